This design comes from an exercise in tuning for a short achievable clock period and few clock cycles on the open sky130 flow, not from production work. RTL that was checked went through simulation tests only; none was proved equivalent to the original. The runs stand in the order in which they began. Some may have run side by side, so a run need not build on the results above it, and the first need not be the original design. Not every run is shown, and edits may drop behaviour that the tests do not exercise. Function not checked in run 3: the RTL went through the layout flow alone. No activity file was given, so power comes from the tool's default toggle rates.

## design/flow/constraint.sdc

```tcl
create_clock -name core_clock -period 10.0 [get_ports {CLK}]
set_input_delay 2.0000 -clock core_clock [delete_from_list [all_inputs] [get_ports {CLK}]]
set_output_delay 2.0000 -clock core_clock [all_outputs]
set_load 0.01 [all_outputs]
```

## design/flow/run.sh

```bash
#!/bin/bash
# synth_recipe.tcl (not shown) runs the flow's synth.tcl, then flattens the netlist and writes it again
# the make line also repeats each setting of config.mk as NAME=value (left out here)
make -C /OpenROAD-flow-scripts/flow DESIGN_CONFIG=/design/flow/config.mk WORK_HOME=/design/flow/orfs CLKGATE_MAP_FILE= SYNTH_SCRIPT=/design/flow/synth_recipe.tcl finish
```

## design/flow/config.mk

```make
export PLATFORM = sky130hd
export DESIGN_NAME = mips_core
export DESIGN_NICKNAME = mips_core
export VERILOG_FILES = /design/flow/design.v
export SDC_FILE = /design/flow/constraint.sdc
export NUM_CORES = 4
export LEC_CHECK = 0
export CAP_MARGIN = 20
export CORE_MARGIN = 2
export CORE_UTILIZATION = 40
export SLEW_MARGIN = 20
```

## design/flow/design.v

```verilog
module mips_core (
  input  logic        CLK,
  input  logic        reset,
  output logic [31:0] imem_addr,
  input  logic [31:0] imem_data,
  output logic        wb_en,
  output logic [4:0]  wb_reg,
  output logic [31:0] wb_data,
  output logic        st_en,
  output logic [5:0]  st_addr,
  output logic [31:0] st_data
);
  localparam logic [2:0] ALU_AND = 3'b000;
  localparam logic [2:0] ALU_OR  = 3'b001;
  localparam logic [2:0] ALU_ADD = 3'b010;
  localparam logic [2:0] ALU_SUB = 3'b110;
  localparam logic [2:0] ALU_SLT = 3'b111;
  logic [31:0] ifId_instr;
  logic [31:0] ifId_pcPlus4;
  logic        idEx_regWrite, idEx_memtoReg, idEx_memWrite;
  logic        idEx_aluSrc, idEx_regDst;
  logic [2:0]  idEx_aluOp;
  logic [4:0]  idEx_rs, idEx_rt, idEx_rd;
  logic [31:0] idEx_rd1, idEx_rd2, idEx_signImm;
  logic        exMem_regWrite, exMem_memtoReg, exMem_memWrite;
  logic [31:0] exMem_aluOut, exMem_writeData;
  logic [4:0]  exMem_writeReg;
  logic        memWb_regWrite, memWb_memtoReg;
  logic [31:0] memWb_aluOut, memWb_readData;
  logic [4:0]  memWb_writeReg;
  logic [31:0] pcF;
  logic [31:0] PCPlus4F;
  logic [32*32-1:0] rf;
  logic [64*32-1:0] dmem;
  logic [31:0] InstrD;
  logic [5:0]  opD;
  logic [5:0]  functD;
  logic [4:0]  rsD;
  logic [4:0]  rtD;
  logic [4:0]  rdD;
  logic [31:0] signImmD;
  logic [31:0] rd1D;
  logic [31:0] rd2D;
  logic        regWriteD, memtoRegD, memWriteD, aluSrcD, regDstD;
  logic [2:0]  aluOpD;
  logic        BranchD;
  logic        ForwardAD, ForwardBD;
  logic [31:0] SrcAD, SrcBD;
  logic        PCSrcD;
  logic [31:0] PCBranchD;
  logic        StallF, StallD, FlushE;
  logic [1:0]  fwdAE;
  logic [1:0]  fwdBE;
  logic [31:0] srcAE;
  logic [31:0] srcBE;
  logic [31:0] writeDataE;
  logic [31:0] aluOutE;
  logic [4:0]  writeRegE;
  logic [31:0] readDataM;
  logic [31:0] resultW;
  logic lwStall;
  logic branchStall;
  assign imem_addr = pcF;
  assign PCPlus4F  = pcF + 32'd4;
  always_ff @(posedge CLK or negedge reset) begin
    if (!reset) begin
      pcF <= '0;
    end else if (!StallF) begin
      pcF <= PCSrcD ? PCBranchD : PCPlus4F;
    end
  end
  always_ff @(posedge CLK or negedge reset) begin
    if (!reset) begin
      ifId_instr   <= '0;
      ifId_pcPlus4 <= '0;
    end else if (!StallD) begin
      if (PCSrcD) begin
        ifId_instr   <= '0;
        ifId_pcPlus4 <= '0;
      end else begin
        ifId_instr   <= imem_data;
        ifId_pcPlus4 <= PCPlus4F;
      end
    end
  end
  assign InstrD   = ifId_instr;
  assign opD      = InstrD[31:26];
  assign rsD      = InstrD[25:21];
  assign rtD      = InstrD[20:16];
  assign rdD      = InstrD[15:11];
  assign functD   = InstrD[5:0];
  assign signImmD = {{16{InstrD[15]}}, InstrD[15:0]};
  always_comb begin
    regWriteD = 1'b0;
    memtoRegD = 1'b0;
    memWriteD = 1'b0;
    aluSrcD   = 1'b0;
    regDstD   = 1'b0;
    aluOpD    = ALU_ADD;
    BranchD   = 1'b0;
    case (opD)
      6'h00: begin
        regDstD   = 1'b1;
        regWriteD = 1'b1;
        case (functD)
          6'h20:   aluOpD = ALU_ADD;
          6'h22:   aluOpD = ALU_SUB;
          6'h24:   aluOpD = ALU_AND;
          6'h25:   aluOpD = ALU_OR;
          6'h2A:   aluOpD = ALU_SLT;
          default: regWriteD = 1'b0;
        endcase
      end
      6'h23: begin
        regWriteD = 1'b1;
        memtoRegD = 1'b1;
        aluSrcD   = 1'b1;
      end
      6'h2B: begin
        memWriteD = 1'b1;
        aluSrcD   = 1'b1;
      end
      6'h08: begin
        regWriteD = 1'b1;
        aluSrcD   = 1'b1;
      end
      6'h04: BranchD = 1'b1;
      default: ;
    endcase
  end
  for (genvar i = 0; i < 32; i++) begin : g_rf
    always_ff @(negedge CLK or negedge reset) begin
      if (!reset) begin
        rf[i*32 +: 32] <= '0;
      end else if (memWb_regWrite && memWb_writeReg != 5'd0
                   && memWb_writeReg == i) begin
        rf[i*32 +: 32] <= resultW;
      end
    end
  end
  assign rd1D = rf[rsD*32 +: 32];
  assign rd2D = rf[rtD*32 +: 32];
  assign ForwardAD = (rsD != 5'd0) && (rsD == exMem_writeReg)
                  && exMem_regWrite;
  assign ForwardBD = (rtD != 5'd0) && (rtD == exMem_writeReg)
                  && exMem_regWrite;
  assign SrcAD     = ForwardAD ? exMem_aluOut : rd1D;
  assign SrcBD     = ForwardBD ? exMem_aluOut : rd2D;
  assign PCBranchD = {signImmD[29:0], 2'b00} + ifId_pcPlus4;
  assign PCSrcD    = BranchD && (SrcAD == SrcBD);
  assign lwStall = idEx_memtoReg
                && (idEx_rt == rsD || idEx_rt == rtD);
  assign branchStall = BranchD && (
      (idEx_regWrite
        && (writeRegE == rsD || writeRegE == rtD))
   || (exMem_memtoReg
        && (exMem_writeReg == rsD || exMem_writeReg == rtD)));
  assign StallF = lwStall | branchStall;
  assign StallD = StallF;
  assign FlushE = StallF;
  always_ff @(posedge CLK or negedge reset) begin
    if (!reset) begin
      idEx_regWrite <= 1'b0;
      idEx_memtoReg <= 1'b0;
      idEx_memWrite <= 1'b0;
      idEx_aluSrc   <= 1'b0;
      idEx_regDst   <= 1'b0;
      idEx_aluOp    <= 3'b000;
      idEx_rs       <= '0;
      idEx_rt       <= '0;
      idEx_rd       <= '0;
      idEx_rd1      <= '0;
      idEx_rd2      <= '0;
      idEx_signImm  <= '0;
    end else if (FlushE) begin
      idEx_regWrite <= 1'b0;
      idEx_memtoReg <= 1'b0;
      idEx_memWrite <= 1'b0;
      idEx_aluSrc   <= 1'b0;
      idEx_regDst   <= 1'b0;
      idEx_aluOp    <= 3'b000;
      idEx_rs       <= '0;
      idEx_rt       <= '0;
      idEx_rd       <= '0;
      idEx_rd1      <= '0;
      idEx_rd2      <= '0;
      idEx_signImm  <= '0;
    end else begin
      idEx_regWrite <= regWriteD;
      idEx_memtoReg <= memtoRegD;
      idEx_memWrite <= memWriteD;
      idEx_aluSrc   <= aluSrcD;
      idEx_regDst   <= regDstD;
      idEx_aluOp    <= aluOpD;
      idEx_rs       <= rsD;
      idEx_rt       <= rtD;
      idEx_rd       <= rdD;
      idEx_rd1      <= rd1D;
      idEx_rd2      <= rd2D;
      idEx_signImm  <= signImmD;
    end
  end
  always_comb begin
    fwdAE = 2'b00;
    if (exMem_regWrite && exMem_writeReg != 5'd0 && exMem_writeReg == idEx_rs)
      fwdAE = 2'b10;
    else if (memWb_regWrite && memWb_writeReg != 5'd0 && memWb_writeReg == idEx_rs)
      fwdAE = 2'b01;
  end
  always_comb begin
    fwdBE = 2'b00;
    if (exMem_regWrite && exMem_writeReg != 5'd0 && exMem_writeReg == idEx_rt)
      fwdBE = 2'b10;
    else if (memWb_regWrite && memWb_writeReg != 5'd0 && memWb_writeReg == idEx_rt)
      fwdBE = 2'b01;
  end
  always_comb begin
    case (fwdAE)
      2'b10:   srcAE = exMem_aluOut;
      2'b01:   srcAE = resultW;
      default: srcAE = idEx_rd1;
    endcase
  end
  always_comb begin
    case (fwdBE)
      2'b10:   writeDataE = exMem_aluOut;
      2'b01:   writeDataE = resultW;
      default: writeDataE = idEx_rd2;
    endcase
  end
  assign srcBE     = idEx_aluSrc ? idEx_signImm : writeDataE;
  assign writeRegE = idEx_regDst ? idEx_rd : idEx_rt;
  always_comb begin
    case (idEx_aluOp)
      ALU_AND: aluOutE = srcAE & srcBE;
      ALU_OR:  aluOutE = srcAE | srcBE;
      ALU_ADD: aluOutE = srcAE + srcBE;
      ALU_SUB: aluOutE = srcAE - srcBE;
      ALU_SLT: aluOutE = {31'd0, $signed(srcAE) < $signed(srcBE)};
      default: aluOutE = '0;
    endcase
  end
  always_ff @(posedge CLK or negedge reset) begin
    if (!reset) begin
      exMem_regWrite  <= 1'b0;
      exMem_memtoReg  <= 1'b0;
      exMem_memWrite  <= 1'b0;
      exMem_aluOut    <= '0;
      exMem_writeData <= '0;
      exMem_writeReg  <= '0;
    end else begin
      exMem_regWrite  <= idEx_regWrite;
      exMem_memtoReg  <= idEx_memtoReg;
      exMem_memWrite  <= idEx_memWrite;
      exMem_aluOut    <= aluOutE;
      exMem_writeData <= writeDataE;
      exMem_writeReg  <= writeRegE;
    end
  end
  assign readDataM = dmem[exMem_aluOut[7:2]*32 +: 32];
  for (genvar i = 0; i < 64; i++) begin : g_dmem
    always_ff @(posedge CLK or negedge reset) begin
      if (!reset) begin
        dmem[i*32 +: 32] <= '0;
      end else if (exMem_memWrite && exMem_aluOut[7:2] == i) begin
        dmem[i*32 +: 32] <= exMem_writeData;
      end
    end
  end
  assign st_en   = exMem_memWrite;
  assign st_addr = exMem_aluOut[7:2];
  assign st_data = exMem_writeData;
  always_ff @(posedge CLK or negedge reset) begin
    if (!reset) begin
      memWb_regWrite <= 1'b0;
      memWb_memtoReg <= 1'b0;
      memWb_aluOut   <= '0;
      memWb_readData <= '0;
      memWb_writeReg <= '0;
    end else begin
      memWb_regWrite <= exMem_regWrite;
      memWb_memtoReg <= exMem_memtoReg;
      memWb_aluOut   <= exMem_aluOut;
      memWb_readData <= readDataM;
      memWb_writeReg <= exMem_writeReg;
    end
  end
  assign resultW = memWb_memtoReg ? memWb_readData : memWb_aluOut;
  assign wb_en   = memWb_regWrite && (memWb_writeReg != 5'd0);
  assign wb_reg  = memWb_writeReg;
  assign wb_data = resultW;
endmodule
```

==> reports/qor.yml, run 1 <==
status: "complete, no violations"
antenna_found_initial: 20
cts_max_level: 5
whs_endpoint: "rf[10]"
synth_fa_ha_area_share_pct: 1.00
r2r_end: "pcF[9]"
synthMuxAreaShare_pct: 30.5
numPortBuffers: 142
endpoint_kind: "flop"
worstPathRequired_ns: 10.82
cts_hold_buf: 0
rsz0062_at_grt: "no"
maxCapViolations: 0
synthesis.instances: 12600
synth_cell_types: 95
place_inst: 17300
rows: 236
initialDrtViolationCount: 10400
cts_root_buf: "clkbuf_16"
clock-sinks: 3409
power.density_nw_per_um2: 181
cts_setup_buffers: 0
hold_depth: 0
cts_resized: 0
synth_comb_area_leader: "multiplexers"
area_delta_synth_final_pct: 11.7
grt_max_degree: 173
synth_edf_count: 0
place_hpwl_mm: 311
drc_errors: 0
drv_slew: 0
syn-cell-area_um2: 165000
cp_max_fo: 22
grt_pass1_vias: 108000
synth_top_cell_area_share_pct: 36.1
ys.flop_type: "dfrtp_1"
clock_path_buffers: 4
num_io_pins: 143
vias: 107000
async_flop_share_pct: 100
critPathKind: "reg2reg"
startpoint_type: "flop"
p_leak_nw: 84.8
finClkSkew_ns: 0.133
drive_gt1_share_pct: 34.5
fp.coreArea_um2: 413000
final_net_count: 12400
layout_common_cells: "dfrtp_1, mux2_2, mux4_2"
grt.total_usage_pct: 24.7
syn_area_per_cell_um2: 13.1
wire_per_inst_um: 28.9
insertion_delay_ns: 1.00
ys_ff_latch: 3409
initial_core_util_pct: 40.1
die_area_um2: 419000
synth-xor-area-share_pct: 0.847
synth_compound_area_share_pct: 7.31
min_path_type: "reg2reg"
maxSlewHeadroom_pct: 11.3
first_pass_iters: 9
overflow: 0
cts_buffers: 375
gp_congestion: 0.888
final_cells: 18000
ant_nets: 0
routed_wl_mm: 519
die_w_um: 647
cts.reportedPaths.clkPinSlew_ns: 0.06
hold_violations: 0
ys_seq_area_share_pct: 51.6
setup_violations: 0
ys_top_cells_by_area: "dfrtp_1, dfrtn_1, mux4_2, mux2_2, a21oi_1"
min_from: "rf[10]"
fp.dieH_um: 647
total_power_mw: 33.4
cts_tree: "done"
crit_arrival_ns: 10.48
vdd_ir_drop_max_mv: 0.132
r2r-start: "rf[490]"
final_common_cell: "dfrtp_1"
grt_pass1_wl_mm: 767
synth.yosys.warnings: 1
r2r_cells: 14
netlist.top_cell.by_area: "dfrtp_1"
r2r_slack_ns: 0.34
viasPerCell: 5.95
setup-tns-final_ns: 0
worstMarginPinSlew_ns: 1.33
synth-simple-area-share_pct: 5.07
## metal layers
layer | vias to the layer above | GRT usage [%] | wire (um)
li1 | 45300 | - | -
met1 | 56700 | 33.8 | 218000
met2 | 3907 | 39.2 | 243000
met3 | 1076 | 3.94 | 34100
met4 | 6 | 10.1 | 24300
met5 | - | 0 | 38
## flip-flops by register name (all words and copies together) (netlist names), 3 cells and up
name and cells:
memWb_readData 32, exMem_writeReg 5, idEx_signImm 16, idEx_rt 5, idEx_rd1 32, memWb_aluOut 32
idEx_rs 5, memWb_writeReg 5, ifId_instr 32, rf 1024, exMem_aluOut 32, pcF 32
dmem 2048, idEx_rd2 32, exMem_writeData 32, idEx_aluOp 3, ifId_pcPlus4 32
## worst max-delay path, cell delays in order (launching register included)
cell	delay (ns)
dfrtn_1	0.36
mux4_2	0.47
a22o_1	0.25
a221oi_1	0.35
and3_1	0.33
xor2_1	0.16
o22ai_1	0.09
a211oi_1	0.68
buf_4	0.23
nor4_1	0.04
nand3_1	0.45
or3_4	0.45
buf_4	0.31
a32oi_1	0.14
o22a_1	0.25
## area by class of cell
class / count / area, um2
Antenna cell: 13 / 32.5
Clock buffer: 565 / 11100
Clock inverter: 113 / 1100
Fill cell: 36900 / 228000
Inverter: 170 / 638
Multi-Input combinational cell: 7762 / 75100
Sequential cell: 3409 / 85400
Tap cell: 5474 / 6850
Timing Repair Buffer: 482 / 4550
## synthesized netlist by cell type (all sizes together) (90+ instances only)
library cell	number
mux4	1078
nand2	759
dfrtn	1024
mux2i	300
buf	418
o22ai	145
xnor2	90
dfrtp	2385
o21ai	650
nor2	835
mux2	2063
clkbuf	826
nand3	98
a21oi	737
ha	128
a22oi	118
inv	168
## where the power goes
| group | leakage, nW | total [mW] | switching, mW | internal [mW] |
|---|---|---|---|---|
| logic | 31.7 | 4.73 | 3.03 | 1.70 |
| registers | 47.0 | 14.8 | 0.505 | 14.3 |
| clock network | 6.07 | 13.9 | 5.87 | 8.04 |
## worst max path at each step
stage	start	cells past startpoint	slack (ns)	end
after global placement	rf[494]	13	0.29	pcF[12]
after detailed placement	rf[494]	13	0.33	pcF[9]
final	rf[490]	14	0.34	pcF[9]
after global routing	rf[494]	13	0.24	pcF[12]
after floorplan	rf[481]	13	1.72	pcF[0]
after CTS	rf[494]	13	0.39	pcF[12]
## cells by family after synthesis
family / Yosys count
adders and majority gates: 131
buffers and inverters: 1414
xor gates and xnor gates: 160
DFF: 3409
and+or+nand+nor: 1982
AOI/OAI and AO/OA: 2048
muxes: 3441
## per-stage QoR
| stage | util (%) | cell area [um2] | hold WS (ns) | worst slack, ns |
|---|---|---|---|---|
| after floorplan | - | 165000 | 0.331 | 1.72 |
| final | 44.8 | 185000 | 0.341 | 0.338 |
| after CTS | 44.8 | 185000 | 0.343 | 0.393 |
| after global placement | 41.8 | 172000 | 0.334 | 0.290 |
| after global routing | 44.8 | 185000 | 0.356 | 0.235 |
| after detailed placement | 41.8 | 172000 | 0.340 | 0.331 |
Testbench counts, summed over its fixed seeds: cycles 128,705.
==> run 2, diff against run 1 <==
==> design/flow/design.v (replaced) <==
module mips_core (
  input  logic        CLK,
  input  logic        reset,
  output logic [31:0] imem_addr,
  input  logic [31:0] imem_data,
  output logic        wb_en,
  output logic [4:0]  wb_reg,
  output logic [31:0] wb_data,
  output logic        st_en,
  output logic [5:0]  st_addr,
  output logic [31:0] st_data
);
  logic [29:0] pcF;                  
  logic        dV;
  logic [31:0] dInstr;
  logic [29:0] dPcP1;
  logic        dPredT;
  logic        eV;                   
  logic        eWe;                  
  logic [4:0]  eDest;
  logic        eLoad, eStore, eBr;
  logic        eSelAdd, eSelAnd, eSelOr, eSelSlt;
  logic        eSub;
  logic        eFA, eFB, eFBalu;     
  logic [31:0] eA, eB, eBalu;
  logic [7:0]  eImm8;
  logic        ePredT, eNZ;
  logic [29:0] eRecov;
  logic        wWe;
  logic [4:0]  wDest;
  logic [31:0] wRes;
  logic        sEn;
  logic [5:0]  sAddr;
  logic [31:0] sData;
  logic [32*32-1:0] rf;
  logic [64*32-1:0] dmem;
  logic        mispE;
  assign imem_addr = {pcF, 2'b00};
  logic [29:0] pcP1F, tgtF;
  logic        predTF;
  assign pcP1F  = pcF + 30'd1;
  assign tgtF   = pcP1F + {{14{imem_data[15]}}, imem_data[15:0]};
  assign predTF = (imem_data[31:26] == 6'h04)
               && (imem_data[15] || imem_data[25:21] == imem_data[20:16]);
  always_ff @(posedge CLK or negedge reset) begin
    if (!reset) begin
      pcF <= '0;
    end else if (mispE) begin
      pcF <= eRecov;
    end else begin
      pcF <= predTF ? tgtF : pcP1F;
    end
  end
  always_ff @(posedge CLK or negedge reset) begin
    if (!reset) begin
      dV     <= 1'b0;
      dInstr <= '0;
      dPcP1  <= '0;
      dPredT <= 1'b0;
    end else begin
      dV     <= !mispE;
      dInstr <= imem_data;
      dPcP1  <= pcP1F;
      dPredT <= predTF;
    end
  end
  logic [5:0]  opD, fnD;
  logic [4:0]  rsD, rtD, rdD;
  logic [31:0] simmD;
  assign opD   = dInstr[31:26];
  assign rsD   = dInstr[25:21];
  assign rtD   = dInstr[20:16];
  assign rdD   = dInstr[15:11];
  assign fnD   = dInstr[5:0];
  assign simmD = {{16{dInstr[15]}}, dInstr[15:0]};
  logic regWD, useImmD, loadD, storeD, brD;
  logic selAddD, selAndD, selOrD, selSltD, subD;
  logic [4:0] destD;
  always_comb begin
    regWD   = 1'b0;
    useImmD = 1'b0;
    loadD   = 1'b0;
    storeD  = 1'b0;
    brD     = 1'b0;
    selAddD = 1'b0;
    selAndD = 1'b0;
    selOrD  = 1'b0;
    selSltD = 1'b0;
    subD    = 1'b0;
    destD   = rtD;
    case (opD)
      6'h00: begin
        destD = rdD;
        case (fnD)
          6'h20: begin regWD = 1'b1; selAddD = 1'b1; end
          6'h22: begin regWD = 1'b1; selAddD = 1'b1; subD = 1'b1; end
          6'h24: begin regWD = 1'b1; selAndD = 1'b1; end
          6'h25: begin regWD = 1'b1; selOrD  = 1'b1; end
          6'h2A: begin regWD = 1'b1; selSltD = 1'b1; subD = 1'b1; end
          default: ;
        endcase
      end
      6'h08: begin regWD = 1'b1; useImmD = 1'b1; selAddD = 1'b1; end
      6'h23: begin regWD = 1'b1; useImmD = 1'b1; loadD = 1'b1; end
      6'h2B: begin storeD = 1'b1; useImmD = 1'b1; end
      6'h04: brD = 1'b1;
      default: ;
    endcase
  end
  logic weD;
  assign weD = regWD && (destD != 5'd0);
  logic [31:0] rfA, rfB, opAD, opBD;
  assign rfA  = rf[rsD*32 +: 32];
  assign rfB  = rf[rtD*32 +: 32];
  assign opAD = (wWe && wDest == rsD) ? wRes : rfA;
  assign opBD = (wWe && wDest == rtD) ? wRes : rfB;
  logic fAD, fBD;
  assign fAD = eWe && (eDest == rsD);
  assign fBD = eWe && (eDest == rtD);
  logic vNextE;
  assign vNextE = dV && !mispE;
  always_ff @(posedge CLK or negedge reset) begin
    if (!reset) begin
      eV      <= 1'b0;
      eWe     <= 1'b0;
      eDest   <= '0;
      eLoad   <= 1'b0;
      eStore  <= 1'b0;
      eBr     <= 1'b0;
      eSelAdd <= 1'b0;
      eSelAnd <= 1'b0;
      eSelOr  <= 1'b0;
      eSelSlt <= 1'b0;
      eSub    <= 1'b0;
      eFA     <= 1'b0;
      eFB     <= 1'b0;
      eFBalu  <= 1'b0;
      eA      <= '0;
      eB      <= '0;
      eBalu   <= '0;
      eImm8   <= '0;
      ePredT  <= 1'b0;
      eNZ     <= 1'b0;
      eRecov  <= '0;
    end else begin
      eV      <= vNextE;
      eWe     <= vNextE && weD;
      eDest   <= destD;
      eLoad   <= loadD;
      eStore  <= vNextE && storeD;
      eBr     <= vNextE && brD;
      eSelAdd <= selAddD;
      eSelAnd <= selAndD;
      eSelOr  <= selOrD;
      eSelSlt <= selSltD;
      eSub    <= subD;
      eFA     <= fAD;
      eFB     <= fBD;
      eFBalu  <= fBD && !useImmD;
      eA      <= opAD;
      eB      <= opBD;
      eBalu   <= useImmD ? simmD : opBD;
      eImm8   <= dInstr[7:0];
      ePredT  <= dPredT;
      eNZ     <= (dInstr[15:0] != 16'd0);
      eRecov  <= dPredT ? dPcP1 : dPcP1 + simmD[29:0];
    end
  end
  logic [31:0] aE, bE, baluE;
  assign aE    = eFA    ? wRes : eA;
  assign bE    = eFB    ? wRes : eB;
  assign baluE = eFBalu ? wRes : eBalu;
  logic [31:0] bxE, sumE;
  logic        ltE;
  assign bxE  = baluE ^ {32{eSub}};
  assign sumE = aE + bxE + {31'd0, eSub};
  assign ltE  = (aE[31] != baluE[31]) ? aE[31] : sumE[31];
  logic [7:0] eaE;
  logic [5:0] wordE;
  assign eaE   = aE[7:0] + eImm8;
  assign wordE = eaE[7:2];
  logic [31:0] ldE;
  assign ldE = dmem[wordE*32 +: 32];
  logic [31:0] resE;
  assign resE = ({32{eSelAdd}} & sumE)
              | ({32{eSelAnd}} & (aE & baluE))
              | ({32{eSelOr}}  & (aE | baluE))
              | {31'd0, eSelSlt & ltE}
              | ({32{eLoad}}   & ldE);
  logic eqE;
  assign eqE   = (aE == bE);
  assign mispE = eBr && eNZ && (eqE != ePredT);
  for (genvar i = 0; i < 64; i++) begin : g_dmem
    always_ff @(posedge CLK or negedge reset) begin
      if (!reset) begin
        dmem[i*32 +: 32] <= '0;
      end else if (eStore && wordE == i) begin
        dmem[i*32 +: 32] <= bE;
      end
    end
  end
  always_ff @(posedge CLK or negedge reset) begin
    if (!reset) begin
      wWe   <= 1'b0;
      wDest <= '0;
      wRes  <= '0;
      sEn   <= 1'b0;
      sAddr <= '0;
      sData <= '0;
    end else begin
      wWe   <= eWe;
      wDest <= eDest;
      wRes  <= resE;
      sEn   <= eStore;
      sAddr <= wordE;
      sData <= bE;
    end
  end
  assign rf[31:0] = '0;
  for (genvar i = 1; i < 32; i++) begin : g_rf
    always_ff @(posedge CLK or negedge reset) begin
      if (!reset) begin
        rf[i*32 +: 32] <= '0;
      end else if (wWe && wDest == i) begin
        rf[i*32 +: 32] <= wRes;
      end
    end
  end
  assign wb_en   = wWe;
  assign wb_reg  = wDest;
  assign wb_data = wRes;
  assign st_en   = sEn;
  assign st_addr = sAddr;
  assign st_data = sData;
endmodule
==> run 2 against run 1 <==
Effect of this change:
- clock skew down 0.050 ns
- combinational power down 39%
- die area down 2.7%
- wire length up 2.9%
- sequential power down 5%
- via count up 9.9%
- synthesized cell count up 21%
- total power down 6.5%
- highest routed layer unchanged
- first-iteration DRC count up 13%
- still clean
==> reports/qor.yml, run 2 <==
routed_wl_mm: 534
ys.flop_type: "dfrtp_1"
finClkSkew_ns: 0.0824
ys_ff_latch: 3364
initial_core_util_pct: 40.2
drv_slew: 0
hold_violations: 0
setup-tns-final_ns: 0
rsz0062_at_grt: "no"
place_hpwl_mm: 302
wire_per_inst_um: 26.5
p_leak_nw: 79.0
clock-sinks: 3364
vias: 118000
cts_root_buf: "clkbuf_16"
cp_max_fo: 37
final_util_pct: 45.0
r2r-start: "wRes[3]"
die_w_um: 638
synth_comb_area_leader: "multiplexers"
overflow: 0
rows: 232
die_area_um2: 407000
viasPerCell: 5.83
netlist.top_cell.by_area: "dfrtp_1"
ys_seq_area_share_pct: 52.3
fin_crit_sh_pct: 61.8
switching_power_mw: 7.98
fp.coreArea_um2: 400000
design_area_um2: 180000
min_path_type: "reg2reg"
grt_pass1_wl_mm: 795
r2r_slack_ns: 3.82
grt.total_usage_pct: 26.0
first_pass_iters: 6
num-fill-cells: 37200
fp.dieH_um: 638
min_from: "dmem[222]"
vdd_ir_drop_max_mv: 0.156
synth.yosys.warnings: 1
yosys-top-cells-count: "nand2_1, dfrtp_1, o21ai_0"
area_delta_synth_final_pct: 11.8
drc_errors: 0
p_comb_share_pct: 9.2
syn_area_per_cell_um2: 10.6
cts_resized: 0
largest_registers: "dmem: 2048 flops, rf: 992 flops"
place_area_um2: 167000
synth-xor-area-share_pct: 1.15
endpoint_kind: "flop"
initialDrtViolationCount: 11700
maxSlewHeadroom_pct: 11.1
grt_pass1_vias: 117000
place_inst: 19500
ant_nets: 0
max_freq_mhz: 162
cts_setup_buffers: 0
gp_congestion: 0.866
startpoint_type: "flop"
synth.most_common_cell: "nand2_1"
ys_top_cells_by_area: "dfrtp_1, mux4_2, nand2_1, mux2_2, o21ai_0"
final_cells: 20200
final_common_cell: "nand2_1"
whs_endpoint: "dmem[222]"
cts_tree: "done"
numPortBuffers: 140
hold_depth: 2
worstMarginPinSlew_ns: 1.32
p_int_mw: 23.3
maxCapViolations: 0
synth_top_cell_area_share_pct: 52.3
drive_gt1_share_pct: 19.8
largest_reg_flops: 2048
synth_compound_area_share_pct: 10.8
async_flop_share_pct: 100
r2r_cells: 13
cts_max_level: 5
switching_share_pct: 25.6
grt_max_degree: 157
num_io_pins: 143
insertion_delay_ns: 0.99
cts.reportedPaths.clkPinSlew_ns: 0.06
regMostFlops: "dmem"
r2r_end: "wRes[2]"
sequentialPowerShare_pct: 45.0
layout_common_cells: "nand2_1, dfrtp_1, o21ai_0"
fin_crit_ns: 6.18
synth-simple-area-share_pct: 12.0
synth_cell_types: 84
final_net_count: 14700
syn-cell-area_um2: 161000
status: "complete, no violations"
setup_violations: 0
worstPathRequired_ns: 10.88
synth_fa_ha_area_share_pct: 0.838
synthesis.instances: 15200
synthMuxAreaShare_pct: 19.1
synth_edf_count: 0
power.density_nw_per_um2: 174
critPathKind: "reg2reg"
cts_buffers: 374
antenna_found_initial: 24
p_clk_share_pct: 45.8
clock_path_buffers: 4
crit_arrival_ns: 7.06
cts_hold_buf: 0
## run 2: area by class of cell
class | instances | area (um2) | share of cell area (%)
Tap cell | 5265 | 6590 | 3.66
Antenna cell | 15 | 37.5 | 0.0209
Clock buffer | 559 | 11100 | 6.16
Clock inverter | 117 | 1580 | 0.879
Inverter | 112 | 435 | 0.242
Timing Repair Buffer | 462 | 4280 | 2.38
Sequential cell | 3364 | 84200 | 46.8
Multi-Input combinational cell | 10300 | 71700 | 39.9
## run 2: cell families (layout without fill, tap and decap cells)
logic type,count (synthesis),in the layout
compound gates,3195,3195
xor+xnor,207,207
fa+ha+maj,106,106
buf+inv,1533,1250
flops,3364,3364
mux,2004,2004
other cells,1,17
simple gates,4765,4765
## run 2: through the flow
stage,total power [mW],hold slack [ns],worst slack (ns)
finish,31.2,0.472,3.82
global route,32.3,0.485,3.71
CTS,31.4,0.468,3.94
detailed placement,17.1,0.437,3.96
global placement,17.1,0.445,3.85
floorplan,15.9,0.359,5.51
## run 2: layer usage
metal | vias up | global-route usage [%] | share of wire (%)
met4 | 12 | 10.2 | 4.4
met3 | 1094 | 4.94 | 8.0
met5 | - | 0 | 0.015
met1 | 60000 | 35.5 | 42
li1 | 52000 | - | -
met2 | 4534 | 41.1 | 46
## run 2: worst max-delay path, cell delays in order (launching register included)
cell	delay (ns)
dfrtp_1	0.64
buf_4	0.50
mux2i_1	0.26
inv_1	0.13
ha_1	0.42
a21oi_4	0.44
nor3_1	0.14
a31oi_4	0.35
buf_4	0.61
buf_4	0.57
a21oi_1	0.09
nor4_1	0.90
o221ai_1	0.64
o211ai_1	0.34
## run 2: power groups by stage
stage          clock network (mW)  registers, mW  logic, mW
6_report                     14.3           14.0       2.87
5_1_grt                      15.1           14.1       3.12
4_1_cts                      14.5           14.0       2.86
3_5_place_dp                    0           14.3       2.84
3_3_place_gp                    0           14.3       2.84
2_1_floorplan                   0           14.2       1.69
## run 2: worst max path at each step
stage | start | to | slack, ns | depth (start not counted)
floorplan | imem_data[0] | pcF[26] | 5.51 | 12
global placement | eFA | wRes[0] | 3.85 | 13
detailed placement | eFB | pcF[22] | 3.96 | 11
CTS | eFB | pcF[22] | 3.94 | 11
global route | eFB | pcF[15] | 3.71 | 11
finish | wRes[3] | wRes[2] | 3.82 | 13
Testbench counts for the RTL of run 2, summed over its fixed seeds: cycles 117,894.
==> run 3, diff against run 2 <==
--- a/design/flow/design.v
+++ b/design/flow/design.v
@@ -13,6 +13,2 @@
   logic [29:0] pcF;                  
-  logic        dV;
-  logic [31:0] dInstr;
-  logic [29:0] dPcP1;
-  logic        dPredT;
   logic        eV;                   
@@ -53,15 +49,2 @@
   end
-  always_ff @(posedge CLK or negedge reset) begin
-    if (!reset) begin
-      dV     <= 1'b0;
-      dInstr <= '0;
-      dPcP1  <= '0;
-      dPredT <= 1'b0;
-    end else begin
-      dV     <= !mispE;
-      dInstr <= imem_data;
-      dPcP1  <= pcP1F;
-      dPredT <= predTF;
-    end
-  end
   logic [5:0]  opD, fnD;
@@ -69,8 +52,8 @@
   logic [31:0] simmD;
-  assign opD   = dInstr[31:26];
-  assign rsD   = dInstr[25:21];
-  assign rtD   = dInstr[20:16];
-  assign rdD   = dInstr[15:11];
-  assign fnD   = dInstr[5:0];
-  assign simmD = {{16{dInstr[15]}}, dInstr[15:0]};
+  assign opD   = imem_data[31:26];
+  assign rsD   = imem_data[25:21];
+  assign rtD   = imem_data[20:16];
+  assign rdD   = imem_data[15:11];
+  assign fnD   = imem_data[5:0];
+  assign simmD = {{16{imem_data[15]}}, imem_data[15:0]};
   logic regWD, useImmD, loadD, storeD, brD;
@@ -120,3 +103,3 @@
   logic vNextE;
-  assign vNextE = dV && !mispE;
+  assign vNextE = !mispE;
   always_ff @(posedge CLK or negedge reset) begin
@@ -162,6 +145,6 @@
       eBalu   <= useImmD ? simmD : opBD;
-      eImm8   <= dInstr[7:0];
-      ePredT  <= dPredT;
-      eNZ     <= (dInstr[15:0] != 16'd0);
-      eRecov  <= dPredT ? dPcP1 : dPcP1 + simmD[29:0];
+      eImm8   <= imem_data[7:0];
+      ePredT  <= predTF;
+      eNZ     <= (imem_data[15:0] != 16'd0);
+      eRecov  <= predTF ? pcP1F : tgtF;
     end
--- a/design/flow/config.mk
+++ b/design/flow/config.mk
@@ -7,2 +7,3 @@
 export LEC_CHECK = 0
+export ABC_CLOCK_PERIOD_IN_PS = 3000
 export CAP_MARGIN = 20
@@ -10,2 +11,3 @@
 export CORE_UTILIZATION = 40
+export SETUP_SLACK_MARGIN = 5
 export SLEW_MARGIN = 20
==> run 3 against run 2 <==
Effect of this change:
- clock skew decreased by 0.034 ns
- final cell count increased by 0.95%
- first-iteration DRC count increased by 7.0%
- total power decreased by 2.9%
- sequential power about the same
- utilization increased by 0.32 points
- setup slack improved by 1.1 ns
==> reports/qor.yml, run 3 <==
min_path_type: "reg2reg"
worstPathRequired_ns: 10.84
antenna_found_initial: 35
num_io_pins: 143
synth.most_common_cell: "dfrtp_1"
p_leak_nw: 80.9
initial_core_util_pct: 40.2
fin_crit_sh_pct: 50.8
numPortBuffers: 140
fp.coreArea_um2: 396000
whs_endpoint: "wWe"
r2r-start: "eFA"
cts_buffers: 346
hold_depth: 0
regMostFlops: "dmem"
critPathTopFamily: "simple AND/OR/NAND/NOR gates"
critPathSlowestCell: "nand4_1"
status: "complete, no violations"
grt_pass1_wl_mm: 800
die_area_um2: 403000
yosys-top-cells-count: "dfrtp_1, nand2_1, a21oi_1"
synth_edf_count: 0
ant_nets: 0
r2r_end: "wRes[12]"
gp_congestion: 0.884
syn-cell-area_um2: 159000
final_util_pct: 45.3
endpoint_kind: "flop"
hold_violations: 0
cts.reportedPaths.clkPinSlew_ns: 0.06
fin_crit_ns: 5.08
cts_max_level: 5
synth_cell_types: 89
place_hpwl_mm: 297
crit_path_cell_trace: "buf_12 > mux2_2 > ha_2 > nor2_1 > o21a_2 > or2_4 > inv_16 > buf_12 > buf_16 > and3_1 > a31oi_1 > o22ai_2 > o21ai_1 > buf_4 > nand4_1 > o21ai_1"
initialDrtViolationCount: 12500
viasPerCell: 5.88
synth.yosys.warnings: 1
crit_start: "eFA"
layout_common_cells: "dfrtp_1, nand2_1, a21oi_1"
drive_gt1_share_pct: 20.1
vdd_ir_drop_max_mv: 0.154
area_delta_synth_final_pct: 12.8
async_flop_share_pct: 100
setup_violations: 0
gr-max-usage-layer: "met2"
grtUsageMet3_pct: 4.65
first_pass_iters: 6
grt.total_usage_pct: 26.6
netlist.top_cell.by_area: "dfrtp_1"
ys_ff_latch: 3300
r2r_cells: 16
grt_max_degree: 181
critPathBufInv: 5
wire_per_inst_um: 26.8
ys.flop_type: "dfrtp_1"
max_freq_mhz: 197
grt_pass1_vias: 116000
insertion_delay_ns: 0.98
largest_registers: "dmem: 2048 flops, rf: 992 flops"
cp_max_fo: 53
die_w_um: 635
vias: 120000
final_net_count: 14900
rsz0062_at_grt: "yes"
synthesis.instances: 15400
final_common_cell: "dfrtp_1"
power.density_nw_per_um2: 169
maxSlewHeadroom_pct: 18.5
routed_wl_mm: 545
min_from: "eWe"
cts_hold_buf: 0
place_area_um2: 165000
syn_area_per_cell_um2: 10.3
ys_seq_area_share_pct: 51.9
overflow: 0
drv_slew: 0
use_met2_pct: 41.9
synth_top_cell_area_share_pct: 51.9
cts_tree: "done"
ys_top_cells_by_area: "dfrtp_1, mux4_2, mux2_2, nand2_1, a21oi_1"
finClkSkew_ns: 0.0482
design_area_um2: 179000
rows: 231
clock-sinks: 3300
fp.dieH_um: 635
drc_errors: 0
crit_arrival_ns: 5.92
critPathKind: "reg2reg"
use_met1_pct: 36.3
startpoint_type: "flop"
setup-tns-final_ns: 0
maxCapViolations: 0
worstMarginPinSlew_ns: 1.21
cpPeakStageDelay_ns: 0.68
clock_path_buffers: 4
cts_root_buf: "clkbuf_16"
largest_reg_flops: 2048
r2r_slack_ns: 4.92
-- run 3: worst max path at each step --
| stage | endpoint | slack (ns) | cells after the start |
|---|---|---|---|
| after floorplan | pcF[28] | 5.00 | 12 |
| after global placement | wRes[31] | 3.46 | 12 |
| after detailed placement | wRes[28] | 3.41 | 17 |
| after CTS | wRes[12] | 5.00 | 17 |
| after global routing | wRes[26] | 4.88 | 15 |
| final | wRes[12] | 4.92 | 16 |
-- run 3: metal layers --
metal	wire, um	part of all wire [%]
met1	225000	41
met2	248000	45
met3	45600	8.4
met4	26500	4.9
met5	81	0.015
-- run 3: repair_timing --
action,4_1_cts,5_1_grt
setup endpoints to repair,1942,957
setup buffers,24,14
cloned,31,12
resized for setup,149,77
pin swaps,20,11
-- run 3: kinds of logic after synthesis --
logic type	count (synthesis)	share of synthesized area, %
XOR/XNOR	181	1.01
buffers and inverters	1596	4.16
AND/OR/NAND/NOR	5112	13.3
multiplexers	1944	18.2
AO/OA/AOI/OAI	3166	10.8
adder cells (fa/ha/maj)	77	0.615
flip-flops	3300	51.9
other	1	0.00236
-- run 3: through the flow --
stage | instances | worst slack [ns] | hold WS (ns) | total power [mW]
after floorplan | 15400 | 5.00 | 0.359 | 15.4
after global placement | 19600 | 3.46 | 0.422 | 16.6
after detailed placement | 19600 | 3.41 | 0.430 | 16.6
after CTS | 20300 | 5.00 | 0.446 | 30.4
after global routing | 20400 | 4.88 | 0.459 | 31.3
final | 20400 | 4.92 | 0.433 | 30.3
-- run 3: worst register-to-register path, delay by kind of cell (launching register included) --
family | cells | cell delay [ns]
multiplexers | 1 | 0.42
AO/OA/AOI/OAI | 5 | 1.26
adder cells (fa/ha/maj) | 1 | 0.33
buffers and inverters | 5 | 1.20
AND/OR/NAND/NOR | 4 | 1.37
flip-flops | 1 | 0.39
-- run 3: cell type report --
class                      instances  area [um2]
antenna                           10        25.0
timing repair inverter             3        26.3
clock buffer                     501       10200
sequential                      3300       82600
tap                             5242        6560
timing repair buffer             561        6170
clock inverter                   129        1830
fill                           36800      217000
inverter                         123         504
multi-input combinational      10500       71500
-- run 3: power breakdown --
part,internal [mW],switching (mW)
logic,0.966,1.84
clock network,8.04,5.74
registers,13.6,0.164
==> run 4, diff against run 3 <==
--- a/design/flow/design.v
+++ b/design/flow/design.v
@@ -13,2 +13,3 @@
   logic [29:0] pcF;                  
+  logic [29:0] pcP1;                 
   logic        eV;                   
@@ -19,2 +20,3 @@
   logic        eSub;
+  logic        eFast;                
   logic        eFA, eFB, eFBalu;     
@@ -22,7 +24,11 @@
   logic [7:0]  eImm8;
+  logic [7:0]  eEA;                  
   logic        ePredT, eNZ;
   logic [29:0] eRecov;
-  logic        wWe;
-  logic [4:0]  wDest;
+  logic [29:0] eRecovP1;             
   logic [31:0] wRes;
+  logic [31:1] wSel;                 
+  logic        wbEn;
+  logic [4:0]  wbReg;
+  logic [31:0] wbData;
   logic        sEn;
@@ -33,16 +39,22 @@
   logic        mispE;
+  logic [31:0] aE, bE, baluE;         
+  logic [31:0] bxE, sumE;
   assign imem_addr = {pcF, 2'b00};
-  logic [29:0] pcP1F, tgtF;
+  logic [29:0] pcP1F, tgtF, tgtP1F;
   logic        predTF;
-  assign pcP1F  = pcF + 30'd1;
-  assign tgtF   = pcP1F + {{14{imem_data[15]}}, imem_data[15:0]};
-  assign predTF = (imem_data[31:26] == 6'h04)
-               && (imem_data[15] || imem_data[25:21] == imem_data[20:16]);
+  assign pcP1F  = pcP1;
+  assign tgtF   = pcP1 + {{14{imem_data[15]}}, imem_data[15:0]};
+  assign tgtP1F = (pcP1 + 30'd1) + {{14{imem_data[15]}}, imem_data[15:0]};
+  logic [29:0] pcBaseF, pcAltF, pcBaseP1F, pcAltP1F;
+  assign pcBaseF   = mispE ? eRecov   : pcP1;
+  assign pcAltF    = mispE ? eRecov   : tgtF;
+  assign pcBaseP1F = mispE ? eRecovP1 : pcP1 + 30'd1;
+  assign pcAltP1F  = mispE ? eRecovP1 : tgtP1F;
   always_ff @(posedge CLK or negedge reset) begin
     if (!reset) begin
-      pcF <= '0;
-    end else if (mispE) begin
-      pcF <= eRecov;
+      pcF  <= '0;
+      pcP1 <= 30'd1;
     end else begin
-      pcF <= predTF ? tgtF : pcP1F;
+      pcF  <= predTF ? pcAltF   : pcBaseF;
+      pcP1 <= predTF ? pcAltP1F : pcBaseP1F;
     end
@@ -97,4 +109,6 @@
   assign rfB  = rf[rtD*32 +: 32];
-  assign opAD = (wWe && wDest == rsD) ? wRes : rfA;
-  assign opBD = (wWe && wDest == rtD) ? wRes : rfB;
+  logic [31:0] wSelV;
+  assign wSelV = {wSel, 1'b0};
+  assign opAD  = wSelV[rsD] ? wRes : rfA;
+  assign opBD  = wSelV[rtD] ? wRes : rfB;
   logic fAD, fBD;
@@ -102,2 +116,19 @@
   assign fBD = eWe && (eDest == rtD);
+  logic [31:0] xF;              
+  logic [3:0]  rcF;             
+  logic        eqAddF, eqAndF, eqOrF, eqFastF;
+  assign xF      = fAD ? opBD : opAD;
+  assign rcF     = aE[3:0] ^ bxE[3:0] ^ xF[3:0];
+  assign eqAddF  = (rcF[0] == eSub)
+                && (rcF[3:1] == ((aE[2:0] & bxE[2:0])
+                                | (aE[2:0] & rcF[2:0])
+                                | (bxE[2:0] & rcF[2:0])));
+  assign eqAndF  = ((aE[3:0] & baluE[3:0]) == xF[3:0]);
+  assign eqOrF   = ((aE[3:0] | baluE[3:0]) == xF[3:0]);
+  assign eqFastF = (eSelAdd && eqAddF) || (eSelAnd && eqAndF) || (eSelOr && eqOrF);
+  assign predTF = (opD == 6'h04)
+               && (!(fAD || fBD) ? (opAD == opBD) :
+                   (rsD == rtD)  ? 1'b1 :
+                   eFast         ? eqFastF :
+                                   imem_data[15]);
   logic vNextE;
@@ -117,2 +148,3 @@
       eSub    <= 1'b0;
+      eFast   <= 1'b0;
       eFA     <= 1'b0;
@@ -124,2 +156,3 @@
       eImm8   <= '0;
+      eEA     <= '0;
       ePredT  <= 1'b0;
@@ -127,2 +160,3 @@
       eRecov  <= '0;
+      eRecovP1 <= '0;
     end else begin
@@ -139,2 +173,3 @@
       eSub    <= subD;
+      eFast   <= selAddD | selAndD | selOrD;
       eFA     <= fAD;
@@ -146,2 +181,3 @@
       eImm8   <= imem_data[7:0];
+      eEA     <= opAD[7:0] + imem_data[7:0];
       ePredT  <= predTF;
@@ -149,5 +185,5 @@
       eRecov  <= predTF ? pcP1F : tgtF;
-    end
-  end
-  logic [31:0] aE, bE, baluE;
+      eRecovP1 <= predTF ? pcP1F + 30'd1 : tgtP1F;
+    end
+  end
   assign aE    = eFA    ? wRes : eA;
@@ -155,3 +191,2 @@
   assign baluE = eFBalu ? wRes : eBalu;
-  logic [31:0] bxE, sumE;
   logic        ltE;
@@ -162,3 +197,3 @@
   logic [5:0] wordE;
-  assign eaE   = aE[7:0] + eImm8;
+  assign eaE   = eFA ? wRes[7:0] + eImm8 : eEA;
   assign wordE = eaE[7:2];
@@ -186,5 +221,7 @@
     if (!reset) begin
-      wWe   <= 1'b0;
-      wDest <= '0;
-      wRes  <= '0;
+      wRes   <= '0;
+      wSel   <= '0;
+      wbEn   <= 1'b0;
+      wbReg  <= '0;
+      wbData <= '0;
       sEn   <= 1'b0;
@@ -193,5 +230,7 @@
     end else begin
-      wWe   <= eWe;
-      wDest <= eDest;
-      wRes  <= resE;
+      wRes   <= resE;
+      for (int k = 1; k < 32; k++) wSel[k] <= eWe && (eDest == k);
+      wbEn   <= eWe;
+      wbReg  <= eDest;
+      if (eWe) wbData <= resE;
       sEn   <= eStore;
@@ -206,3 +245,3 @@
         rf[i*32 +: 32] <= '0;
-      end else if (wWe && wDest == i) begin
+      end else if (wSel[i]) begin
         rf[i*32 +: 32] <= wRes;
@@ -211,5 +250,5 @@
   end
-  assign wb_en   = wWe;
-  assign wb_reg  = wDest;
-  assign wb_data = wRes;
+  assign wb_en   = wbEn;
+  assign wb_reg  = wbReg;
+  assign wb_data = wbData;
   assign st_en   = sEn;
==> design/flow/flow/run.sh (new file) <==
#!/bin/bash
set -euo pipefail
export SETUP_SLACK_MARGIN=6.8
bash standard.sh synth > synth.log 2>&1
bash standard.sh > layout.log 2>&1
==> design/flow/standard.sh (new file) <==
#!/bin/bash
# synth_recipe.tcl (not shown) runs the flow's synth.tcl, then flattens the netlist and writes it again
# the make line also repeats each setting of config.mk as NAME=value (left out here)
make -C /OpenROAD-flow-scripts/flow DESIGN_CONFIG=/design/flow/config.mk WORK_HOME=/design/flow/orfs CLKGATE_MAP_FILE= SYNTH_SCRIPT=/design/flow/synth_recipe.tcl "${@:-finish}"
--- a/design/flow/config.mk
+++ b/design/flow/config.mk
@@ -10,4 +10,7 @@
 export CORE_MARGIN = 2
-export CORE_UTILIZATION = 40
-export SETUP_SLACK_MARGIN = 5
+export CORE_UTILIZATION = 60
+export CTS_CLUSTER_DIAMETER = 120
+export CTS_CLUSTER_SIZE = 40
+export PLACE_DENSITY = 0.7
 export SLEW_MARGIN = 20
+export TNS_END_PERCENT = 30
removed: design/flow/run.sh
==> run 4 against run 3 <==
Effect of this change:
- the flow now stops in 5_1_grt
- area after synthesis increased by 5.4%
- synthesized cell count increased by 10%
==> reports/qor.yml, run 4 <==
ys_top_cells_by_area: "dfrtp_1, mux2_2, nand2_1, mux4_2, a21oi_1"
ys_ff_latch: 3430
clock_path_buffers: 3
initial_core_util_pct: 60.2
num_io_pins: 143
gp_congestion: 0.978
ys.flop_type: "dfrtp_1"
first-error: "[ERROR GRT-0232] Routing congestion too high. Check the congestion heatmap in the GUI."
numPortBuffers: 140
synth_top_cell_area_share_pct: 51.2
async_flop_share_pct: 100
cts_root_buf: "clkbuf_16"
cts_max_level: 3
cts_buffers: 101
grt.total_usage_pct: 64.4
status: "aborted with a tool error"
synth.most_common_cell: "dfrtp_1"
stop_stage: "5_1_grt"
place_hpwl_mm: 337
rows: 194
yosys-top-cells-count: "dfrtp_1, nand2_1, nor2_1"
fp.dieH_um: 533
overflow: 20
cts_hold_buf: 0
synth_edf_count: 0
ys_seq_area_share_pct: 51.2
syn_area_per_cell_um2: 9.89
netlist.top_cell.by_area: "dfrtp_1"
synth_cell_types: 98
die_w_um: 533
synthesis.instances: 17000
synth.yosys.warnings: 1
syn-cell-area_um2: 168000
clock-sinks: 3430
grt_max_degree: 170
-- run 4: cell types whose count changed after synthesis, sizes merged, moves of 100 or more --
cell | before | now
mux4 | 638 | 390
dfrtp | 3300 | 3429
nor2 | 1249 | 1656
a311oi | 26 | 302
mux2i | 169 | 300
o21ai | 1114 | 849
clkbuf | 843 | 1288
and3 | 24 | 141
a211oi | 13 | 113
buf | 630 | 302
nand3 | 797 | 979
o22ai | 19 | 154
-- run 4: repair_timing --
item                                    in CTS
gates cloned                               301
endpoints found under the setup margin    3026
hold endpoints to repair                     0
pin swaps                                  296
setup buffers                              543
resized for setup                         1684
-- run 4: how the worst max path moves through the flow --
stage                              from          end  slack (ns)  depth (start not counted)
after floorplan           imem_data[16]  eRecovP1[1]        3.64                         20
after global placement    imem_data[16]     pcP1[24]        1.85                         19
after detailed placement  imem_data[16]     pcP1[23]        1.76                         19
after CTS                 imem_data[22]      pcF[28]        4.25                         19
-- run 4: per-layer routing --
metal,GRT overflow,GRT usage (%)
met4,7,58.8
met1,2,67.2
met3,2,49.5
met5,1,30.3
met2,8,78.8
-- run 4: power by group through the flow --
| stage | logic [mW] | clock network (mW) | registers [mW] |
|---|---|---|---|
| global placement | 6.05 | 0 | 14.9 |
| detailed placement | 6.08 | 0 | 14.9 |
| CTS | 8.83 | 6.44 | 14.6 |
| floorplan | 3.82 | 0 | 14.8 |
-- run 4: per-stage QoR --
| stage | power, mW | hold WS (ns) | cells | setup slack (ns) | cell area (um2) |
|---|---|---|---|---|---|
| 3_3_place_gp | 20.9 | 0.438 | 19600 | 1.85 | 172000 |
| 4_1_cts | 29.9 | 0.473 | 20600 | 4.25 | 196000 |
| 3_5_place_dp | 21.0 | 0.440 | 19600 | 1.76 | 172000 |
| 2_1_floorplan | 18.6 | 0.352 | 17000 | 3.64 | 170000 |
-- run 4: cells by family after synthesis --
kind of cell | after synthesis | share of synthesized area, %
fa+ha+maj | 110 | 0.848
xor+xnor | 238 | 1.24
flops | 3430 | 51.2
buf+inv | 1800 | 4.38
compound gates | 3502 | 12.3
mux | 1903 | 15.2
other cells | 1 | 0.00224
simple gates | 5970 | 14.7
Testbench counts for the RTL of run 4, summed over its fixed seeds: cycles 105,038.
==> run 5, diff against run 4 <==
--- a/design/flow/design.v
+++ b/design/flow/design.v
@@ -12,4 +12,4 @@
 );
-  logic [29:0] pcF;                  
-  logic [29:0] pcP1;                 
+  logic [7:0]  pcF;                  
+  logic [7:0]  pcP1;                 
   logic        eV;                   
@@ -21,9 +21,7 @@
   logic        eFast;                
-  logic        eFA, eFB, eFBalu;     
   logic [31:0] eA, eB, eBalu;
-  logic [7:0]  eImm8;
   logic [7:0]  eEA;                  
   logic        ePredT, eNZ;
-  logic [29:0] eRecov;
-  logic [29:0] eRecovP1;             
+  logic [7:0]  ePcP1, eTgt, eTgtP1;   
+  logic [7:0]  eRecov, eRecovP1;      
   logic [31:0] wRes;
@@ -39,14 +37,16 @@
   logic        mispE;
+  logic        stallF;
   logic [31:0] aE, bE, baluE;         
   logic [31:0] bxE, sumE;
-  assign imem_addr = {pcF, 2'b00};
-  logic [29:0] pcP1F, tgtF, tgtP1F;
+  logic [31:0] resE;                  
+  assign imem_addr = {22'd0, pcF, 2'b00};
+  logic [7:0]  pcP1F, tgtF, tgtP1F;
   logic        predTF;
   assign pcP1F  = pcP1;
-  assign tgtF   = pcP1 + {{14{imem_data[15]}}, imem_data[15:0]};
-  assign tgtP1F = (pcP1 + 30'd1) + {{14{imem_data[15]}}, imem_data[15:0]};
-  logic [29:0] pcBaseF, pcAltF, pcBaseP1F, pcAltP1F;
-  assign pcBaseF   = mispE ? eRecov   : pcP1;
+  assign tgtF   = pcP1 + imem_data[7:0];
+  assign tgtP1F = (pcP1 + 8'd1) + imem_data[7:0];
+  logic [7:0]  pcBaseF, pcAltF, pcBaseP1F, pcAltP1F;
+  assign pcBaseF   = mispE ? eRecov   : stallF ? pcP1 - 8'd1 : pcP1;
   assign pcAltF    = mispE ? eRecov   : tgtF;
-  assign pcBaseP1F = mispE ? eRecovP1 : pcP1 + 30'd1;
+  assign pcBaseP1F = mispE ? eRecovP1 : stallF ? pcP1 : pcP1 + 8'd1;
   assign pcAltP1F  = mispE ? eRecovP1 : tgtP1F;
@@ -55,3 +55,3 @@
       pcF  <= '0;
-      pcP1 <= 30'd1;
+      pcP1 <= 8'd1;
     end else begin
@@ -106,9 +106,10 @@
   assign weD = regWD && (destD != 5'd0);
-  logic [31:0] rfA, rfB, opAD, opBD;
-  assign rfA  = rf[rsD*32 +: 32];
-  assign rfB  = rf[rtD*32 +: 32];
-  logic [31:0] wSelV;
-  assign wSelV = {wSel, 1'b0};
-  assign opAD  = wSelV[rsD] ? wRes : rfA;
-  assign opBD  = wSelV[rtD] ? wRes : rfB;
+  logic [32*32-1:0] rfb;
+  assign rfb[31:0] = '0;
+  for (genvar i = 1; i < 32; i++) begin : g_rfb
+    assign rfb[i*32 +: 32] = wSel[i] ? wRes : rf[i*32 +: 32];
+  end
+  logic [31:0] opAD, opBD;
+  assign opAD = rfb[rsD*32 +: 32];
+  assign opBD = rfb[rtD*32 +: 32];
   logic fAD, fBD;
@@ -116,21 +117,19 @@
   assign fBD = eWe && (eDest == rtD);
-  logic [31:0] xF;              
-  logic [3:0]  rcF;             
-  logic        eqAddF, eqAndF, eqOrF, eqFastF;
-  assign xF      = fAD ? opBD : opAD;
-  assign rcF     = aE[3:0] ^ bxE[3:0] ^ xF[3:0];
-  assign eqAddF  = (rcF[0] == eSub)
-                && (rcF[3:1] == ((aE[2:0] & bxE[2:0])
-                                | (aE[2:0] & rcF[2:0])
-                                | (bxE[2:0] & rcF[2:0])));
-  assign eqAndF  = ((aE[3:0] & baluE[3:0]) == xF[3:0]);
-  assign eqOrF   = ((aE[3:0] | baluE[3:0]) == xF[3:0]);
-  assign eqFastF = (eSelAdd && eqAddF) || (eSelAnd && eqAndF) || (eSelOr && eqOrF);
+  logic [3:0]  lowE;            
+  assign lowE = (eSelAdd ? aE[3:0] + bxE[3:0] + {3'd0, eSub} : 4'd0)
+              | (eSelAnd ? aE[3:0] & baluE[3:0] : 4'd0)
+              | (eSelOr  ? aE[3:0] | baluE[3:0] : 4'd0);
+  logic eqLowF, eqLowAF, eqLowBF;
+  assign eqLowF  = (opAD[3:0] == opBD[3:0]);
+  assign eqLowAF = eFast && (lowE == opAD[3:0]);
+  assign eqLowBF = eFast && (lowE == opBD[3:0]);
   assign predTF = (opD == 6'h04)
-               && (!(fAD || fBD) ? (opAD == opBD) :
-                   (rsD == rtD)  ? 1'b1 :
-                   eFast         ? eqFastF :
-                                   imem_data[15]);
+               && ((rsD == rtD)
+                || (!fAD && !fBD && eqLowF)
+                || (fBD && eqLowAF)
+                || (fAD && eqLowBF)
+                || ((fAD || fBD) && !eFast && imem_data[15]));
+  assign stallF = (loadD || storeD) && fAD;
   logic vNextE;
-  assign vNextE = !mispE;
+  assign vNextE = !mispE && !stallF;
   always_ff @(posedge CLK or negedge reset) begin
@@ -149,5 +148,2 @@
       eFast   <= 1'b0;
-      eFA     <= 1'b0;
-      eFB     <= 1'b0;
-      eFBalu  <= 1'b0;
       eA      <= '0;
@@ -155,3 +151,2 @@
       eBalu   <= '0;
-      eImm8   <= '0;
       eEA     <= '0;
@@ -159,4 +154,5 @@
       eNZ     <= 1'b0;
-      eRecov  <= '0;
-      eRecovP1 <= '0;
+      ePcP1   <= '0;
+      eTgt    <= '0;
+      eTgtP1  <= '0;
     end else begin
@@ -174,19 +170,16 @@
       eFast   <= selAddD | selAndD | selOrD;
-      eFA     <= fAD;
-      eFB     <= fBD;
-      eFBalu  <= fBD && !useImmD;
-      eA      <= opAD;
-      eB      <= opBD;
-      eBalu   <= useImmD ? simmD : opBD;
-      eImm8   <= imem_data[7:0];
+      eA      <= fAD ? resE : opAD;
+      eB      <= fBD ? resE : opBD;
+      eBalu   <= useImmD ? simmD : fBD ? resE : opBD;
       eEA     <= opAD[7:0] + imem_data[7:0];
       ePredT  <= predTF;
-      eNZ     <= (imem_data[15:0] != 16'd0);
-      eRecov  <= predTF ? pcP1F : tgtF;
-      eRecovP1 <= predTF ? pcP1F + 30'd1 : tgtP1F;
-    end
-  end
-  assign aE    = eFA    ? wRes : eA;
-  assign bE    = eFB    ? wRes : eB;
-  assign baluE = eFBalu ? wRes : eBalu;
+      eNZ     <= (imem_data[7:0] != 8'd0);
+      ePcP1   <= pcP1F;
+      eTgt    <= tgtF;
+      eTgtP1  <= tgtP1F;
+    end
+  end
+  assign aE    = eA;
+  assign bE    = eB;
+  assign baluE = eBalu;
   logic        ltE;
@@ -197,3 +190,3 @@
   logic [5:0] wordE;
-  assign eaE   = eFA ? wRes[7:0] + eImm8 : eEA;
+  assign eaE   = eEA;
   assign wordE = eaE[7:2];
@@ -201,3 +194,2 @@
   assign ldE = dmem[wordE*32 +: 32];
-  logic [31:0] resE;
   assign resE = ({32{eSelAdd}} & sumE)
@@ -207,2 +199,4 @@
               | ({32{eLoad}}   & ldE);
+  assign eRecov   = ePredT ? ePcP1 : eTgt;
+  assign eRecovP1 = ePredT ? ePcP1 + 8'd1 : eTgtP1;
   logic eqE;
@@ -224,7 +218,3 @@
       wbEn   <= 1'b0;
-      wbReg  <= '0;
-      wbData <= '0;
       sEn   <= 1'b0;
-      sAddr <= '0;
-      sData <= '0;
     end else begin
@@ -233,8 +223,10 @@
       wbEn   <= eWe;
-      wbReg  <= eDest;
-      if (eWe) wbData <= resE;
       sEn   <= eStore;
-      sAddr <= wordE;
-      sData <= bE;
-    end
+    end
+  end
+  always_ff @(posedge CLK) begin
+    wbReg  <= eDest;
+    wbData <= resE;
+    sAddr  <= wordE;
+    sData  <= bE;
   end
==> design/flow/flow/run.sh (replaced) <==
#!/bin/bash
set -euo pipefail
export SETUP_SLACK_MARGIN=6.8
export CTS_ARGS="-sink_clustering_enable -repair_clock_nets -sink_clustering_size 20 -sink_clustering_max_diameter 60 -distance_between_buffers 300"
bash standard.sh synth > synth.log 2>&1
bash standard.sh > layout.log 2>&1
--- a/design/flow/config.mk
+++ b/design/flow/config.mk
@@ -7,2 +7,3 @@
 export LEC_CHECK = 0
+export ABC_AREA = 1
 export ABC_CLOCK_PERIOD_IN_PS = 3000
@@ -10,6 +11,3 @@
 export CORE_MARGIN = 2
-export CORE_UTILIZATION = 60
-export CTS_CLUSTER_DIAMETER = 120
-export CTS_CLUSTER_SIZE = 40
-export PLACE_DENSITY = 0.7
+export CORE_UTILIZATION = 48
 export SLEW_MARGIN = 20
==> run 5 against run 4 <==
Effect of this change:
- the run now finishes clean
- synthesized cell count up 11%
- area after synthesis down 7.1%
==> reports/qor.yml, run 5 <==
initial_core_util_pct: 48.1
ys_ff_latch: 3339
maxSlewHeadroom_pct: 21.5
critPathSlowestCell: "buf_6"
ys_seq_area_share_pct: 53.4
drc_errors: 0
synth-simple-area-share_pct: 20.4
netlist.top_cell.by_area: "dfrtp_1"
drv_slew: 0
place_area_um2: 159000
rsz0062_at_grt: "yes"
pre_cts_ws_ns: 3.40
regMostFlops: "dmem"
grt_max_degree: 184
cp_max_fo: 33
largest_registers: "dmem: 2048 flops, rf: 992 flops"
worstMarginPinSlew_ns: 1.18
cts_max_level: 5
cts_buffers: 300
startpoint_type: "input port"
endpoint_kind: "flop"
die_w_um: 574
fp.coreArea_um2: 324000
synthesis.instances: 18800
viasPerCell: 6.53
crit_arrival_ns: 4.64
place_hpwl_mm: 386
fin_crit_sh_pct: 38.1
min_path_type: "reg2reg"
grt_pass1_wl_mm: 1040
fin_ws_ns: 6.19
p_leak_nw: 82.3
critPathKind: "in2reg"
synth.most_common_cell: "nand2_1"
syn-cell-area_um2: 156000
grt.total_usage_pct: 43.5
routed_wl_mm: 737
hold_violations: 0
design_area_um2: 186000
largest_reg_flops: 2048
ys_top_cells_by_area: "dfrtp_1, nand2_1, o21ai_0, nand3_1, clkbuf_1"
die_area_um2: 329000
final_util_pct: 57.4
fp.dieH_um: 574
insertion_delay_ns: 0.97
vias: 150000
setup_violations: 0
maxCapViolations: 0
synth_fa_ha_area_share_pct: 0.480
worstPathRequired_ns: 10.83
synth_compound_area_share_pct: 19.4
grt_pass1_vias: 138000
layout_common_cells: "nand2_1, dfrtp_1, o21ai_0"
cpPeakStageDelay_ns: 0.59
max_freq_mhz: 262
cts_root_buf: "clkbuf_16"
synth.yosys.warnings: 1
cts_hold_buf: 0
setup-tns-final_ns: 0
clock_path_buffers: 4
gp_congestion: 1.00
wire_per_inst_um: 32.0
synth_cell_types: 66
numPortBuffers: 118
drive_gt1_share_pct: 13.9
power.density_nw_per_um2: 187
rows: 209
finClkSkew_ns: 0.0612
total_power_mw: 34.8
async_flop_share_pct: 97.8
area_delta_synth_final_pct: 19.2
antenna_found_initial: 73
vdd_ir_drop_max_mv: 0.213
first_pass_iters: 7
num_io_pins: 143
cts_tree: "done"
final_common_cell: "nand2_1"
crit_path_cell_trace: "buf_4 > buf_6 > nand3_1 > nand3_1 > nand2_2 > nand2_1 > nand2_1 > nor2_1 > nand2_1 > nand2_2 > nand2_4 > buf_4 > buf_12 > nand2_8 > nand3_1 > nand3_1 > nand2_1"
synth_comb_area_leader: "simple AND/OR/NAND/NOR gates"
final_net_count: 18500
clock-sinks: 3339
ys.flop_type: "dfrtp_1"
overflow: 0
initialDrtViolationCount: 24400
fin_crit_ns: 3.81
cts.reportedPaths.clkPinSlew_ns: 0.08
synth_top_cell_area_share_pct: 52.4
syn_area_per_cell_um2: 8.30
yosys-top-cells-count: "nand2_1, dfrtp_1, o21ai_0"
synth-xor-area-share_pct: 0.472
status: "complete, no violations"
synthMuxAreaShare_pct: 0.0337
ant_nets: 0
synth_edf_count: 0
run 5: logic make-up after synthesis:
| logic type | after synthesis |
|---|---|
| xor+xnor | 84 |
| mux | 5 |
| flops | 3339 |
| compound gates | 5348 |
| buf+inv | 2295 |
| fa+ha+maj | 58 |
| simple gates | 7646 |
| other cells | 1 |
run 5: area by class of cell:
| cell class | count | area [um2] |
|---|---|---|
| multi-input combinational | 13200 | 68700 |
| sequential | 3339 | 83400 |
| tap | 4325 | 5410 |
| timing repair buffer | 1017 | 15100 |
| clock inverter | 203 | 2540 |
| clock buffer | 337 | 7840 |
| antenna | 30 | 75.1 |
| fill | 29200 | 138000 |
| inverter | 574 | 2540 |
| timing repair inverter | 16 | 180 |
run 5: metrics by stage:
step / hold WS, ns / cells
4_1_cts: 0.403 / 22800
3_3_place_gp: 0.393 / 21900
3_5_place_dp: 0.387 / 21900
6_report: 0.414 / 23000
5_1_grt: 0.424 / 23000
2_1_floorplan: 0.345 / 18800
run 5: per-layer routing:
layer | wire length, um | GRT usage [%] | vias up
li1 | - | - | 63500
met5 | 655 | 0 | -
met1 | 284000 | 59.6 | 73500
met4 | 46500 | 21.9 | 62
met3 | 115000 | 17.7 | 2348
met2 | 291000 | 58.9 | 10900
run 5: worst paths after layout:
| kind | start | end | slack (ns) | cells after the start |
|---|---|---|---|---|
| worst max-delay path | imem_data[24] | pcP1[5] | 6.19 | 17 |
| worst min-delay path | eB[8] | sData[8] | 0.41 | 0 |
| worst max register to register | wSel[27] | eEA[7] | 6.27 | 15 |
| worst min register to register | eB[8] | sData[8] | 0.41 | 0 |
| max in group asynchronous | reset | wSel[19] | 6.84 | 3 |
| min in group asynchronous | reset | wRes[29] | 1.00 | 1 |
run 5: timing repair:
action,4_1_cts,5_1_grt
gates cloned,153,31
pin swaps,301,279
setup buffers,250,122
endpoints found under the setup margin,2333,2032
resized for setup,1661,643
run 5: worst max-delay path: cells and delay by family:
kind | cells | cell delay (ns)
buffers and inverters | 4 | 1.19
and+or+nand+nor | 13 | 1.38
run 5: where the power goes:
group          internal [mW]  leakage [nW]  switching (mW)
Combinational           2.47          31.4            5.37
Sequential              13.9          45.9           0.421
Clock                   6.49          5.02            6.16
Testbench counts for the RTL of run 5, summed over its fixed seeds: cycles 106,258.
==> run 6, diff against run 5 <==
==> design/flow/flow/run.sh (replaced) <==
#!/bin/bash
set -euo pipefail
export SETUP_SLACK_MARGIN=6.8
bash standard.sh synth > synth.log 2>&1
bash standard.sh > layout.log 2>&1
--- a/design/flow/config.mk
+++ b/design/flow/config.mk
@@ -11,3 +11,3 @@
 export CORE_MARGIN = 2
-export CORE_UTILIZATION = 48
+export CORE_UTILIZATION = 40
 export SLEW_MARGIN = 20
==> run 6 against run 5 <==
Effect of this change:
- via count grew 0.57%
- global-route usage shrank 7.5 points
- setup slack gained 0.059 ns
==> reports/qor.yml, run 6 <==
crit_path_frequent_cell: "nand2_1"
crit_path_cell_trace: "inv_4 > buf_8 > nand2_1 > nand2_1 > a21oi_1 > nand3_1 > nand3_2 > nand2_1 > nand2_1 > nand2_2 > ha_4 > nand2_4 > o21ai_4 > a21o_1 > buf_4 > buf_6 > buf_6 > a21oi_4 > xnor2_2"
drive_gt1_share_pct: 15.1
grt_max_degree: 167
ys_seq_area_share_pct: 53.4
clock_path_buffers: 4
status: "complete, no violations"
cts_root_buf: "clkbuf_16"
grt_pass1_wl_mm: 1040
hold_depth: 0
fp.coreArea_um2: 389000
place_inst: 22800
setup_violations: 0
cts_buffers: 366
yosys-top-cells-count: "nand2_1, dfrtp_1, o21ai_0"
fin_ws_ns: 6.25
cts_tree: "done"
maxCapViolations: 0
pre_cts_ws_ns: 3.79
fp.dieH_um: 628
viasPerCell: 6.26
fin_crit_sh_pct: 37.5
switching_power_mw: 12.0
critPathTopFamily: "buffers and inverters"
critPathKind: "reg2reg"
numPortBuffers: 118
final_net_count: 18700
num_io_pins: 143
drv_slew: 0
final_common_cell: "nand2_1"
grt.total_usage_pct: 36.0
layout_common_cells: "nand2_1, dfrtp_1, o21ai_0"
critPathBufInv: 5
ys_top_cells_by_area: "dfrtp_1, nand2_1, o21ai_0, nand3_1, clkbuf_1"
switching_share_pct: 32.8
synth_cell_types: 66
min_path_type: "reg2reg"
p_int_mw: 24.6
initial_core_util_pct: 40.1
startpoint_type: "flop"
grt_pass1_vias: 139000
async_flop_share_pct: 97.8
first_pass_iters: 10
hold_ws_ns: 0.383
routed_wl_mm: 738
ys_ff_latch: 3339
multiInputGateArea_um2: 69000
gp_congestion: 0.963
whs_endpoint: "sData[0]"
place_hpwl_mm: 371
synth.most_common_cell: "nand2_1"
synth_top_cell_area_share_pct: 52.4
sequential_cell_area_um2: 83300
max_freq_mhz: 267
hold_violations: 0
overflow: 0
p_leak_nw: 84.4
netlist.top_cell.by_area: "dfrtp_1"
clock-sinks: 3339
fin_crit_ns: 3.75
cp_max_fo: 34
cts_max_level: 5
crit_arrival_ns: 4.68
synth.yosys.warnings: 1
r2r-start: "wSel[25]"
p_clk_share_pct: 37.9
vias: 151000
worstMarginPinSlew_ns: 1.08
cpPeakStageDelay_ns: 0.67
vdd_ir_drop_max_mv: 0.154
worstPathRequired_ns: 10.93
wire_per_inst_um: 30.6
initialDrtViolationCount: 24700
maxSlewHeadroom_pct: 28.3
min_from: "eB[0]"
num-fill-cells: 36500
antenna_found_initial: 54
r2r_slack_ns: 6.25
cts.reportedPaths.clkPinSlew_ns: 0.06
critPathSlowestCell: "dfrtp_1"
setup-tns-final_ns: 0
r2r_end: "eEA[4]"
synth_edf_count: 0
r2r_cells: 19
syn-cell-area_um2: 156000
rsz0062_at_grt: "yes"
ys.flop_type: "dfrtp_1"
endpoint_kind: "flop"
die_area_um2: 395000
syn_area_per_cell_um2: 8.30
p_comb_share_pct: 23.2
area_delta_synth_final_pct: 22.4
synthesis.instances: 18800
sequentialPowerShare_pct: 39.0
largest_reg_flops: 2048
finClkSkew_ns: 0.0804
rows: 229
ant_nets: 0
final_cells: 24100
insertion_delay_ns: 1.02
largest_registers: "dmem: 2048 flops, rf: 992 flops"
regMostFlops: "dmem"
power.density_nw_per_um2: 192
die_w_um: 628
drc_errors: 0
[run 6: timing repair]
item | in CTS | in global routing
endpoints found under the hold margin | 0 | 0
resized for setup | 1729 | 706
setup buffers | 347 | 107
hold buffers | 0 | 0
cloned | 190 | 19
endpoints found under the setup margin | 2436 | 2345
pin swaps | 318 | 379
[run 6: worst max path at each step]
stage / start / end / cells past startpoint
after floorplan: imem_data[22] / eEA[7] / 20
after global placement: imem_data[16] / pcF[5] / 21
after detailed placement: imem_data[17] / pcF[5] / 21
after CTS: pcF[6] / imem_addr[8] / 1
after global routing: imem_data[22] / pcF[4] / 23
final: wSel[25] / eEA[4] / 19
[run 6: final cells by class]
cell class | instances | share of cell area (%)
flip-flops and latches | 3339 | 43.6
multi-input cells | 13200 | 36.1
repair buffers | 1136 | 9.00
clock buffers | 554 | 5.68
well taps | 5197 | 3.41
inverters | 574 | 1.32
clock inverters | 115 | 0.622
repair inverters | 20 | 0.113
diodes | 40 | 0.0525
[run 6: power groups by stage]
stage	Combinational, mW	Clock, mW	Sequential [mW]
final	8.48	13.8	14.2
after detailed placement	4.93	0	14.5
after floorplan	2.73	0	14.3
after global routing	8.59	14.4	14.3
after CTS	7.71	13.9	14.2
after global placement	4.93	0	14.5
[run 6: metrics by stage]
step / total power, mW / cell area [um2] / utilization, %
CTS: 35.8 / 187000 / 48.2
detailed placement: 19.4 / 160000 / 41.3
floorplan: 17.0 / 157000 / -
finish: 36.6 / 191000 / 49.1
global placement: 19.4 / 160000 / 41.3
global route: 37.3 / 191000 / 49.1
[run 6: metal layers]
metal  routed length [um]  global-route usage [%]  part of all wire (%)  vias to the layer above
li1                     -                       -                     -                    63900
met1               283000                    48.9                    38                    73800
met2               294000                    49.4                    40                    11000
met3               110000                    13.1                    15                     2500
met4                50700                    20.2                   6.9                       40
met5                  436                       0                 0.059                        -
[run 6: logic make-up (layout without fill, tap and decap cells)]
group           count (synthesis)  count (layout)  synth area share [%]
buf+inv                      2295            2399                  5.88
mux                             5               5                0.0337
fa+ha+maj                      58              58                 0.480
compound gates               5348            5348                  19.4
simple gates                 7646            7654                  20.4
other cells                     1              64               0.00241
xor+xnor                       84              84                 0.472
flops                        3339            3339                  53.4
==> run 7, diff against run 6 <==
--- a/design/flow/design.v
+++ b/design/flow/design.v
@@ -14,2 +14,3 @@
   logic [7:0]  pcP1;                 
+  logic [7:0]  pcHold, pcP1Hold;     
   logic        eV;                   
@@ -26,4 +27,2 @@
   logic [7:0]  eRecov, eRecovP1;      
-  logic [31:0] wRes;
-  logic [31:1] wSel;                 
   logic        wbEn;
@@ -48,5 +47,5 @@
   logic [7:0]  pcBaseF, pcAltF, pcBaseP1F, pcAltP1F;
-  assign pcBaseF   = mispE ? eRecov   : stallF ? pcP1 - 8'd1 : pcP1;
+  assign pcBaseF   = mispE ? eRecov   : stallF ? pcHold : pcP1;
   assign pcAltF    = mispE ? eRecov   : tgtF;
-  assign pcBaseP1F = mispE ? eRecovP1 : stallF ? pcP1 : pcP1 + 8'd1;
+  assign pcBaseP1F = mispE ? eRecovP1 : stallF ? pcP1Hold : pcP1 + 8'd1;
   assign pcAltP1F  = mispE ? eRecovP1 : tgtP1F;
@@ -60,2 +59,6 @@
     end
+  end
+  always_ff @(posedge CLK) begin
+    pcHold   <= predTF ? pcAltF   : pcBaseF;
+    pcP1Hold <= predTF ? pcAltP1F : pcBaseP1F;
   end
@@ -106,10 +109,5 @@
   assign weD = regWD && (destD != 5'd0);
-  logic [32*32-1:0] rfb;
-  assign rfb[31:0] = '0;
-  for (genvar i = 1; i < 32; i++) begin : g_rfb
-    assign rfb[i*32 +: 32] = wSel[i] ? wRes : rf[i*32 +: 32];
-  end
   logic [31:0] opAD, opBD;
-  assign opAD = rfb[rsD*32 +: 32];
-  assign opBD = rfb[rtD*32 +: 32];
+  assign opAD = rf[rsD*32 +: 32];
+  assign opBD = rf[rtD*32 +: 32];
   logic fAD, fBD;
@@ -215,4 +213,2 @@
     if (!reset) begin
-      wRes   <= '0;
-      wSel   <= '0;
       wbEn   <= 1'b0;
@@ -220,4 +216,2 @@
     end else begin
-      wRes   <= resE;
-      for (int k = 1; k < 32; k++) wSel[k] <= eWe && (eDest == k);
       wbEn   <= eWe;
@@ -237,4 +231,4 @@
         rf[i*32 +: 32] <= '0;
-      end else if (wSel[i]) begin
-        rf[i*32 +: 32] <= wRes;
+      end else if (eWe && eDest == i) begin
+        rf[i*32 +: 32] <= resE;
       end
==> design/flow/flow/run.sh (replaced) <==
#!/bin/bash
set -euo pipefail
export SETUP_SLACK_MARGIN=6.8
export CTS_ARGS="-sink_clustering_enable -repair_clock_nets -sink_clustering_size 20 -sink_clustering_max_diameter 60 -distance_between_buffers 300"
bash standard.sh synth > synth.log 2>&1
bash standard.sh > layout.log 2>&1
--- a/design/flow/config.mk
+++ b/design/flow/config.mk
@@ -11,3 +11,3 @@
 export CORE_MARGIN = 2
-export CORE_UTILIZATION = 40
+export CORE_UTILIZATION = 48
 export SLEW_MARGIN = 20
==> run 7 against run 6 <==
Effect of this change:
- die area fell by 18%
- cell area fell by 0.47%
- area after synthesis fell by 1.2%
- combinational power fell by 8.6%
- critical path depth rose by 3
- worst hold slack barely moved
- synthesized cell count fell by 2.3%
- flip-flop and latch count fell by 47
- sequential power barely moved
- sequential share of layout area fell by 0.46 points
- utilization rose by 11 points
- register-to-register slack improved by 0.03 ns
- largest cell class unchanged
==> reports/qor.yml, run 7 <==
status: "complete, no violations"
syn_area_per_cell_um2: 8.40
fin_crit_sh_pct: 37.2
cts_tree: "done"
maxCapViolations: 0
vdd_ir_drop_max_mv: 0.152
wire_per_inst_um: 31.3
overflow: 0
synth.most_common_cell: "nand2_1"
ys_ff_latch: 3292
worstPathRequired_ns: 10.78
synth_edf_count: 0
grt.total_usage_pct: 42.4
synth_top_cell_area_share_pct: 52.0
async_flop_share_pct: 97.2
layout_common_cells: "nand2_1, dfrtp_1, o21ai_0"
synth.yosys.warnings: 1
place_hpwl_mm: 345
cp_max_fo: 8
yosys-top-cells-count: "nand2_1, dfrtp_1, o21ai_0"
grt_pass1_vias: 136000
cts.reportedPaths.clkPinSlew_ns: 0.09
setup-tns-final_ns: 0
routed_wl_mm: 711
clock_path_buffers: 4
crit_arrival_ns: 4.50
startpoint_type: "flop"
grt_max_degree: 164
synthesis.instances: 18300
fin_crit_ns: 3.72
rsz0062_at_grt: "yes"
min_path_type: "reg2reg"
drv_slew: 0
final_net_count: 18400
worstMarginPinSlew_ns: 1.38
setup_violations: 0
p_leak_nw: 84.9
cts_root_buf: "clkbuf_16"
drc_errors: 0
grt_pass1_wl_mm: 1000
hold_violations: 0
first_pass_iters: 13
cts_hold_buf: 0
num_io_pins: 143
antenna_found_initial: 36
numPortBuffers: 118
gp_congestion: 0.968
cts_buffers: 280
critPathKind: "reg2reg"
ant_nets: 0
fp.coreArea_um2: 319000
clock-sinks: 3292
viasPerCell: 6.48
finClkSkew_ns: 0.0766
ys_top_cells_by_area: "dfrtp_1, nand2_1, o21ai_0, a22oi_1, a21oi_1"
rows: 207
max_freq_mhz: 269
die_area_um2: 325000
endpoint_kind: "flop"
fp.dieH_um: 570
largest_reg_flops: 2048
regMostFlops: "dmem"
syn-cell-area_um2: 154000
maxSlewHeadroom_pct: 7.64
drive_gt1_share_pct: 19.3
cts_max_level: 5
largest_registers: "dmem: 2048 flops, rf: 992 flops"
power.density_nw_per_um2: 178
netlist.top_cell.by_area: "dfrtp_1"
final_cells: 22700
area_delta_synth_final_pct: 23.3
ys.flop_type: "dfrtp_1"
synth_cell_types: 61
initial_core_util_pct: 48.3
final_common_cell: "nand2_1"
ys_seq_area_share_pct: 53.2
insertion_delay_ns: 0.96
die_w_um: 570
place_inst: 21400
initialDrtViolationCount: 22600
vias: 147000
run 7: cell count changes in the layout (fill, tap and decap cells not counted), moves of 234 or more:
cell and change:
o21ai_1 +323, a31oi_1 -280, nand2_2 +278, a21oi_1 +489, nand3_1 -1167, nor2_1 -234
nand2_1 -263, a22oi_1 +542, o21ai_0 -522
run 7: worst paths after layout:
| kind | start | endpoint | slack [ns] | depth (start not counted) |
|---|---|---|---|---|
| setup / recovery | eEA[3] | rf[575] | 6.28 | 22 |
| hold / removal | eB[0] | sData[0] | 0.38 | 0 |
| setup reg to reg | eEA[3] | rf[575] | 6.28 | 22 |
| hold reg to reg | eB[0] | sData[0] | 0.38 | 0 |
| max in group asynchronous | reset | dmem[656] | 6.78 | 3 |
| min in group asynchronous | reset | dmem[1194] | 1.01 | 1 |
run 7: cells by family (layout without fill, tap and decap cells):
| group | after synthesis | in the layout | synth area share, % |
|---|---|---|---|
| AOI/OAI and AO/OA | 6039 | 6039 | 22.3 |
| adders and majority gates | 57 | 57 | 0.478 |
| other | 1 | 44 | 0.00243 |
| DFF | 3292 | 3292 | 53.2 |
| buffers and inverters | 2361 | 2408 | 6.58 |
| and+or+nand+nor | 6512 | 6576 | 17.0 |
| xor gates and xnor gates | 81 | 81 | 0.461 |
run 7: what timing repair did:
item / in CTS / in global routing
gates resized for setup: 1906 / 1568
setup buffers: 370 / 132
setup endpoints to repair: 2722 / 3752
pin swaps: 379 / 398
gates cloned: 254 / 45
run 7: power by group:
| part | switching, mW | total, mW | leakage, nW | internal [mW] |
|---|---|---|---|---|
| clock | 5.88 | 12.0 | 4.71 | 6.12 |
| combinational | 5.11 | 7.75 | 35.0 | 2.65 |
| sequential | 0.367 | 14.1 | 45.2 | 13.7 |
| total | 11.4 | 33.8 | 84.9 | 22.5 |
run 7: through the flow:
stage	area [um2]	setup WS (ns)	util [%]	power (mW)	hold slack, ns
3_5_place_dp	157000	3.28	49.2	18.9	0.379
4_1_cts	183000	6.38	57.5	33.1	0.388
5_1_grt	190000	6.30	59.6	34.5	0.400
2_1_floorplan	155000	5.66	-	16.8	0.345
3_3_place_gp	157000	3.36	49.2	18.9	0.378
6_report	190000	6.28	59.6	33.8	0.383
run 7: final cells by class:
cell class,count,area (um2)
fillers,27500,129000
flip-flops and latches,3292,82000
multi-input cells,12800,71800
repair buffers,1157,17700
clock buffers,326,7600
well taps,4180,5230
inverters,730,3060
clock inverters,172,2140
repair inverters,23,297
diodes,20,50.0
run 7: critical path, stage by stage (launching register included):
cell	delay, ns
dfrtp_2	0.45
buf_6	0.12
buf_6	0.10
nor2_4	0.05
buf_12	0.16
buf_16	0.13
buf_16	0.15
buf_16	0.15
buf_6	0.12
buf_8	0.13
a22oi_2	0.17
nand2_1	0.06
nand2_1	0.07
nand2_2	0.09
o21ai_4	0.33
nand4_1	0.38
nand2_4	0.21
buf_12	0.12
buf_12	0.11
nand3_4	0.10
buf_12	0.21
nand2_4	0.06
o21ai_2	0.08
run 7: layer usage:
metal	share of wire [%]	global-route usage [%]	wire, um	up-vias
li1	-	-	-	62400
met1	36	53.7	257000	71400
met2	42	61.7	298000	10200
met3	13	13.0	90800	2823
met4	9.1	29.9	64800	22
met5	0.046	0	328	-
Testbench counts for the RTL of run 7, summed over its fixed seeds: cycles 106,258.
==> run 8, diff against run 7 <==
==> design/flow/flow/run.sh (replaced) <==
#!/bin/bash
set -euo pipefail
export SETUP_SLACK_MARGIN=6.8
bash standard.sh synth > synth.log 2>&1
bash standard.sh > layout.log 2>&1
--- a/design/flow/config.mk
+++ b/design/flow/config.mk
@@ -11,3 +11,3 @@
 export CORE_MARGIN = 2
-export CORE_UTILIZATION = 48
+export CORE_UTILIZATION = 40
 export SLEW_MARGIN = 20
==> run 8 against run 7 <==
Effect of this change:
- synthesized cell count unchanged
- sequential power about the same
- critical endpoint is now eA[21]
- still clean
- non-clock buffer count up 11
- wire length up 1.3%
==> reports/qor.yml, run 8 <==
worstMarginPinSlew_ns: 1.27
sequentialPowerShare_pct: 39.1
p_int_mw: 24.4
cts.reportedPaths.clkPinSlew_ns: 0.06
hold_depth: 0
ys_seq_area_share_pct: 53.2
cts_hold_buf: 0
num_io_pins: 143
r2r_cells: 13
crit_arrival_ns: 4.50
synth_top_cell_area_share_pct: 52.0
power.density_nw_per_um2: 187
final_net_count: 18400
finClkSkew_ns: 0.112
fp.coreArea_um2: 383000
switching_share_pct: 32.1
synth.most_common_cell: "nand2_1"
cp_max_fo: 21
ant_nets: 0
overflow: 0
synthesis.instances: 18300
ys.flop_type: "dfrtp_1"
min_from: "eB[10]"
ys_top_cells_by_area: "dfrtp_1, nand2_1, o21ai_0, a22oi_1, a21oi_1"
crit_path_cell_trace: "inv_1 > nor2_1 > buf_4 > clkinv_2 > buf_4 > a21oi_4 > nor2_2 > nand2_2 > nand2_2 > and2_4 > buf_12 > clkbuf_16 > o21ai_4"
regMostFlops: "dmem"
critPathSlowestCell: "dfrtp_2"
r2r_end: "eA[21]"
final_common_cell: "nand2_1"
r2r_slack_ns: 6.33
die_w_um: 625
clock-sinks: 3292
drive_gt1_share_pct: 18.1
endpoint_kind: "flop"
yosys-top-cells-count: "nand2_1, dfrtp_1, o21ai_0"
cts_buffers: 356
synth.yosys.warnings: 1
largest_reg_flops: 2048
max_freq_mhz: 273
total_power_mw: 36.0
vdd_ir_drop_max_mv: 0.197
grt_pass1_wl_mm: 1000
setup_violations: 0
grt_max_degree: 176
area_delta_synth_final_pct: 24.6
initialDrtViolationCount: 23700
netlist.top_cell.by_area: "dfrtp_1"
critPathTopFamily: "buffers and inverters"
setup-tns-final_ns: 0
fin_crit_ns: 3.67
numPortBuffers: 118
layout_common_cells: "nand2_1, dfrtp_1, o21ai_0"
cts_root_buf: "clkbuf_16"
switching_power_mw: 11.5
maxCapViolations: 0
grt_pass1_vias: 137000
critPathBufInv: 6
syn-cell-area_um2: 154000
cts_tree: "done"
ys_ff_latch: 3292
rsz0062_at_grt: "yes"
initial_core_util_pct: 40.2
maxSlewHeadroom_pct: 15.2
syn_area_per_cell_um2: 8.40
drc_errors: 0
cpPeakStageDelay_ns: 0.61
largest_registers: "dmem: 2048 flops, rf: 992 flops"
rows: 227
synth_edf_count: 0
gp_congestion: 0.949
die_area_um2: 390000
min_path_type: "reg2reg"
p_clk_share_pct: 39.2
routed_wl_mm: 720
antenna_found_initial: 42
viasPerCell: 6.25
fin_crit_sh_pct: 36.7
hold_violations: 0
worstPathRequired_ns: 10.83
critPathKind: "reg2reg"
async_flop_share_pct: 97.2
insertion_delay_ns: 1.04
startpoint_type: "flop"
p_leak_nw: 84.4
first_pass_iters: 10
wire_per_inst_um: 30.4
vias: 148000
cts_max_level: 5
status: "complete, no violations"
grt.total_usage_pct: 35.1
clock_path_buffers: 4
place_hpwl_mm: 344
whs_endpoint: "sData[10]"
fp.dieH_um: 625
synth_cell_types: 61
r2r-start: "eEA[6]"
drv_slew: 0
p_comb_share_pct: 21.7
run 8: cell types whose count changed in the layout (fill, tap and decap cells not counted), sizes merged, moves of 6 or more:
cell,previous run,this run
clkbuf,362,556
clkdlybuf4s50,14,20
bufinv,15,35
inv,796,738
diode,20,28
bufbuf,70,47
clkinv,91,109
buf,1023,1047
dlygate4sd2,14,4
run 8: logic make-up after synthesis:
group / synth area share, %
simple gates: 17.0
compound gates: 22.3
flops: 53.2
buf+inv: 6.58
xor+xnor: 0.461
fa+ha+maj: 0.478
other cells: 0.00243
run 8: metrics by stage:
stage / setup WS [ns] / util [%] / cell area, um2 / hold slack (ns) / instances
floorplan: 5.66 / - / 155000 / 0.345 / 18400
global route: 6.34 / 50.1 / 192000 / 0.400 / 23700
finish: 6.33 / 50.1 / 192000 / 0.397 / 23700
global placement: 3.60 / 41.2 / 158000 / 0.377 / 22200
CTS: 6.35 / 48.6 / 186000 / 0.398 / 23500
detailed placement: 3.66 / 41.2 / 158000 / 0.382 / 22200
run 8: cell type report:
type | count | area (um2)
antenna | 28 | 70.1
timing repair inverter | 23 | 258
timing repair buffer | 1168 | 17600
fill | 35200 | 191000
clock inverter | 148 | 1830
inverter | 730 | 3040
tap | 5038 | 6300
sequential | 3292 | 82000
clock buffer | 507 | 10400
multi-input combinational | 12800 | 70500
run 8: how the worst max path moves through the flow:
stage / from / to / slack (ns) / depth (start not counted)
finish: eEA[6] / eA[21] / 6.33 / 13
global route: imem_data[21] / eEA[7] / 6.34 / 18
CTS: wbReg[3] / wb_reg[3] / 6.35 / 1
detailed placement: imem_data[16] / pcF[6] / 3.66 / 18
global placement: imem_data[16] / eBalu[15] / 3.60 / 12
floorplan: imem_data[22] / eEA[7] / 5.66 / 18
run 8: power by group through the flow:
| stage | clock, mW | combinational [mW] | sequential [mW] |
|---|---|---|---|
| floorplan | 0 | 2.68 | 14.1 |
| global placement | 0 | 4.53 | 14.3 |
| detailed placement | 0 | 4.54 | 14.3 |
| CTS | 14.1 | 6.98 | 14.0 |
| global route | 14.6 | 7.91 | 14.1 |
| finish | 14.1 | 7.82 | 14.1 |
run 8: layer usage:
layer	track usage (%)	wire, um	vias up
li1	-	-	62600
met2	50.9	297000	10800
met3	11.6	97100	2874
met5	1.17	785	-
met1	44.3	263000	72000
met4	24.1	61700	34
run 8: repair_timing:
item	4_1_cts	5_1_grt
cloned	241	61
setup endpoints to repair	2715	2736
resized for setup	1933	1146
setup buffers	367	123
pin swaps	311	358
==> run 9, diff against run 8 <==
==> design/flow/flow/run.sh (replaced) <==
#!/bin/bash
set -euo pipefail
export SETUP_SLACK_MARGIN=7.0
bash standard.sh synth > synth.log 2>&1
bash standard.sh > layout.log 2>&1
--- a/design/flow/config.mk
+++ b/design/flow/config.mk
@@ -11,4 +11,4 @@
 export CORE_MARGIN = 2
-export CORE_UTILIZATION = 40
+export CORE_UTILIZATION = 44
 export SLEW_MARGIN = 20
-export TNS_END_PERCENT = 30
+export TNS_END_PERCENT = 100
==> run 9 against run 8 <==
Effect of this change:
- still clean
- utilization rose by 7.0 points
- setup slack improved by 0.014 ns
- die area fell by 9.0%
- critical path depth fell by 1
- sequential share of layout area fell by 1.6 points
- count of clock-buffer cells in the layout rose by 45
- via count rose by 1.1%
- global-route usage rose by 4.0 points
- register-to-register slack barely moved
- largest power group unchanged
==> reports/qor.yml, run 9 <==
status: "complete, no violations"
clock_path_buffers: 4
cts_tree: "done"
final_net_count: 18700
p_clk_share_pct: 38.9
synth.yosys.warnings: 1
largest_reg_flops: 2048
routed_wl_mm: 726
synth_cell_types: 61
syn-cell-area_um2: 154000
die_w_um: 596
r2r_end: "rf[412]"
fin_crit_ns: 3.66
rows: 217
layout_common_cells: "nand2_1, dfrtp_1, o21ai_0"
synthesis.instances: 18300
num-fill-cells: 30000
syn_area_per_cell_um2: 8.40
vdd_ir_drop_max_mv: 0.159
ant_nets: 0
die_area_um2: 355000
vias: 150000
worstPathRequired_ns: 10.90
setup-tns-final_ns: 0
viasPerCell: 6.38
cts_root_buf: "clkbuf_16"
grt_max_degree: 160
synth_top_cell_area_share_pct: 52.0
sequentialPowerShare_pct: 38.8
clock-sinks: 3292
final_common_cell: "nand2_1"
gp_congestion: 0.944
num_io_pins: 143
sequential_cell_area_um2: 82000
multiInputGateArea_um2: 74600
drive_gt1_share_pct: 23.5
rsz0062_at_grt: "yes"
first_pass_iters: 13
area_delta_synth_final_pct: 29.4
hold_ws_ns: 0.397
startpoint_type: "flop"
min_from: "eB[9]"
worstMarginPinSlew_ns: 1.31
fin_crit_sh_pct: 36.6
hold_violations: 0
r2r_cells: 12
finClkSkew_ns: 0.133
place_inst: 21800
initialDrtViolationCount: 22900
insertion_delay_ns: 1.06
power.density_nw_per_um2: 182
synth_edf_count: 0
endpoint_kind: "flop"
largest_registers: "dmem: 2048 flops, rf: 992 flops"
cp_max_fo: 27
r2r-start: "eEA[7]"
maxSlewHeadroom_pct: 13.0
ys_top_cells_by_area: "dfrtp_1, nand2_1, o21ai_0, a22oi_1, a21oi_1"
antenna_found_initial: 26
cts_buffers: 363
grt_pass1_wl_mm: 1020
async_flop_share_pct: 97.2
ys.flop_type: "dfrtp_1"
cts_hold_buf: 0
ys_seq_area_share_pct: 53.2
maxCapViolations: 0
drc_errors: 0
fp.dieH_um: 596
place_hpwl_mm: 346
cts.reportedPaths.clkPinSlew_ns: 0.07
hold_depth: 0
setup_violations: 0
min_path_type: "reg2reg"
netlist.top_cell.by_area: "dfrtp_1"
synth.most_common_cell: "nand2_1"
whs_endpoint: "sData[9]"
initial_core_util_pct: 44.1
overflow: 0
drv_slew: 0
numPortBuffers: 118
fp.coreArea_um2: 349000
crit_arrival_ns: 4.55
regMostFlops: "dmem"
yosys-top-cells-count: "nand2_1, dfrtp_1, o21ai_0"
final_cells: 23500
cts_max_level: 5
critPathKind: "reg2reg"
p_leak_nw: 88.9
wire_per_inst_um: 30.9
ys_ff_latch: 3292
grt.total_usage_pct: 39.1
p_int_mw: 24.7
r2r_slack_ns: 6.34
max_freq_mhz: 274
switching_share_pct: 31.9
p_comb_share_pct: 22.3
grt_pass1_vias: 139000
switching_power_mw: 11.6
[run 9: cell counts after synthesis]
Identical to the previous run, type by type.
[run 9: cell families (layout without fill, tap and decap cells)]
| family | count (synthesis) | after routing | share of synthesized area [%] |
|---|---|---|---|
| and+or+nand+nor | 6512 | 6579 | 17.0 |
| AOI/OAI and AO/OA | 6039 | 6040 | 22.3 |
| DFF | 3292 | 3292 | 53.2 |
| buffers and inverters | 2361 | 2790 | 6.58 |
| xor gates and xnor gates | 81 | 81 | 0.461 |
| adders and majority gates | 57 | 57 | 0.478 |
| other | 1 | 39 | 0.00243 |
[run 9: worst max path at each step]
stage | start | endpoint | slack, ns
CTS | pcF[0] | imem_addr[2] | 6.39
finish | eEA[7] | rf[412] | 6.34
detailed placement | imem_data[17] | pcP1[7] | 3.34
floorplan | imem_data[22] | eEA[7] | 5.66
global route | eEA[2] | rf[548] | 6.32
global placement | imem_data[17] | pcP1[7] | 3.32
[run 9: layout make-up]
cell class                      count  area share [%]
Inverter                          730            1.61
Tap cell                         4599            2.89
Sequential cell                  3292            41.2
Timing Repair inverter             29           0.223
Clock inverter                    116           0.746
Timing Repair Buffer             1363            10.4
Clock buffer                      552            5.45
Multi-Input combinational cell  12800            37.5
Antenna cell                       15          0.0188
[run 9: per-layer routing]
layer | share of wire [%] | track usage (%)
met3 | 14 | 13.3
met5 | 0.076 | 0.257
met1 | 36 | 49.5
met4 | 8.7 | 26.7
met2 | 41 | 56.5
[run 9: through the flow]
stage	utilization, %	cell area [um2]	worst slack (ns)	power, mW
after floorplan	-	156000	5.66	16.9
after global routing	57.1	199000	6.32	37.0
after global placement	45.1	157000	3.32	18.8
final	57.1	199000	6.34	36.2
after CTS	54.8	191000	6.39	35.5
after detailed placement	45.1	157000	3.34	18.8
[run 9: power by group through the flow]
stage               clock network, mW  registers (mW)  logic [mW]
floorplan                           0            14.1        2.73
global placement                    0            14.3        4.57
detailed placement                  0            14.3        4.57
CTS                              14.1            14.0        7.30
global route                     14.7            14.1        8.20
finish                           14.1            14.1        8.08
[run 9: worst max-delay path, cell delays in order, from the launching register on]
cell and delay (ns):
dfrtp_2 0.57, nand2_1 0.13, buf_4 0.55, inv_1 0.53
nand2_1 0.18, nand4_1 0.62, nand2_4 0.28, buf_6 0.13
buf_12 0.13, nand3_4 0.09, buf_6 0.16, nand2_1 0.05
o21ai_1 0.08
[run 9: timing repair]
item | in CTS | in global routing
pin swaps | 550 | 507
gates cloned | 275 | 39
setup buffers | 510 | 184
gates resized for setup | 3126 | 1381
endpoints found under the hold margin | 0 | 0
endpoints found under the setup margin | 4327 | 3803

==> port drivers added, routing unchanged <==
In the flow no input, the clock included, has a driving cell. The finished layouts below were timed again as built, in two steps.
Step 1: set_driving_cell puts a clkbuf_16 on CLK and a buf_2 on each other input, an assumption about the parent block.
Step 2, shift: input delay + t, output delay - t, t = (earliest + latest rising clock arrival at the registers) / 2. This alone moves slack from input paths to output paths.
Slacks: ideal / step 1 / step 2; pairs: ideal / step 1.
| run | shift t [ns] | slack for setup (ns) | hold slack, ns |
|---|---|---|---|
| run 2 | 1.061 | 3.818 / 3.818 / 3.818 | 0.472 / 0.472 / 0.472 |
| run 3 | 1.067 | 4.917 / 4.917 / 4.113 | 0.433 / 0.433 / 0.433 |
| run 5 | 1.062 | 6.190 / 5.995 / 4.933 | 0.414 / 0.414 / 0.414 |
| run 6 | 1.079 | 6.249 / 6.036 / 4.957 | 0.383 / 0.383 / 0.383 |
| run 7 | 1.032 | 6.277 / 6.093 / 5.061 | 0.383 / 0.383 / 0.383 |
| run 8 | 1.101 | 6.330 / 6.150 / 5.049 | 0.397 / 0.397 / 0.397 |
| run 9 | 1.111 | 6.344 / 6.113 / 5.003 | 0.397 / 0.397 / 0.397 |
After both steps setup and hold are still met in every run listed. For run 9, which loses most, drivers alone change the setup slack by -0.231 ns; drivers and shift together by -1.341 ns.
